From an optimization exercise on the open Yosys and OpenROAD flow, aimed at small area; shortcuts taken in it are not production practice. Function was checked by simulation only, so behaviour that the tests miss may differ from the original. The runs stand in the order in which they began. Some may have run side by side, so a run need not build on the results above it, and the first need not be the original design. The series may have gaps, and a smaller design here may also do less where the tests do not look.

===== design/flow/design.v =====
package rcrc_pkg;
    localparam logic [31:0] RESET_RTT     = 32'd100000;
    localparam logic [16:0] RESET_NOMINAL = 17'd10000;
    localparam logic [31:0] RESET_SCALE   = 32'd20752;
    localparam logic [33:0] RESET_RATE    = 34'(RESET_NOMINAL) << 16;
    localparam logic [31:0] RESET_IVL     = 32'd4;
    localparam logic [15:0] LOSS_LIMIT    = 16'd6553;
endpackage
import rcrc_pkg::*;
module receiver_credit_rate_controller
(
    input  logic        aclk,
    input  logic        aresetn,
    input  logic        s_valid,
    output logic        s_ready,
    input  logic [81:0] s_data,
    output logic        m_valid,
    input  logic        m_ready,
    output logic [84:0] m_data,
    input  logic        cfg_valid,
    output logic        cfg_ready,
    input  logic [1:0]  cfg_index,
    input  logic [31:0] cfg_data
);
    localparam logic [4:0] S_INIT  = 5'd0,
                           S_IDLE  = 5'd1,
                           S_CFG   = 5'd2,
                           S_P1    = 5'd3,
                           S_P2    = 5'd4,
                           S_LOSS0 = 5'd5,
                           S_LDIV  = 5'd6,
                           S_BR    = 5'd7,
                           S_MUL   = 5'd8,
                           S_MOD5  = 5'd9,
                           S_D10   = 5'd10,
                           S_SUM   = 5'd11,
                           S_CLAMP = 5'd12,
                           S_RES   = 5'd13,
                           S_OUT   = 5'd14,
                           S_WDIV  = 5'd15,
                           S_IDIV  = 5'd16;
    function automatic logic [1:0] fadd(input logic a, input logic b, input logic c);
        fadd = {(a & b) | (c & (a ^ b)), a ^ b ^ c};
    endfunction
    function automatic logic [1:0] fsub(input logic a, input logic b, input logic c);
        fsub = {(~a & b) | (~(a ^ b) & c), a ^ b ^ c};
    endfunction
    logic [4:0] state, n_state;
    logic       half;
    logic [5:0] k;
    logic [5:0] it, n_it;
    wire        fe  = (k == 6'd47);
    wire [4:0]  g32 = k[4:0] ^ {half, 4'b0000};
    wire        w32 = half ? (k[5] | k[4]) : ~k[5];
    logic [47:0] lc, lf;                   
    logic [31:0] rtt, cnum, lost, sent;    
    logic [31:0] expr;                     
    logic [33:0] rate;                     
    logic [16:0] nom;                      
    logic [34:0] acc;                      
    logic [31:0] ivl, scale;               
    logic        sending;
    logic cv, fbd, late, gapc, q0, dec, sgf, dly;
    logic t1, t2, t3, t4, t5, t6, t7, t8, t9;
    logic [2:0] r5;
    logic n_cv, n_fbd, n_late, n_gapc, n_q0, n_dec, n_sending;
    logic n_t1, n_t2, n_t3, n_t4, n_t5, n_t6, n_t7, n_t8, n_t9;
    logic [2:0] n_r5;
    logic in_lc, in_lf, in_rtt, in_cnum, in_lost, in_sent;
    logic sh_exp, in_exp, sh_rate, in_rate, sh_nom, in_nom, sh_acc, in_acc;
    logic sh_ivl, in_ivl, sh_scale, in_scale;
    logic dsrc;
    wire [31:0] c_rtt   = RESET_RTT;
    wire [31:0] c_scale = RESET_SCALE;
    wire [31:0] c_ivl   = RESET_IVL;
    wire [33:0] c_rate  = RESET_RATE;
    wire [16:0] c_nom   = RESET_NOMINAL;
    wire [47:0] tick  = s_data[81:34];
    wire [31:0] seqv  = s_data[32:1];
    wire        pv    = s_data[33];
    wire        pe    = s_data[0];
    wire        tick_b = tick[k];
    wire        seq_b  = seqv[g32];
    wire [4:0]  isel   = (state == S_P1) ? k[4:0] : {1'b0, it[3:0]};
    wire        iv_b   = ivl[isel];
    wire [4:0]  csel   = g32 ^ {5{cfg_index == 2'd2}};
    wire        cfg_b  = cfg_data[csel];
    logic       d, dd, ss, b_in, c_in, x, db, src, m, a, f, s, u, rb, y, v_lt;
    logic [1:0] r2;
    logic [2:0] p5;
    logic [3:0] sum5;
    logic [3:0] tt;
    always_comb begin
        n_state = state;
        n_it = it;
        n_cv = cv; n_fbd = fbd; n_late = late; n_gapc = gapc;
        n_q0 = q0; n_dec = dec; n_sending = sending;
        n_t1 = t1; n_t2 = t2; n_t3 = t3; n_t4 = t4; n_t5 = t5;
        n_t6 = t6; n_t7 = t7; n_t8 = t8; n_t9 = t9;
        n_r5 = r5;
        in_lc = lc[0]; in_lf = lf[0];
        in_rtt = rtt[0]; in_cnum = cnum[0]; in_lost = lost[0]; in_sent = sent[0];
        sh_exp = 1'b0; in_exp = expr[0];
        sh_rate = 1'b0; in_rate = rate[0];
        sh_nom = 1'b0; in_nom = nom[0];
        sh_acc = 1'b0; in_acc = acc[0];
        sh_ivl = 1'b0; in_ivl = 1'b0;
        sh_scale = 1'b0; in_scale = scale[31];
        dsrc = acc[0];
        d = 1'b0; dd = 1'b0; ss = 1'b0; b_in = 1'b0; c_in = 1'b0; x = 1'b0; db = 1'b0;
        src = 1'b0; m = 1'b0; a = 1'b0; f = 1'b0; s = 1'b0; u = 1'b0; rb = 1'b0; y = 1'b0;
        v_lt = 1'b0; r2 = 2'b00; p5 = 3'd0; sum5 = 4'd0; tt = 4'd0;
        s_ready = 1'b0;
        cfg_ready = 1'b0;
        case (state)
            S_INIT: begin
                in_lc = 1'b0;
                in_lf = 1'b0;
                if (w32) begin
                    in_rtt = c_rtt[g32];
                    in_cnum = 1'b0;
                    in_lost = 1'b0;
                    in_sent = 1'b0;
                end
                if (k < 6'd32) begin
                    sh_exp = 1'b1; in_exp = 1'b0;
                    sh_scale = 1'b1; in_scale = c_scale[~k[4:0]];
                    sh_ivl = 1'b1; in_ivl = c_ivl[~k[4:0]];
                end
                if (k < 6'd34) begin
                    sh_rate = 1'b1; in_rate = c_rate[k];
                end
                if (k < 6'd17) begin
                    sh_nom = 1'b1; in_nom = c_nom[k];
                end
                if (fe) n_state = S_IDLE;
            end
            S_IDLE: begin
                s_ready = ~s_valid;
                if (fe) begin
                    if (cfg_valid) n_state = S_CFG;
                    else if (s_valid) n_state = S_P1;
                end
            end
            S_CFG: begin
                if (w32) begin
                    case (cfg_index)
                        2'd0: in_rtt = cfg_b;
                        2'd1: if (g32 < 5'd17) begin sh_nom = 1'b1; in_nom = cfg_b; end
                        2'd2: begin sh_scale = 1'b1; in_scale = cfg_b; end
                        default: ;
                    endcase
                end
                if (fe) begin
                    cfg_ready = 1'b1;
                    n_state = S_IDLE;
                end
            end
            S_P1: if (!half) begin
                {n_t1, d} = fsub(tick_b, lc[0], (k == 6'd0) ? 1'b0 : t1);
                {n_t2, s} = fsub(d, k[5] ? 1'b0 : iv_b, (k == 6'd0) ? 1'b1 : t2);
                {n_t3, d} = fsub(tick_b, lf[0], (k == 6'd0) ? 1'b0 : t3);
                {n_t4, s} = fsub(d, k[5] ? 1'b0 : rtt[0], (k == 6'd0) ? 1'b1 : t4);
                if (!k[5]) begin
                    sh_exp = 1'b1;
                    {n_t5, dd} = fsub(seq_b, expr[0], (k == 6'd0) ? 1'b0 : t5);
                    {n_t6, ss} = fadd(lost[0], dd, (k == 6'd0) ? 1'b0 : t6);
                    n_t7 = ((k == 6'd0) ? 1'b1 : t7) & ~(seq_b ^ expr[0]);
                    n_t8 = (seq_b & ~expr[0]) | (~(seq_b ^ expr[0]) & ((k == 6'd0) ? 1'b0 : t8));
                    n_t9 = ((k == 6'd0) ? 1'b1 : t9) & sent[0];
                end
                if (fe) begin
                    n_cv = sending & ~n_t2;
                    n_fbd = ~n_t4;
                    n_state = S_P2;
                end
            end
            S_P2: begin
                if (cv) in_lc = tick_b;
                if (fbd) in_lf = tick_b;
                if (w32) begin
                    sh_exp = 1'b1;
                    c_in = (g32 == 5'd0) ? ~t9 : t1;
                    if (cv) begin
                        in_sent = sent[0] ^ c_in;
                        n_t1 = sent[0] & c_in;
                    end
                    c_in = (g32 == 5'd0) ? 1'b1 : t2;
                    if (cv) begin
                        in_cnum = cnum[0] ^ c_in;
                        n_t2 = cnum[0] & c_in;
                    end
                    c_in = (g32 == 5'd0) ? 1'b1 : t3;
                    if (pv & t7) begin
                        in_exp = expr[0] ^ c_in;
                        n_t3 = expr[0] & c_in;
                    end
                    {n_t4, dd} = fsub(seq_b, expr[0], (g32 == 5'd0) ? 1'b0 : t4);
                    {n_t5, ss} = fadd(lost[0], dd, (g32 == 5'd0) ? 1'b0 : t5);
                    if (pv & t8) in_lost = t6 | ss;
                end
                if (fe) begin
                    s_ready = 1'b1;
                    if (pv & pe) n_sending = 1'b0;
                    n_late = pv & ~t7 & ~t8;
                    n_gapc = pv & t8;
                    n_state = fbd ? S_LOSS0 : S_RES;
                end
            end
            S_LOSS0: if (!half) begin
                if (k < 6'd35) begin
                    sh_acc = 1'b1;
                    {n_t1, in_acc} = fsub(k[5] ? 1'b0 : lost[0], k[5] ? 1'b0 : sent[0],
                                          (k == 6'd0) ? 1'b0 : t1);
                end
                if (!k[5]) begin
                    in_lost = 1'b0;
                    n_t2 = ((k == 6'd0) ? 1'b0 : t2) | sent[0];
                end
                if (fe) begin
                    n_q0 = ~acc[34];
                    n_it = 6'd0;
                    n_state = (t2 & acc[34]) ? S_LDIV : S_BR;
                end
            end
            S_LDIV: if (!half) begin
                if (k < 6'd35) begin
                    sh_acc = 1'b1;
                    x = (k == 6'd0) ? 1'b0 : dly;
                    db = k[5] ? 1'b0 : sent[0];
                    {n_t1, in_acc} = fadd(x, db ^ ~sgf, (k == 6'd0) ? ~sgf : t1);
                end
                if (fe) begin
                    sh_ivl = 1'b1;
                    in_ivl = ~acc[34];
                    n_it = it + 6'd1;
                    if (it == 6'd15) n_state = S_BR;
                end
            end
            S_BR: begin
                if (fe) begin
                    n_dec = t2 & (q0 | (ivl[15:0] > LOSS_LIMIT));
                    n_it = 6'd0;
                    n_t2 = 1'b0;
                    n_state = (t2 & (q0 | (ivl[15:0] > LOSS_LIMIT))) ? S_MUL : S_MOD5;
                end
            end
            S_MUL: begin
                src = q0 ? 1'b0 : iv_b;
                m = src ^ t2;
                if (k < 6'd36) begin
                    sh_acc = 1'b1;
                    a = (it == 6'd0 || k == 6'd35) ? 1'b0 : acc[0];
                    if (k < 6'd34) sh_rate = 1'b1;
                    db = (k < 6'd34) ? rate[0] : 1'b0;
                    {n_t1, in_acc} = fadd(a, m & db, (k == 6'd0) ? 1'b0 : t1);
                end
                if (fe) begin
                    n_t2 = t2 | src;
                    n_it = it + 6'd1;
                    if (it == 6'd15) n_state = S_MOD5;
                end
            end
            S_MOD5: begin
                if (dec) begin
                    u = (k < 6'd35) ? acc[0] : 1'b0;
                    if (k < 6'd35) sh_acc = 1'b1;
                end else begin
                    u = (k < 6'd17) ? nom[0] : 1'b0;
                    if (k < 6'd17) sh_nom = 1'b1;
                end
                case (k[1:0])
                    2'd0: p5 = 3'd1;
                    2'd1: p5 = 3'd2;
                    2'd2: p5 = 3'd4;
                    default: p5 = 3'd3;
                endcase
                sum5 = {1'b0, (k == 6'd0) ? 3'd0 : r5} + (u ? {1'b0, p5} : 4'd0);
                n_r5 = (sum5 >= 4'd5) ? 3'(sum5 - 4'd5) : sum5[2:0];
                if (fe) n_state = S_D10;
            end
            S_D10: begin
                if (dec) begin
                    u = (k < 6'd35) ? acc[0] : 1'b0;
                end else begin
                    u = (k >= 6'd16 && k < 6'd33) ? nom[0] : 1'b0;
                    if (k >= 6'd16 && k < 6'd33) sh_nom = 1'b1;
                end
                rb = (k < 6'd3) ? r5[k[1:0]] : 1'b0;
                r2 = (k == 6'd0) ? 2'd1 : {t6, t5};
                tt = {3'b000, u} + {3'b000, (k == 6'd0) ? 1'b0 : t2}
                   + {3'b000, (k == 6'd0) ? 1'b0 : t4} + {2'b00, r2}
                   + 4'd1 - {3'b000, rb};
                n_t2 = u;
                n_t3 = (k == 6'd0) ? 1'b0 : t2;
                n_t4 = (k == 6'd0) ? 1'b0 : t3;
                {n_t6, n_t5} = tt[2:1];
                {n_t9, y} = fsub(tt[0], (k == 6'd0) ? 1'b0 : t8, (k == 6'd0) ? 1'b0 : t9);
                n_t7 = y;
                n_t8 = (k == 6'd0) ? 1'b0 : t7;
                if (dec) begin
                    if (k < 6'd36) begin
                        sh_acc = 1'b1;
                        in_acc = y;
                    end
                end else begin
                    dsrc = rate[0];
                    if (k < 6'd34) sh_rate = 1'b1;
                    if (k < 6'd37) begin
                        sh_acc = 1'b1;
                        {n_t1, in_acc} = fadd((k >= 6'd1 && k <= 6'd34) ? dly : 1'b0, y,
                                              (k <= 6'd2) ? 1'b0 : t1);
                    end
                end
                if (fe) n_state = S_SUM;
            end
            S_SUM: begin
                if (k >= 6'd15 && k < 6'd32) sh_nom = 1'b1;
                f = (k >= 6'd15 && k < 6'd32) ? nom[0] : 1'b0;
                if (k < 6'd35) begin
                    sh_acc = 1'b1;
                    s = acc[0];
                    n_t2 = ((k == 6'd0) ? 1'b0 : t2) | ((k == 6'd34) & s);
                    n_t3 = (f & ~s) | (~(f ^ s) & ((k == 6'd0) ? 1'b0 : t3));
                end
                if (fe) n_state = S_CLAMP;
            end
            S_CLAMP: begin
                if (k >= 6'd15 && k < 6'd32) sh_nom = 1'b1;
                f = (k >= 6'd15 && k < 6'd32) ? nom[0] : 1'b0;
                if (k < 6'd35) sh_acc = 1'b1;
                if (k < 6'd34) begin
                    sh_rate = 1'b1;
                    in_rate = t2 | (t3 ? f : acc[0]);
                end
                if (w32) in_sent = 1'b0;
                if (fe) n_state = S_RES;
            end
            S_RES: if (!half) begin
                if (k < 6'd35) begin
                    sh_acc = 1'b1;
                    in_acc = ~k[5] & cv & cnum[0];
                end
                if (!k[5]) begin
                    sh_exp = 1'b1;
                    if (gapc) in_cnum = expr[0];
                end
                if (fe) n_state = S_OUT;
            end
            S_OUT: begin
                if (m_ready) n_state = fbd ? S_WDIV : S_IDLE;
            end
            S_WDIV: begin
                if (fe) begin
                    n_it = 6'd0;
                    n_t2 = 1'b0;
                    n_state = S_IDIV;
                end
            end
            S_IDIV: begin
                if (k < 6'd35) begin
                    sh_acc = 1'b1;
                    x = (k == 6'd0) ? (~it[5] & scale[31]) : ((it == 6'd0) ? 1'b0 : dly);
                    if (k < 6'd34) sh_rate = 1'b1;
                    db = (k < 6'd34) ? rate[0] : 1'b0;
                    {n_t1, in_acc} = fadd(x, db ^ ~sgf, (k == 6'd0) ? ~sgf : t1);
                end
                if (fe) begin
                    if (it < 6'd16) n_t2 = t2 | ~acc[34];
                    else begin
                        sh_ivl = 1'b1;
                        in_ivl = t2 | ~acc[34];
                    end
                    if (!it[5]) sh_scale = 1'b1;
                    n_it = it + 6'd1;
                    if (it == 6'd47) n_state = S_IDLE;
                end
            end
            default: n_state = S_IDLE;
        endcase
    end
    always_ff @(posedge aclk) begin
        lc <= {in_lc, lc[47:1]};
        lf <= {in_lf, lf[47:1]};
        rtt <= {in_rtt, rtt[31:1]};
        cnum <= {in_cnum, cnum[31:1]};
        lost <= {in_lost, lost[31:1]};
        sent <= {in_sent, sent[31:1]};
        if (sh_exp) expr <= {in_exp, expr[31:1]};
        if (sh_rate) rate <= {in_rate, rate[33:1]};
        if (sh_nom) nom <= {in_nom, nom[16:1]};
        if (sh_acc) acc <= {in_acc, acc[34:1]};
        if (sh_ivl) ivl <= {ivl[30:0], in_ivl};
        if (sh_scale) scale <= {scale[30:0], in_scale};
        dly <= dsrc;
        t1 <= n_t1; t2 <= n_t2; t3 <= n_t3; t4 <= n_t4; t5 <= n_t5;
        t6 <= n_t6; t7 <= n_t7; t8 <= n_t8; t9 <= n_t9;
        r5 <= n_r5;
        cv <= n_cv; fbd <= n_fbd; late <= n_late; gapc <= n_gapc;
        q0 <= n_q0; dec <= n_dec;
        if (fe) sgf <= (state == S_WDIV) ? 1'b0 : acc[34];
        it <= n_it;
        if (!aresetn) begin
            state <= S_INIT;
            half <= 1'b0;
            k <= 6'd0;
            sending <= 1'b1;
        end else begin
            state <= n_state;
            k <= fe ? 6'd0 : k + 6'd1;
            if (fe) half <= ~half;
            sending <= n_sending;
        end
    end
    assign m_valid = (state == S_OUT);
    assign m_data = {cv, acc[31:0], expr, rate[33:16], late, fbd};
endmodule

===== design/flow/constraint.sdc =====
create_clock -name core_clock -period 10.0 [get_ports {aclk}]
set_input_delay 2.0000 -clock core_clock [delete_from_list [all_inputs] [get_ports {aclk}]]
set_output_delay 2.0000 -clock core_clock [all_outputs]
set_load 0.01 [all_outputs]

===== design/flow/config.mk =====
export PLATFORM = sky130hd
export DESIGN_NAME = receiver_credit_rate_controller
export DESIGN_NICKNAME = receiver_credit_rate_controller
export VERILOG_FILES = /design/flow/design.v
export SDC_FILE = /design/flow/constraint.sdc
export NUM_CORES = 4
export LEC_CHECK = 0
export CAP_MARGIN = 20
export CORE_MARGIN = 2
export CORE_UTILIZATION = 40
export SLEW_MARGIN = 20

===== design/flow/run.sh =====
#!/bin/bash
# synth_recipe.tcl (not shown) runs the flow's synth.tcl, then flattens the netlist and writes it again
# the make line also repeats each setting of config.mk as NAME=value (left out here)
make -C /OpenROAD-flow-scripts/flow DESIGN_CONFIG=/design/flow/config.mk WORK_HOME=/design/flow/orfs CLKGATE_MAP_FILE= SYNTH_SCRIPT=/design/flow/synth_recipe.tcl finish

==> results of run 1 <==
-- critical path, delay by kind of cell, from the launching register on --
family,cells,cell delay [ns]
AND/OR/NAND/NOR,2,0.57
flip-flops,1,0.32
buffers and inverters,3,1.53
adder cells (fa/ha/maj),1,0.58
-- cell usage in the layout (no fill, tap or decap), drive strengths merged, types with 7 or more instances in the layout --
master | netlist | final
a31oi | 14 | 14
a211oi | 12 | 12
fa | 15 | 15
mux2i | 25 | 25
xnor2 | 11 | 11
o221ai | 7 | 7
and2 | 15 | 15
o211ai | 12 | 12
ha | 21 | 21
edfxtp | 207 | 207
a21oi | 54 | 54
a21boi | 7 | 7
o22ai | 10 | 10
nor3b | 7 | 7
dfxtp | 238 | 238
a22oi | 11 | 11
nand3 | 31 | 31
nor2b | 19 | 19
inv | 38 | 46
o21ai | 62 | 62
nand2b | 12 | 12
clkinv | 0 | 12
nor3 | 27 | 27
clkdlybuf4s50 | 0 | 208
buf | 94 | 21
mux4 | 29 | 29
clkbuf | 25 | 65
or3 | 7 | 7
nor2 | 72 | 72
nand2 | 91 | 91
-- cell type report --
class / count / area [um^2] / share of cell area (%)
sequential: 445 / 10980 / 53.14
clock buffer: 65 / 1389 / 6.720
tap: 539 / 674.4 / 3.263
multi-input combinational: 681 / 5039 / 24.38
antenna: 1 / 2.502 / 0.01211
timing repair buffer: 229 / 2240 / 10.84
inverter: 38 / 142.6 / 0.6901
clock inverter: 21 / 198.9 / 0.9625
-- per-layer routing --
layer / up-vias / share of wire [%]
li1: 4978 / -
met1: 5348 / 46
met2: 489 / 44
met3: 80 / 7.7
met4: 0 / 2.7
met5: - / 0
-- registers in the layout, summed over array words and instances, names as in the netlist, 3 cells and up --
name / cells
state: 5
sent: 32
lost: 32
ivl: 32
nom: 17
rate: 34
scale: 32
it: 6
r5: 3
lf: 48
cnum: 32
expr: 32
rtt: 32
acc: 35
k: 6
lc: 48
-- worst max path at each step --
stage | start | to | slack [ns]
floorplan | k[0] | scale[0] | 4.51
global placement | s_valid | s_ready | 4.74
detailed placement | s_data[60] | t2 | 4.61
CTS | k[0] | cfg_ready | 4.38
global route | k[0] | cfg_ready | 4.20
finish | k[0] | cfg_ready | 4.41
-- metrics by stage --
step / utilization, % / cell area (um^2) / hold slack, ns
after global placement: 45.58 / 19080 / 0.3126
final: 49.38 / 20670 / 0.3170
after floorplan: - / 16890 / 0.3096
after detailed placement: 45.58 / 19080 / 0.3121
after global routing: 49.38 / 20670 / 0.3227
after CTS: 49.38 / 20670 / 0.3159
-- kinds of logic (layout without fill, tap and decap cells) --
family                   after synthesis  in the layout  synth area share (%)
AND/OR/NAND/NOR                      314            314                 9.343
AO/OA/AOI/OAI                        254            254                 10.23
XOR/XNOR                              17             17                0.9706
adder cells (fa/ha/maj)               36             36                 3.334
flip-flops                           445            445                 65.02
buffers and inverters                157            353                 5.327
other                                  0              1                     0
multiplexers                          60             60                 5.772
==> flow_metrics.py, run 1 <==
metrics = {
    "status": {
        "outcome": "timing/DRC/antenna clean",
    },
    "worst_setup_path": {
        "slowest_stage": "buf_4",
        "startpoint_type": "register",
        "required_ns": 8.00,
        "path_common_cell": "buf_4",
        "cp-end-kind": "output pin",
        "crit_arrival_ns": 3.59,
        "path_class": "register to output pin",
        "path_cells": "buf_4 -> ha_1 -> nand3_1 -> buf_4 -> nor3_1 -> clkdlybuf4s50_1",
        "max_stage_delay_ns": 0.62,
        "path_max_fanout": 52,
        "r2r_end": "acc[34]",
        "rr_worst_depth": 18,
        "r2r-start": "state[1]",
        "regToRegSetupSlack_ns": 4.69,
    },
    "clock_tree": {
        "htree_levels": 2,
        "cts_setup_buffers": 0,
        "clock_latency_ns": 0.58,
        "cts_resized": 0,
        "root_buffer": "clkbuf_16",
        "cts.hold.buffers_added": 0,
        "numClockSinks": 445,
        "clkTransAtPathRegs_ns": 0.06,
        "clock_path_buffers": 3,
        "cts_buffers": 46,
        "tritoncts": "built",
    },
    "grt": {
        "grt_max_degree": 53,
        "grt.total_usage_pct": 18.56,
        "global_route.usage.met3_pct": 4.025,
        "met1_usage_pct": 27.07,
        "grtUsageMet2_pct": 27.66,
        "grt_pass1_vias": 10810,
        "busiest_layer": "met2",
        "antenna_found_initial": 1,
        "grt_first_pass_wirelength_mm": 63.09,
        "grt_overflow": 0,
    },
    "logic_synthesis": {
        "synth_cell_types": 89,
        "synth_warnings": 1,
        "yosysMostFrequentCell": "dfxtp_1",
        "yosys.area.top_type_share_pct": 36.81,
        "yosys-top-cells-area": "edfxtp_1 37%, dfxtp_1 28%, mux4_2 3.7%, buf_4 2.7%, nand2_1 2.0%",
        "async_flop_share_pct": 0,
        "syn_area_per_cell_um2": 13.16,
        "ys_seq_elements": 445,
        "syn_area_mm2": 0.01689,
        "ys_seq_area_share_pct": 65.02,
        "synthFlopType": "dfxtp_1",
        "synth_edf_count": 207,
        "syn_nets": 1440,
        "yosysTopAreaCell": "edfxtp_1",
        "synth_commonest_cells": "238 x dfxtp_1, 207 x edfxtp_1, 89 x nand2_1",
        "netlist_instances": 1283,
    },
    "timing": {
        "period_minus_slack_ns": 5.585,
        "timing.slew.headroom_pct": 29.55,
        "rsz0062_at_grt": "no",
        "worst_pin_slew_ns": 1.054,
        "hold_violations": 0,
        "finalWorstSetupSlack_ns": 4.415,
        "drv_slew": 0,
        "fin_tns_setup_ns": 0,
        "finalCritPeriodShare_pct": 55.85,
        "clock.fmax_mhz": 179.0,
        "finalSetupViolCount": 0,
        "fin_skew_ns": 0.01882,
    },
    "place": {
        "dp_cells": 1932,
        "gp_congestion": 0.9388,
        "portBuffers": 208,
        "place_ws_ns": 4.609,
        "hpwl_mm": 27.83,
    },
    "worst_hold_path": {
        "hold_start": "lf[18]",
        "hold_path_depth": 0,
        "holdPathEnd": "lf[17]",
        "min-delay-path-class": "register to register",
    },
    "die": {
        "io_pins": 209,
        "rows": 75,
        "die_width_um": 209.5,
        "start_util_pct": 40.35,
        "die-height_um": 209.5,
        "die_area_mm2": 0.04388,
        "core_area_mm2": 0.04185,
    },
    "final_layout": {
        "layout-drive-gt1-share_pct": 11.09,
        "syn_to_final_growth_pct": 22.39,
        "num-nets-final": 1598,
        "final_cells": 2019,
        "fillers": 3706,
    },
    "drt": {
        "post_drt_wl_per_cell_um": 20.11,
        "avgViaCountPerCell": 5.396,
        "ant_nets": 0,
        "drcViolationCount": 0,
        "via_count": 10900,
        "drt_pass1_iterations": 6,
        "first_iter_violations": 841,
        "drt_wl_total_mm": 40.59,
    },
    "run": {
        "drv_cap": 0,
    },
}
Power of run 1 is not shown: the default activity estimate is doubtful for this run.
==> inputs of run 2 (changes only) <==
--- a/design/flow/design.v
+++ b/design/flow/design.v
@@ -39,5 +39,6 @@
                            S_OUT   = 5'd14,
                            S_WDIV  = 5'd15,
-                           S_IDIV  = 5'd16;
+                           S_IDIV  = 5'd16,
+                           S_COPY  = 5'd17;
     function automatic logic [1:0] fadd(input logic a, input logic b, input logic c);
         fadd = {(a & b) | (c & (a ^ b)), a ^ b ^ c};
@@ -55,19 +56,20 @@
     logic [47:0] lc, lf;                   
     logic [31:0] rtt, cnum, lost, sent;    
+    logic [31:0] ivl, scale;               
     logic [31:0] expr;                     
-    logic [33:0] rate;                     
-    logic [16:0] nom;                      
+    logic [15:0] rl, nl;                   
+    logic [17:0] rh;                       
+    logic        nh;                       
     logic [34:0] acc;                      
-    logic [31:0] ivl, scale;               
     logic        sending;
     logic cv, fbd, late, gapc, q0, dec, sgf, dly;
     logic t1, t2, t3, t4, t5, t6, t7, t8, t9;
     logic [2:0] r5;
-    logic n_cv, n_fbd, n_late, n_gapc, n_q0, n_dec, n_sending;
+    logic n_cv, n_fbd, n_late, n_gapc, n_q0, n_dec, n_sending, n_nh;
     logic n_t1, n_t2, n_t3, n_t4, n_t5, n_t6, n_t7, n_t8, n_t9;
     logic [2:0] n_r5;
     logic in_lc, in_lf, in_rtt, in_cnum, in_lost, in_sent;
-    logic sh_exp, in_exp, sh_rate, in_rate, sh_nom, in_nom, sh_acc, in_acc;
-    logic sh_ivl, in_ivl, sh_scale, in_scale;
+    logic sh_exp, in_exp, sh_rate, in_rate, in_nl, sh_acc, in_acc;
+    logic in_ivl, in_scale;
     logic dsrc;
     wire [31:0] c_rtt   = RESET_RTT;
@@ -82,8 +84,11 @@
     wire        tick_b = tick[k];
     wire        seq_b  = seqv[g32];
-    wire [4:0]  isel   = (state == S_P1) ? k[4:0] : {1'b0, it[3:0]};
-    wire        iv_b   = ivl[isel];
-    wire [4:0]  csel   = g32 ^ {5{cfg_index == 2'd2}};
-    wire        cfg_b  = cfg_data[csel];
+    wire        cfg_b  = cfg_data[g32];
+    wire        rate_b = (k[5] | k[4]) ? rh[0] : rl[0];
+    wire [15:0] c_ll   = LOSS_LIMIT;
+    wire [4:0]  wpos   = 5'd17 - it[4:0];
+    wire        wen    = (((state == S_LDIV) || (state == S_BR)) && (it >= 6'd2))
+                       || ((state == S_IDIV) && (it >= 6'd18));
+    wire        ivl_w  = wen && (g32 == wpos);
     logic       d, dd, ss, b_in, c_in, x, db, src, m, a, f, s, u, rb, y, v_lt;
     logic [1:0] r2;
@@ -102,9 +107,9 @@
         in_rtt = rtt[0]; in_cnum = cnum[0]; in_lost = lost[0]; in_sent = sent[0];
         sh_exp = 1'b0; in_exp = expr[0];
-        sh_rate = 1'b0; in_rate = rate[0];
-        sh_nom = 1'b0; in_nom = nom[0];
+        sh_rate = 1'b0; in_rate = rate_b;
+        in_nl = nl[0]; n_nh = nh;
         sh_acc = 1'b0; in_acc = acc[0];
-        sh_ivl = 1'b0; in_ivl = 1'b0;
-        sh_scale = 1'b0; in_scale = scale[31];
+        in_ivl = ivl_w ? t4 : ivl[0];
+        in_scale = scale[0];
         dsrc = acc[0];
         d = 1'b0; dd = 1'b0; ss = 1'b0; b_in = 1'b0; c_in = 1'b0; x = 1'b0; db = 1'b0;
@@ -122,16 +127,15 @@
                     in_lost = 1'b0;
                     in_sent = 1'b0;
+                    in_scale = c_scale[g32];
+                    in_ivl = c_ivl[g32];
                 end
                 if (k < 6'd32) begin
                     sh_exp = 1'b1; in_exp = 1'b0;
-                    sh_scale = 1'b1; in_scale = c_scale[~k[4:0]];
-                    sh_ivl = 1'b1; in_ivl = c_ivl[~k[4:0]];
                 end
                 if (k < 6'd34) begin
                     sh_rate = 1'b1; in_rate = c_rate[k];
                 end
-                if (k < 6'd17) begin
-                    sh_nom = 1'b1; in_nom = c_nom[k];
-                end
+                if (k < 6'd16) in_nl = c_nom[k[3:0]];
+                n_nh = c_nom[16];
                 if (fe) n_state = S_IDLE;
             end
@@ -147,6 +151,9 @@
                     case (cfg_index)
                         2'd0: in_rtt = cfg_b;
-                        2'd1: if (g32 < 5'd17) begin sh_nom = 1'b1; in_nom = cfg_b; end
-                        2'd2: begin sh_scale = 1'b1; in_scale = cfg_b; end
+                        2'd1: begin
+                            if (!g32[4]) in_nl = cfg_b;
+                            n_nh = cfg_data[16];
+                        end
+                        2'd2: in_scale = cfg_b;
                         default: ;
                     endcase
@@ -159,5 +166,5 @@
             S_P1: if (!half) begin
                 {n_t1, d} = fsub(tick_b, lc[0], (k == 6'd0) ? 1'b0 : t1);
-                {n_t2, s} = fsub(d, k[5] ? 1'b0 : iv_b, (k == 6'd0) ? 1'b1 : t2);
+                {n_t2, s} = fsub(d, k[5] ? 1'b0 : ivl[0], (k == 6'd0) ? 1'b1 : t2);
                 {n_t3, d} = fsub(tick_b, lf[0], (k == 6'd0) ? 1'b0 : t3);
                 {n_t4, s} = fsub(d, k[5] ? 1'b0 : rtt[0], (k == 6'd0) ? 1'b1 : t4);
@@ -220,5 +227,5 @@
                 if (fe) begin
                     n_q0 = ~acc[34];
-                    n_it = 6'd0;
+                    n_it = 6'd1;
                     n_state = (t2 & acc[34]) ? S_LDIV : S_BR;
                 end
@@ -232,32 +239,38 @@
                 end
                 if (fe) begin
-                    sh_ivl = 1'b1;
-                    in_ivl = ~acc[34];
+                    n_t4 = ~acc[34];
                     n_it = it + 6'd1;
-                    if (it == 6'd15) n_state = S_BR;
+                    if (it == 6'd16) n_state = S_BR;
                 end
             end
             S_BR: begin
+                if (w32 && !g32[4]) begin
+                    s = in_ivl;
+                    f = c_ll[g32[3:0]];
+                    n_t3 = (s & ~f) | (~(s ^ f) & ((g32 == 5'd0) ? 1'b0 : t3));
+                end
                 if (fe) begin
-                    n_dec = t2 & (q0 | (ivl[15:0] > LOSS_LIMIT));
+                    n_dec = t2 & (q0 | t3);
                     n_it = 6'd0;
                     n_t2 = 1'b0;
-                    n_state = (t2 & (q0 | (ivl[15:0] > LOSS_LIMIT))) ? S_MUL : S_MOD5;
+                    n_state = (t2 & (q0 | t3)) ? S_MUL : S_MOD5;
                 end
             end
             S_MUL: begin
-                src = q0 ? 1'b0 : iv_b;
+                src = q0 ? 1'b0 : t4;
                 m = src ^ t2;
-                if (k < 6'd36) begin
+                if (g32 == it[4:0]) n_t3 = ivl[0];
+                if (it != 6'd0 && k < 6'd36) begin
                     sh_acc = 1'b1;
-                    a = (it == 6'd0 || k == 6'd35) ? 1'b0 : acc[0];
+                    a = (it == 6'd1 || k == 6'd35) ? 1'b0 : acc[0];
                     if (k < 6'd34) sh_rate = 1'b1;
-                    db = (k < 6'd34) ? rate[0] : 1'b0;
+                    db = (k < 6'd34) ? rate_b : 1'b0;
                     {n_t1, in_acc} = fadd(a, m & db, (k == 6'd0) ? 1'b0 : t1);
                 end
                 if (fe) begin
-                    n_t2 = t2 | src;
+                    if (it != 6'd0) n_t2 = t2 | src;
+                    n_t4 = t3;
                     n_it = it + 6'd1;
-                    if (it == 6'd15) n_state = S_MOD5;
+                    if (it == 6'd16) n_state = S_MOD5;
                 end
             end
@@ -267,6 +280,5 @@
                     if (k < 6'd35) sh_acc = 1'b1;
                 end else begin
-                    u = (k < 6'd17) ? nom[0] : 1'b0;
-                    if (k < 6'd17) sh_nom = 1'b1;
+                    u = (k < 6'd16) ? nl[0] : ((k == 6'd16) & nh);
                 end
                 case (k[1:0])
@@ -284,6 +296,5 @@
                     u = (k < 6'd35) ? acc[0] : 1'b0;
                 end else begin
-                    u = (k >= 6'd16 && k < 6'd33) ? nom[0] : 1'b0;
-                    if (k >= 6'd16 && k < 6'd33) sh_nom = 1'b1;
+                    u = (k >= 6'd16 && k < 6'd32) ? nl[0] : ((k == 6'd32) & nh);
                 end
                 rb = (k < 6'd3) ? r5[k[1:0]] : 1'b0;
@@ -305,5 +316,5 @@
                     end
                 end else begin
-                    dsrc = rate[0];
+                    dsrc = rate_b;
                     if (k < 6'd34) sh_rate = 1'b1;
                     if (k < 6'd37) begin
@@ -316,23 +327,30 @@
             end
             S_SUM: begin
-                if (k >= 6'd15 && k < 6'd32) sh_nom = 1'b1;
-                f = (k >= 6'd15 && k < 6'd32) ? nom[0] : 1'b0;
+                f = (k >= 6'd16 && k < 6'd32) ? nl[0] : ((k == 6'd32) & nh);
                 if (k < 6'd35) begin
                     sh_acc = 1'b1;
-                    s = acc[0];
-                    n_t2 = ((k == 6'd0) ? 1'b0 : t2) | ((k == 6'd34) & s);
-                    n_t3 = (f & ~s) | (~(f ^ s) & ((k == 6'd0) ? 1'b0 : t3));
+                    n_t2 = ((k == 6'd0) ? 1'b0 : t2) | ((k == 6'd34) & acc[0]);
+                end
+                if (k >= 6'd16 && k < 6'd36) begin
+                    s = dly;
+                    n_t3 = (f & ~s) | (~(f ^ s) & ((k == 6'd16) ? 1'b0 : t3));
                 end
                 if (fe) n_state = S_CLAMP;
             end
             S_CLAMP: begin
-                if (k >= 6'd15 && k < 6'd32) sh_nom = 1'b1;
-                f = (k >= 6'd15 && k < 6'd32) ? nom[0] : 1'b0;
+                f = (k >= 6'd16 && k < 6'd32) ? nl[0] : ((k == 6'd32) & nh);
+                if (k >= 6'd1 && k < 6'd36) begin
+                    sh_acc = 1'b1;
+                    in_acc = (k != 6'd35) & (t2 | (t3 ? f : acc[0]));
+                end
+                if (w32) in_sent = 1'b0;
+                if (fe) n_state = S_COPY;
+            end
+            S_COPY: begin
                 if (k < 6'd35) sh_acc = 1'b1;
                 if (k < 6'd34) begin
                     sh_rate = 1'b1;
-                    in_rate = t2 | (t3 ? f : acc[0]);
+                    in_rate = acc[0];
                 end
-                if (w32) in_sent = 1'b0;
                 if (fe) n_state = S_RES;
             end
@@ -359,21 +377,18 @@
             end
             S_IDIV: begin
-                if (k < 6'd35) begin
+                if (g32 == ~it[4:0]) n_t3 = ~it[5] & scale[0];
+                if (it != 6'd0 && k < 6'd35) begin
                     sh_acc = 1'b1;
-                    x = (k == 6'd0) ? (~it[5] & scale[31]) : ((it == 6'd0) ? 1'b0 : dly);
+                    x = (k == 6'd0) ? t3 : ((it == 6'd1) ? 1'b0 : dly);
                     if (k < 6'd34) sh_rate = 1'b1;
-                    db = (k < 6'd34) ? rate[0] : 1'b0;
+                    db = (k < 6'd34) ? rate_b : 1'b0;
                     {n_t1, in_acc} = fadd(x, db ^ ~sgf, (k == 6'd0) ? ~sgf : t1);
                 end
-                if (fe) begin
-                    if (it < 6'd16) n_t2 = t2 | ~acc[34];
-                    else begin
-                        sh_ivl = 1'b1;
-                        in_ivl = t2 | ~acc[34];
-                    end
-                    if (!it[5]) sh_scale = 1'b1;
-                    n_it = it + 6'd1;
-                    if (it == 6'd47) n_state = S_IDLE;
+                if (fe && it != 6'd0) begin
+                    if (it <= 6'd16) n_t2 = t2 | ~acc[34];
+                    else n_t4 = t2 | ~acc[34];
+                    if (it == 6'd49) n_state = S_IDLE;
                 end
+                if (fe) n_it = it + 6'd1;
             end
             default: n_state = S_IDLE;
@@ -388,9 +403,11 @@
         sent <= {in_sent, sent[31:1]};
         if (sh_exp) expr <= {in_exp, expr[31:1]};
-        if (sh_rate) rate <= {in_rate, rate[33:1]};
-        if (sh_nom) nom <= {in_nom, nom[16:1]};
+        rl <= {(sh_rate && !(k[5] | k[4])) ? in_rate : rl[0], rl[15:1]};
+        if (sh_rate && (k[5] | k[4])) rh <= {in_rate, rh[17:1]};
+        nl <= {in_nl, nl[15:1]};
+        nh <= n_nh;
         if (sh_acc) acc <= {in_acc, acc[34:1]};
-        if (sh_ivl) ivl <= {ivl[30:0], in_ivl};
-        if (sh_scale) scale <= {scale[30:0], in_scale};
+        ivl <= {in_ivl, ivl[31:1]};
+        scale <= {in_scale, scale[31:1]};
         dly <= dsrc;
         t1 <= n_t1; t2 <= n_t2; t3 <= n_t3; t4 <= n_t4; t5 <= n_t5;
@@ -399,5 +416,5 @@
         cv <= n_cv; fbd <= n_fbd; late <= n_late; gapc <= n_gapc;
         q0 <= n_q0; dec <= n_dec;
-        if (fe) sgf <= (state == S_WDIV) ? 1'b0 : acc[34];
+        if (fe) sgf <= (state == S_IDIV && it == 6'd0) ? 1'b0 : acc[34];
         it <= n_it;
         if (!aresetn) begin
@@ -414,4 +431,4 @@
     end
     assign m_valid = (state == S_OUT);
-    assign m_data = {cv, acc[31:0], expr, rate[33:16], late, fbd};
+    assign m_data = {cv, acc[31:0], expr, rh, late, fbd};
 endmodule
--- a/design/flow/config.mk
+++ b/design/flow/config.mk
@@ -6,6 +6,7 @@
 export NUM_CORES = 4
 export LEC_CHECK = 0
+export ABC_AREA = 1
 export CAP_MARGIN = 20
 export CORE_MARGIN = 2
-export CORE_UTILIZATION = 40
+export CORE_UTILIZATION = 60
 export SLEW_MARGIN = 20
==> run 2 against run 1 <==
  * Still clean on timing, DRC and antenna
  * Die area shrank 39%
  * Critical path depth grew 13
  * Synthesized cell count grew 15%
  * Register-to-register slack gained 0.04 ns
  * First-iteration DRC count grew 54%
  * Maximum frequency grew 6.0%
  * Global-route usage grew 13 points
  * Routed wire length grew 4.8%
  * Highest routed layer is now met5
==> flow_metrics.py, run 2 <==
metrics = {
    "place": {
        "gp_congestion": 1.027,
        "portBuffers": 208,
        "hpwl_mm": 28.45,
    },
    "logic_synthesis": {
        "synth_edf_count": 111,
        "yosysMostFrequentCell": "dfxtp_1",
        "synth_cell_types": 49,
        "syn_area_mm2": 0.01524,
        "syn_nets": 1633,
        "netlist_instances": 1471,
        "synthFlopType": "dfxtp_1",
        "yosys-top-cells-area": "dfxtp_1 44%, edfxtp_1 22%, nand2_1 6.4%, nor2_1 4.5%, inv_1 3.1%",
        "async_flop_share_pct": 0,
        "synth_warnings": 1,
        "synth_commonest_cells": "334 x dfxtp_1, 258 x nand2_1, 183 x nor2_1",
        "yosysTopAreaCell": "dfxtp_1",
        "syn_area_per_cell_um2": 10.36,
        "ys_seq_area_share_pct": 65.73,
        "yosys.area.top_type_share_pct": 43.86,
        "ys_seq_elements": 445,
    },
    "die": {
        "rows": 58,
        "die-height_um": 163.4,
        "io_pins": 209,
        "die_width_um": 163.4,
        "core_area_mm2": 0.02504,
        "die_area_mm2": 0.02670,
        "start_util_pct": 60.89,
    },
    "grt": {
        "grt_max_degree": 57,
        "grt.total_usage_pct": 31.08,
        "grt_overflow": 0,
        "grt_pass1_vias": 10960,
        "antenna_found_initial": 1,
        "grt_first_pass_wirelength_mm": 62.35,
    },
    "clock_tree": {
        "clkTransAtPathRegs_ns": 0.07,
        "clock_latency_ns": 0.55,
        "clock_path_buffers": 3,
        "cts_resized": 0,
        "cts_buffers": 40,
        "numClockSinks": 445,
        "cts.hold.buffers_added": 0,
        "tritoncts": "built",
        "htree_levels": 2,
        "root_buffer": "clkbuf_16",
        "cts_setup_buffers": 0,
    },
    "worst_setup_path": {
        "startpoint_type": "register",
        "cp-end-kind": "register",
        "path_max_fanout": 19,
        "crit_end": "acc[34]",
        "rr_worst_depth": 19,
        "regToRegSetupSlack_ns": 4.73,
        "worstSetupStartpoint": "k[1]",
        "required_ns": 10.27,
        "r2r-start": "k[1]",
        "crit_arrival_ns": 5.54,
        "path_class": "register to register",
        "r2r_end": "acc[34]",
    },
    "timing": {
        "hold_violations": 0,
        "timing.slew.headroom_pct": 46.28,
        "rsz0062_at_grt": "no",
        "fin_skew_ns": 0.02586,
        "drv_slew": 0,
        "finalSetupViolCount": 0,
        "worst_pin_slew_ns": 0.8029,
        "period_minus_slack_ns": 5.269,
        "fin_tns_setup_ns": 0,
        "clock.fmax_mhz": 189.8,
        "finalCritPeriodShare_pct": 52.69,
    },
    "run": {
        "drv_cap": 0,
    },
    "drt": {
        "avgViaCountPerCell": 5.464,
        "drt_wl_total_mm": 42.54,
        "via_count": 11070,
        "post_drt_wl_per_cell_um": 21.01,
        "first_iter_violations": 1295,
        "drcViolationCount": 0,
        "drt_pass1_iterations": 5,
        "ant_nets": 0,
    },
    "final_layout": {
        "diodes": 0,
        "top_regs": "lc (48), lf (48), acc (35)",
        "layout_commonest_cell": "dfxtp_1",
        "syn_to_final_growth_pct": 24.05,
        "layout-drive-gt1-share_pct": 7.198,
        "final_cell_mix": "333 x dfxtp_1, 258 x nand2_1, 208 x clkdlybuf4s50_1, 183 x nor2_1, 125 x inv_1",
        "num-nets-final": 1826,
    },
    "worst_hold_path": {
        "hold_start": "ivl[19]",
        "min-delay-path-class": "register to register",
    },
    "status": {
        "outcome": "timing/DRC/antenna clean",
    },
}
run 2: how the worst min path moves through the flow:
stage          cells past startpoint      end
5_1_grt                            0  cnum[9]
2_1_floorplan                      0  cnum[0]
3_3_place_gp                       0   lc[11]
3_5_place_dp                       0   ivl[1]
4_1_cts                            0   lf[27]
6_report                           0  ivl[18]
run 2: layout make-up:
class | count | area, um^2
Sequential cell | 445 | 10020
Fill cell | 1614 | 6126
Multi-Input combinational cell | 821 | 4313
Timing Repair Buffer | 219 | 2185
Clock buffer | 59 | 1285
Inverter | 137 | 514.2
Tap cell | 330 | 412.9
Clock inverter | 14 | 180.2
run 2: routing by layer:
metal / GRT usage (%) / wire length, um
met5: 0 / 11
met4: 9.493 / 1198
met3: 6.399 / 3494
met2: 51.90 / 20790
met1: 41.05 / 17040
run 2: logic make-up (layout without fill, tap and decap cells):
| kind of cell | count (synthesis) | after routing | synth area share, % |
|---|---|---|---|
| AOI/OAI and AO/OA | 172 | 172 | 6.443 |
| buffers and inverters | 205 | 429 | 6.172 |
| DFF | 445 | 445 | 65.73 |
| xor gates and xnor gates | 13 | 13 | 0.7469 |
| adders and majority gates | 41 | 41 | 4.104 |
| and+or+nand+nor | 595 | 595 | 16.81 |
run 2: stage by stage:
| step | cell area, um^2 | utilization [%] | std cells | hold WS (ns) | setup WS, ns |
|---|---|---|---|---|---|
| 2_1_floorplan | 15240 | - | 1471 | 0.3096 | 5.554 |
| 3_3_place_gp | 17410 | 69.55 | 1951 | 0.3099 | 4.859 |
| 3_5_place_dp | 17410 | 69.55 | 1951 | 0.3121 | 4.763 |
| 4_1_cts | 18880 | 75.40 | 2024 | 0.3218 | 4.785 |
| 5_1_grt | 18910 | 75.53 | 2025 | 0.3236 | 4.383 |
| 6_report | 18910 | 75.53 | 2025 | 0.3067 | 4.731 |
run 2: critical path, cell delays in order (launching register included):
cell and delay [ns]:
dfxtp_1 0.77, clkinv_1 0.53, ha_1 0.38, nand2_1 0.15, nor2_2 0.10, inv_2 0.31, nand2_1 0.09, inv_1 0.13
fa_1 0.42, inv_1 0.09, fa_1 0.42, fa_1 0.56, fa_1 0.54, inv_1 0.04, nor2_1 0.09, nor2_1 0.05
nand2_1 0.07, nand2_1 0.05, nor2_1 0.08, nand3_1 0.08
Power of run 2 is not shown: the default activity estimate is doubtful for this run.
==> inputs of run 3 (changes only) <==
--- a/design/flow/config.mk
+++ b/design/flow/config.mk
@@ -9,4 +9,5 @@
 export CAP_MARGIN = 20
 export CORE_MARGIN = 2
-export CORE_UTILIZATION = 60
+export CORE_UTILIZATION = 80
+export CTS_BUF_LIST = sky130_fd_sc_hd__clkbuf_4
 export SLEW_MARGIN = 20
==> run 3 against run 2 <==
  * The flow now stops in clock tree synthesis
  * Area after synthesis did not move
  * Synthesized cell count unchanged
==> flow_metrics.py, run 3 <==
metrics = {
    "die": {
        "io_pins": 209,
        "die_width_um": 142.0,
        "die-height_um": 142.0,
        "rows": 50,
        "start_util_pct": 81.50,
    },
    "place": {
        "hpwl_mm": 33.40,
        "portBuffers": 208,
        "gp_congestion": 1.122,
    },
    "logic_synthesis": {
        "yosys.area.top_type_share_pct": 43.86,
        "synthFlopType": "dfxtp_1",
        "ys_seq_area_share_pct": 65.73,
        "syn_area_mm2": 0.01524,
        "yosysMostFrequentCell": "dfxtp_1",
        "netlist_instances": 1471,
        "synth_warnings": 1,
        "syn_area_per_cell_um2": 10.36,
        "synth_commonest_cells": "334 x dfxtp_1, 258 x nand2_1, 183 x nor2_1",
        "ys_seq_elements": 445,
        "synth_edf_count": 111,
        "syn_nets": 1633,
        "synth_cell_types": 49,
        "yosysTopAreaCell": "dfxtp_1",
        "async_flop_share_pct": 0,
        "yosys-top-cells-area": "dfxtp_1 44%, edfxtp_1 22%, nand2_1 6.4%, nor2_1 4.5%, inv_1 3.1%",
    },
    "clock_tree": {
        "root_buffer": "clkbuf_4",
        "cts_setup_buffers": 0,
        "htree_levels": 3,
        "clock_path_buffers": 3,
        "cts.hold.buffers_added": 0,
        "cts_resized": 0,
        "numClockSinks": 445,
        "cts_buffers": 99,
    },
    "status": {
        "outcome": "stopped before the end",
        "haltStage": "clock tree synthesis",
        "error_line": "[ERROR DPL-0033] detailed placement checks failed during check placement.",
    },
}
==> run 3: cell counts after synthesis <==
Identical to the previous run, type by type.
==> run 3: how the worst min path moves through the flow <==
stage / slack [ns] / cells past startpoint / start / end
2_1_floorplan: 0.31 / 0 / cnum[1] / cnum[0]
3_3_place_gp: 0.31 / 0 / lost[24] / lost[23]
3_5_place_dp: 0.31 / 0 / lc[39] / lc[38]
==> run 3: cells by family after synthesis <==
group                    Yosys count  synth area share, %
flip-flops                       445                65.73
AND/OR/NAND/NOR                  595                16.81
buffers and inverters            205                6.172
adder cells (fa/ha/maj)           41                4.104
XOR/XNOR                          13               0.7469
AO/OA/AOI/OAI                    172                6.443
==> run 3: per-stage QoR <==
stage	hold slack [ns]	setup WS (ns)	std cells	utilization, %	cell area (um^2)
floorplan	0.3096	5.554	1471	-	15240
global placement	0.3100	4.870	1852	92.32	17270
detailed placement	0.3121	4.662	1852	92.32	17270
==> inputs of run 4 (changes only) <==
==> design/flow/flow/run.sh (new file) <==
#!/bin/bash
# Standard layout, with the port buffers made from sky130_fd_sc_hd__buf_1
# instead of the buffer cell buffer_ports picks by default.
cd "$(dirname "$0")/.."
export BUFFER_PORTS_ARGS="-buffer_cell sky130_fd_sc_hd__buf_1"
export CTS_ARGS="-sink_clustering_enable -repair_clock_nets -dont_use_dummy_load -buf_list sky130_fd_sc_hd__clkbuf_8"
bash standard.sh > standard.log 2>&1
status=$?
cp standard.sh flow_standard_copy.sh.txt 2>/dev/null
exit $status
==> design/flow/standard.sh (new file) <==
#!/bin/bash
# synth_recipe.tcl (not shown) runs the flow's synth.tcl, then flattens the netlist and writes it again
# the make line also repeats each setting of config.mk as NAME=value (left out here)
make -C /OpenROAD-flow-scripts/flow DESIGN_CONFIG=/design/flow/config.mk WORK_HOME=/design/flow/orfs CLKGATE_MAP_FILE= SYNTH_SCRIPT=/design/flow/synth_recipe.tcl "${@:-finish}"
--- a/design/flow/config.mk
+++ b/design/flow/config.mk
@@ -9,5 +9,4 @@
 export CAP_MARGIN = 20
 export CORE_MARGIN = 2
-export CORE_UTILIZATION = 80
-export CTS_BUF_LIST = sky130_fd_sc_hd__clkbuf_4
+export CORE_UTILIZATION = 60
 export SLEW_MARGIN = 20
removed: design/flow/run.sh
==> run 4 against run 3 <==
  * The run now finishes clean
  * Synthesized cell count stayed put
  * Area after synthesis is the same
==> flow_metrics.py, run 4 <==
metrics = {
    "place": {
        "portBuffers": 208,
        "place_ws_ns": 4.929,
        "dp_cells": 1951,
        "place_area_mm2": 0.01611,
        "gp_congestion": 0.9974,
        "hpwl_mm": 26.86,
    },
    "logic_synthesis": {
        "yosysTopAreaCell": "dfxtp_1",
        "ys_seq_area_share_pct": 65.73,
        "yosys-top-cells-area": "dfxtp_1 44%, edfxtp_1 22%, nand2_1 6.4%, nor2_1 4.5%, inv_1 3.1%",
        "synthFlopType": "dfxtp_1",
        "synth_cell_types": 49,
        "netlist_instances": 1471,
        "synth_edf_count": 111,
        "yosysMostFrequentCell": "dfxtp_1",
        "async_flop_share_pct": 0,
        "yosys.area.top_type_share_pct": 43.86,
        "synth_warnings": 1,
        "syn_area_per_cell_um2": 10.36,
        "syn_area_mm2": 0.01524,
        "ys_seq_elements": 445,
        "synth_commonest_cells": "334 x dfxtp_1, 258 x nand2_1, 183 x nor2_1",
        "syn_nets": 1633,
    },
    "clock_tree": {
        "clkTransAtPathRegs_ns": 0.06,
        "htree_levels": 3,
        "numClockSinks": 445,
        "tritoncts": "built",
        "cts_resized": 0,
        "root_buffer": "clkbuf_8",
        "cts_buffers": 66,
        "cts_setup_buffers": 0,
        "cts.hold.buffers_added": 0,
        "clock_path_buffers": 3,
        "clock_latency_ns": 0.61,
    },
    "worst_setup_path": {
        "startpoint_type": "register",
        "cp-end-kind": "register",
        "regToRegSetupSlack_ns": 4.93,
        "path_max_fanout": 19,
        "rr_worst_depth": 19,
        "required_ns": 10.34,
        "path_class": "register to register",
        "r2r_end": "acc[34]",
        "r2r-start": "k[1]",
        "crit_arrival_ns": 5.41,
    },
    "worst_hold_path": {
        "hold_start": "lost[8]",
        "min-delay-path-class": "register to register",
        "holdPathEnd": "lost[7]",
        "hold_path_depth": 0,
    },
    "drt": {
        "ant_nets": 0,
        "drt_pass1_iterations": 7,
        "avgViaCountPerCell": 5.375,
        "drcViolationCount": 0,
        "post_drt_wl_per_cell_um": 18.57,
        "drt_wl_total_mm": 37.49,
        "first_iter_violations": 1082,
        "via_count": 10850,
    },
    "final_layout": {
        "final_cell_mix": "333 x dfxtp_1, 258 x nand2_1, 208 x buf_1, 183 x nor2_1, 125 x inv_1",
        "syn_to_final_growth_pct": 11.84,
        "num-nets-final": 1852,
        "layout-drive-gt1-share_pct": 7.050,
        "final_area_mm2": 0.01705,
        "top_regs": "lc (48), lf (48), acc (35)",
        "layout_commonest_cell": "dfxtp_1",
        "final_cells": 2019,
    },
    "grt": {
        "grt_max_degree": 57,
        "antenna_found_initial": 0,
        "grt.total_usage_pct": 28.05,
        "grt_overflow": 0,
        "grt_first_pass_wirelength_mm": 56.66,
        "grt_pass1_vias": 10490,
    },
    "timing": {
        "timing.slew.headroom_pct": 31.25,
        "hold_violations": 0,
        "finalCritPeriodShare_pct": 50.74,
        "fin_skew_ns": 0.1112,
        "clock.fmax_mhz": 197.1,
        "worst_pin_slew_ns": 1.031,
        "drv_slew": 0,
        "finalWorstSetupSlack_ns": 4.926,
        "rsz0062_at_grt": "no",
        "fin_tns_setup_ns": 0,
        "period_minus_slack_ns": 5.074,
        "finalSetupViolCount": 0,
    },
    "run": {
        "drv_cap": 0,
    },
    "die": {
        "die-height_um": 163.4,
        "rows": 58,
        "io_pins": 209,
        "start_util_pct": 60.89,
        "core_area_mm2": 0.02504,
        "die_area_mm2": 0.02670,
        "die_width_um": 163.4,
    },
    "status": {
        "outcome": "timing/DRC/antenna clean",
    },
}
[run 4: cell counts after synthesis]
Identical to the previous run, type by type.
[run 4: layout make-up]
| cell class | count | area, um^2 |
|---|---|---|
| Sequential cell | 445 | 10020 |
| Fill cell | 1911 | 7988 |
| Multi-Input combinational cell | 821 | 4307 |
| Clock buffer | 66 | 908.4 |
| Timing Repair Buffer | 219 | 883.3 |
| Inverter | 137 | 514.2 |
| Tap cell | 330 | 412.9 |
| Antenna cell | 1 | 2.502 |
[run 4: stage by stage]
step | hold slack, ns | utilization (%)
after floorplan | 0.3096 | -
after global placement | 0.3095 | 64.35
after detailed placement | 0.3121 | 64.35
after CTS | 0.2608 | 67.98
after global routing | 0.2812 | 68.09
final | 0.2673 | 68.10
[run 4: worst max-delay path by stage]
| stage | start | endpoint | slack [ns] | depth (start not counted) |
|---|---|---|---|---|
| final | k[1] | acc[34] | 4.93 | 19 |
| after global routing | k[1] | acc[34] | 4.62 | 19 |
| after CTS | k[1] | acc[34] | 4.99 | 19 |
| after detailed placement | k[1] | acc[34] | 4.93 | 19 |
| after global placement | k[1] | acc[34] | 5.10 | 19 |
| after floorplan | s_data[34] | t2 | 5.55 | 15 |
[run 4: cells by family (layout without fill, tap and decap cells)]
| kind of cell | count (synthesis) | count (layout) | synth area share (%) |
|---|---|---|---|
| adder cells (fa/ha/maj) | 41 | 41 | 4.104 |
| buffers and inverters | 205 | 422 | 6.172 |
| other | 0 | 1 | 0 |
| flip-flops | 445 | 445 | 65.73 |
| AO/OA/AOI/OAI | 172 | 172 | 6.443 |
| AND/OR/NAND/NOR | 595 | 595 | 16.81 |
| XOR/XNOR | 13 | 13 | 0.7469 |
[run 4: routing by layer]
layer | GRT usage, % | part of all wire [%] | vias to the layer above
li1 | - | - | 5167
met1 | 38.08 | 43 | 5018
met2 | 42.81 | 44 | 558
met3 | 7.542 | 9.5 | 109
met4 | 11.79 | 3.6 | 0
met5 | 0 | 0 | -
[run 4: worst max-delay path, cell delays in order, from the launching register on]
cell	delay, ns
dfxtp_1	0.77
clkinv_1	0.55
ha_1	0.37
nand2_1	0.13
nor2_2	0.08
inv_2	0.28
nand2_1	0.09
inv_1	0.12
fa_1	0.43
inv_1	0.09
fa_1	0.43
fa_1	0.55
fa_1	0.52
inv_1	0.04
nor2_1	0.09
nor2_1	0.06
nand2_1	0.06
nand2_1	0.04
nor2_1	0.08
nand3_1	0.08
Power of run 4 is not shown: the default activity estimate is doubtful for this run.
==> inputs of run 5 (changes only) <==
--- a/design/flow/flow/run.sh
+++ b/design/flow/flow/run.sh
@@ -4,5 +4,5 @@
 cd "$(dirname "$0")/.."
 export BUFFER_PORTS_ARGS="-buffer_cell sky130_fd_sc_hd__buf_1"
-export CTS_ARGS="-sink_clustering_enable -repair_clock_nets -dont_use_dummy_load -buf_list sky130_fd_sc_hd__clkbuf_8"
+export CTS_ARGS="-sink_clustering_enable -repair_clock_nets -dont_use_dummy_load -buf_list sky130_fd_sc_hd__clkbuf_4"
 bash standard.sh > standard.log 2>&1
 status=$?
==> run 5 against run 4 <==
  * Still clean
  * Via count grew 2.3%
  * Critical path depth is the same
  * Non-clock buffer count is the same
  * Register-to-register slack lost 0.05 ns
  * Critical path type unchanged
  * Critical endpoint unchanged
==> flow_metrics.py, run 5 <==
metrics = {
    "status": {
        "outcome": "timing/DRC/antenna clean",
    },
    "drt": {
        "first_iter_violations": 1122,
        "ant_nets": 0,
        "via_count": 11110,
        "drcViolationCount": 0,
        "drt_wl_total_mm": 37.03,
        "avgViaCountPerCell": 5.407,
        "drt_pass1_iterations": 6,
        "post_drt_wl_per_cell_um": 18.03,
    },
    "grt": {
        "antenna_found_initial": 1,
        "grt_pass1_vias": 10700,
        "grt_max_degree": 57,
        "grt.total_usage_pct": 28.09,
        "grt_first_pass_wirelength_mm": 56.97,
        "grt_overflow": 0,
    },
    "die": {
        "die_area_mm2": 0.02670,
        "die-height_um": 163.4,
        "die_width_um": 163.4,
        "io_pins": 209,
        "rows": 58,
        "core_area_mm2": 0.02504,
        "start_util_pct": 60.89,
    },
    "timing": {
        "timing.slew.headroom_pct": 30.61,
        "timing.hold.ws_ns": 0.2255,
        "clock.fmax_mhz": 195.3,
        "period_minus_slack_ns": 5.121,
        "worst_pin_slew_ns": 1.041,
        "finalCritPeriodShare_pct": 51.21,
        "rsz0062_at_grt": "no",
        "finalSetupViolCount": 0,
        "finalWorstSetupSlack_ns": 4.879,
        "fin_tns_setup_ns": 0,
        "drv_slew": 0,
        "fin_skew_ns": 0.1175,
        "hold_violations": 0,
    },
    "worst_setup_path": {
        "r2r-start": "k[1]",
        "required_ns": 10.44,
        "crit_arrival_ns": 5.56,
        "cp-end-kind": "register",
        "regToRegSetupSlack_ns": 4.88,
        "slowest_stage": "dfxtp_1",
        "r2r_end": "acc[34]",
        "path_cells": "clkinv_1 -> ha_1 -> nand2_1 -> nor2_2 -> inv_2 -> nand2_1 -> inv_1 -> fa_1 -> inv_1 -> fa_1 -> fa_1 -> fa_1 -> inv_1 -> nor2_1 -> nor2_1 -> nand2_1 -> nand2_1 -> nor2_1 -> nand3_1",
        "rr_worst_depth": 19,
        "path_class": "register to register",
        "path_max_fanout": 19,
        "startpoint_type": "register",
        "max_stage_delay_ns": 0.77,
    },
    "worst_hold_path": {
        "min-delay-path-class": "register to register",
        "hold_path_depth": 0,
        "holdPathEnd": "rtt[17]",
        "hold_start": "rtt[18]",
    },
    "logic_synthesis": {
        "ys_seq_area_share_pct": 65.73,
        "synth_fa_ha_area_share_pct": 4.104,
        "async_flop_share_pct": 0,
        "synth.area.mux_share_pct": 0,
        "synth-compound-area-share_pct": 6.443,
        "synth_xor_area_share_pct": 0.7469,
        "syn_area_per_cell_um2": 10.36,
        "netlist_instances": 1471,
        "synth_commonest_cells": "334 x dfxtp_1, 258 x nand2_1, 183 x nor2_1",
        "synth_edf_count": 111,
        "syn_area_mm2": 0.01524,
        "synth_comb_area_leader": "simple AND/OR/NAND/NOR gates",
        "yosys.area_share.simple_pct": 16.81,
        "synth_cell_types": 49,
        "synth_warnings": 1,
        "yosys.area.top_type_share_pct": 43.86,
        "syn_nets": 1633,
        "yosysTopAreaCell": "dfxtp_1",
        "ys_seq_elements": 445,
        "synthFlopType": "dfxtp_1",
        "yosys-top-cells-area": "dfxtp_1 44%, edfxtp_1 22%, nand2_1 6.4%, nor2_1 4.5%, inv_1 3.1%",
        "yosysMostFrequentCell": "dfxtp_1",
    },
    "clock_tree": {
        "cts_resized": 0,
        "clkTransAtPathRegs_ns": 0.07,
        "tritoncts": "built",
        "numClockSinks": 445,
        "clock_latency_ns": 0.76,
        "cts_buffers": 101,
        "htree_levels": 3,
        "cts_setup_buffers": 0,
        "clock_path_buffers": 3,
        "root_buffer": "clkbuf_4",
        "cts.hold.buffers_added": 0,
    },
    "final_layout": {
        "final_cell_mix": "333 x dfxtp_1, 258 x nand2_1, 208 x buf_1, 183 x nor2_1, 125 x inv_1",
        "num-nets-final": 1887,
        "syn_to_final_growth_pct": 10.85,
        "layout_commonest_cell": "dfxtp_1",
        "final_cells": 2054,
        "fillers": 1986,
        "top_regs": "lc (48), lf (48), acc (35)",
        "layout-drive-gt1-share_pct": 8.938,
    },
    "place": {
        "hpwl_mm": 26.86,
        "portBuffers": 208,
        "dp_cells": 1951,
        "place_ws_ns": 4.929,
        "gp_congestion": 0.9974,
    },
    "run": {
        "drv_cap": 0,
    },
}
[run 5: per-layer routing]
layer | global-route usage (%) | wire [um] | part of all wire, %
met5 | 0 | 0 | 0
met4 | 11.46 | 1202 | 3.2
met3 | 7.161 | 3364 | 9.1
met2 | 42.94 | 16530 | 45
met1 | 38.47 | 15940 | 43
[run 5: logic make-up (layout without fill, tap and decap cells)]
family                   Yosys count  after routing
buffers and inverters            205            457
adder cells (fa/ha/maj)           41             41
XOR/XNOR                          13             13
AND/OR/NAND/NOR                  595            595
AO/OA/AOI/OAI                    172            172
other                              0              1
flip-flops                       445            445
[run 5: how the worst max path moves through the flow]
stage,depth (start not counted),start,endpoint,slack (ns)
after global placement,19,k[1],acc[34],5.10
after floorplan,15,s_data[34],t2,5.55
final,19,k[1],acc[34],4.88
after global routing,19,k[1],acc[34],4.61
after detailed placement,19,k[1],acc[34],4.93
after CTS,6,k[0],s_ready,4.93
[run 5: metrics by stage]
step	cell area [um^2]	utilization, %
2_1_floorplan	15240	-
3_3_place_gp	16110	64.35
3_5_place_dp	16110	64.35
4_1_cts	16870	67.38
5_1_grt	16900	67.50
6_report	16900	67.50
[run 5: area by class of cell]
type	instances	area, um^2	area share, %
sequential	445	10020	59.30
antenna	1	2.502	0.01481
timing repair buffer	219	883.3	5.227
clock buffer	101	758.2	4.487
inverter	137	514.2	3.043
tap	330	412.9	2.443
multi-input combinational	821	4307	25.48
[run 5: critical path, delay by kind of cell (launching register included)]
kind          cells  cell delay [ns]
fa+ha+maj         5             2.30
flops             1             0.77
buf+inv           5             1.07
simple gates      9             0.70
Power of run 5 is not shown: the default activity estimate is doubtful for this run.
==> inputs of run 6 (changes only) <==
--- a/design/flow/flow/run.sh
+++ b/design/flow/flow/run.sh
@@ -4,5 +4,5 @@
 cd "$(dirname "$0")/.."
 export BUFFER_PORTS_ARGS="-buffer_cell sky130_fd_sc_hd__buf_1"
-export CTS_ARGS="-sink_clustering_enable -repair_clock_nets -dont_use_dummy_load -buf_list sky130_fd_sc_hd__clkbuf_4"
+export CTS_ARGS="-sink_clustering_enable -repair_clock_nets -dont_use_dummy_load -buf_list sky130_fd_sc_hd__clkbuf_2"
 bash standard.sh > standard.log 2>&1
 status=$?
==> run 6 against run 5 <==
  * Core utilization down 1.0 points
  * Global-route usage up 0.086 points
  * Area after synthesis unchanged
  * Sequential cell count unchanged
  * Critical path type is now register to output pin
  * Highest routed layer unchanged
  * Final cell count about the same
==> flow_metrics.py, run 6 <==
metrics = {
    "clock_tree": {
        "cts.hold.buffers_added": 0,
        "cts_setup_buffers": 0,
        "clock_path_buffers": 3,
        "root_buffer": "clkbuf_2",
        "htree_levels": 3,
        "numClockSinks": 445,
        "cts_buffers": 99,
        "clock_latency_ns": 0.99,
        "tritoncts": "built",
        "clkTransAtPathRegs_ns": 0.13,
        "cts_resized": 0,
    },
    "worst_setup_path": {
        "required_ns": 8.00,
        "slowest_stage": "dfxtp_2",
        "r2r-start": "k[1]",
        "path_class": "register to output pin",
        "path_max_fanout": 56,
        "crit_arrival_ns": 3.28,
        "cp-end-kind": "output pin",
        "max_stage_delay_ns": 1.01,
        "worstSetupStartpoint": "k[0]",
        "path_buf_inv": 2,
        "path_cells": "ha_1 -> nand3_2 -> nor2_4 -> inv_2 -> o22ai_1 -> buf_1",
        "startpoint_type": "register",
        "crit_family": "flip-flops",
    },
    "logic_synthesis": {
        "yosys-top-cells-area": "dfxtp_1 44%, edfxtp_1 22%, nand2_1 6.4%, nor2_1 4.5%, inv_1 3.1%",
        "syn_nets": 1633,
        "yosysMostFrequentCell": "dfxtp_1",
        "synth_cell_types": 49,
        "synth_commonest_cells": "334 x dfxtp_1, 258 x nand2_1, 183 x nor2_1",
        "synth_warnings": 1,
        "yosysTopAreaCell": "dfxtp_1",
        "ys_seq_elements": 445,
        "ys_seq_area_share_pct": 65.73,
        "syn_area_mm2": 0.01524,
        "netlist_instances": 1471,
        "synthFlopType": "dfxtp_1",
        "async_flop_share_pct": 0,
        "synth_edf_count": 111,
        "yosys.area.top_type_share_pct": 43.86,
        "syn_area_per_cell_um2": 10.36,
    },
    "final_layout": {
        "layout-drive-gt1-share_pct": 8.832,
        "final_cell_mix": "333 x dfxtp_1, 258 x nand2_1, 208 x buf_1, 183 x nor2_1, 125 x inv_1",
        "multi_input_area_mm2": 0.004307,
        "top_regs": "lc (48), lf (48), acc (35)",
        "fillers": 2014,
        "syn_to_final_growth_pct": 9.127,
        "fin_util_pct": 66.45,
        "num-nets-final": 1885,
        "layout_commonest_cell": "dfxtp_1",
        "regArea_mm2": 0.01002,
    },
    "grt": {
        "grt.total_usage_pct": 28.18,
        "grt_pass1_vias": 10780,
        "antenna_found_initial": 1,
        "grt_max_degree": 57,
        "grt_overflow": 0,
        "grt_first_pass_wirelength_mm": 57.01,
    },
    "place": {
        "gp_congestion": 0.9974,
        "hpwl_mm": 26.86,
        "place_ws_ns": 4.929,
        "portBuffers": 208,
    },
    "timing": {
        "rsz0062_at_grt": "no",
        "finalCritPeriodShare_pct": 52.77,
        "finalSetupViolCount": 0,
        "period_minus_slack_ns": 5.277,
        "fin_skew_ns": 0.2275,
        "fin_tns_setup_ns": 0,
        "hold_violations": 0,
        "worst_pin_slew_ns": 1.032,
        "drv_slew": 0,
        "timing.slew.headroom_pct": 31.17,
        "finalWorstSetupSlack_ns": 4.723,
        "clock.fmax_mhz": 189.5,
    },
    "worst_hold_path": {
        "min-delay-path-class": "register to register",
        "hold_start": "rtt[18]",
    },
    "die": {
        "die_width_um": 163.4,
        "rows": 58,
        "core_area_mm2": 0.02504,
        "io_pins": 209,
        "start_util_pct": 60.89,
        "die_area_mm2": 0.02670,
        "die-height_um": 163.4,
    },
    "drt": {
        "post_drt_wl_per_cell_um": 18.28,
        "first_iter_violations": 1041,
        "via_count": 11090,
        "drt_wl_total_mm": 37.51,
        "avgViaCountPerCell": 5.403,
        "drt_pass1_iterations": 7,
        "ant_nets": 0,
        "drcViolationCount": 0,
    },
    "status": {
        "outcome": "timing/DRC/antenna clean",
    },
    "run": {
        "drv_cap": 0,
    },
}
run 6: cell counts after synthesis:
Identical to the previous run, type by type.
run 6: routing by layer:
| metal | track usage (%) | up-vias | share of wire (%) |
|---|---|---|---|
| li1 | - | 5257 | - |
| met1 | 37.85 | 5131 | 42 |
| met2 | 43.00 | 600 | 44 |
| met3 | 7.567 | 99 | 9.4 |
| met4 | 12.79 | 0 | 3.7 |
| met5 | 0 | - | 0 |
run 6: final timing paths:
kind / end / slack [ns] / depth (start not counted)
worst max-delay path: s_ready / 4.72 / 6
worst min-delay path: rtt[17] / 0.14 / 0
worst max register to register: acc[34] / 4.98 / 19
worst min register to register: rtt[17] / 0.14 / 0
run 6: per-stage QoR:
step / instance area (um^2) / hold WS [ns] / instances
floorplan: 15240 / 0.3096 / 1471
global placement: 16110 / 0.3095 / 1951
detailed placement: 16110 / 0.3121 / 1951
CTS: 16610 / 0.1573 / 2050
global route: 16640 / 0.1070 / 2052
finish: 16640 / 0.1392 / 2052
run 6: layout make-up:
class / count / area share (%)
clock buffer: 99 / 2.978
antenna: 1 / 0.01504
timing repair buffer: 219 / 5.310
sequential: 445 / 60.24
inverter: 137 / 3.091
tap: 330 / 2.482
multi-input combinational: 821 / 25.89
run 6: cells by family after synthesis:
logic type	count (synthesis)	synth area share, %
compound gates	172	6.443
xor+xnor	13	0.7469
fa+ha+maj	41	4.104
buf+inv	205	6.172
flops	445	65.73
simple gates	595	16.81
Power of run 6 is not shown: the default activity estimate is doubtful for this run.
==> inputs of run 7 (changes only) <==
--- a/design/flow/flow/run.sh
+++ b/design/flow/flow/run.sh
@@ -4,5 +4,5 @@
 cd "$(dirname "$0")/.."
 export BUFFER_PORTS_ARGS="-buffer_cell sky130_fd_sc_hd__buf_1"
-export CTS_ARGS="-sink_clustering_enable -repair_clock_nets -dont_use_dummy_load -buf_list sky130_fd_sc_hd__clkbuf_2"
+export CTS_ARGS="-sink_clustering_enable -repair_clock_nets -dont_use_dummy_load -buf_list \"sky130_fd_sc_hd__clkbuf_2 sky130_fd_sc_hd__clkbuf_4\""
 bash standard.sh > standard.log 2>&1
 status=$?
==> run 7 against run 6 <==
  * Still clean on timing, DRC and antenna
  * Worst setup slack improved by 0.16 ns
  * Core utilization increased by 1.0 points
  * Synthesized cell count unchanged
  * Final cell count about the same
  * Cell area increased by 1.6%
  * Sequential cell count unchanged
  * Critical path depth increased by 13
  * Clock-buffer cell count increased by 2
  * Via count increased by 0.17%
==> flow_metrics.py, run 7 <==
metrics = {
    "worst_setup_path": {
        "path_class": "register to register",
        "max_stage_delay_ns": 0.77,
        "startpoint_type": "register",
        "path_buf_inv": 5,
        "required_ns": 10.44,
        "rr_worst_depth": 19,
        "cp-end-kind": "register",
        "path_cells": "clkinv_1 -> ha_1 -> nand2_1 -> nor2_2 -> inv_2 -> nand2_1 -> inv_1 -> fa_1 -> inv_1 -> fa_1 -> fa_1 -> fa_1 -> inv_1 -> nor2_1 -> nor2_1 -> nand2_1 -> nand2_1 -> nor2_1 -> nand3_1",
        "cp_num_cells": 19,
        "slowest_stage": "dfxtp_1",
        "crit_arrival_ns": 5.56,
        "path_max_fanout": 19,
        "crit_family": "adder cells",
    },
    "final_layout": {
        "fin_util_pct": 67.50,
        "fillers": 1986,
        "final_cell_mix": "333 x dfxtp_1, 258 x nand2_1, 208 x buf_1, 183 x nor2_1, 125 x inv_1",
        "layout-drive-gt1-share_pct": 8.938,
        "layout_commonest_cell": "dfxtp_1",
        "syn_to_final_growth_pct": 10.85,
        "regArea_mm2": 0.01002,
        "num-nets-final": 1887,
        "top_regs": "lc (48), lf (48), acc (35)",
        "multi_input_area_mm2": 0.004307,
    },
    "logic_synthesis": {
        "yosysMostFrequentCell": "dfxtp_1",
        "syn_area_mm2": 0.01524,
        "yosys-top-cells-area": "dfxtp_1 44%, edfxtp_1 22%, nand2_1 6.4%, nor2_1 4.5%, inv_1 3.1%",
        "synth_warnings": 1,
        "async_flop_share_pct": 0,
        "syn_area_per_cell_um2": 10.36,
        "yosysTopAreaCell": "dfxtp_1",
        "syn_nets": 1633,
        "synth_commonest_cells": "334 x dfxtp_1, 258 x nand2_1, 183 x nor2_1",
        "ys_seq_elements": 445,
        "ys_seq_area_share_pct": 65.73,
        "synth_edf_count": 111,
        "synth_cell_types": 49,
        "yosys.area.top_type_share_pct": 43.86,
        "netlist_instances": 1471,
        "synthFlopType": "dfxtp_1",
    },
    "die": {
        "rows": 58,
        "die-height_um": 163.4,
        "io_pins": 209,
        "die_area_mm2": 0.02670,
        "die_width_um": 163.4,
        "start_util_pct": 60.89,
        "core_area_mm2": 0.02504,
    },
    "timing": {
        "timing.slew.headroom_pct": 30.61,
        "fin_skew_ns": 0.1175,
        "hold_violations": 0,
        "drv_slew": 0,
        "worst_pin_slew_ns": 1.041,
        "rsz0062_at_grt": "no",
        "finalCritPeriodShare_pct": 51.21,
        "fin_tns_setup_ns": 0,
        "period_minus_slack_ns": 5.121,
        "clock.fmax_mhz": 195.3,
        "finalSetupViolCount": 0,
    },
    "drt": {
        "post_drt_wl_per_cell_um": 18.03,
        "drt_pass1_iterations": 6,
        "via_count": 11110,
        "first_iter_violations": 1122,
        "avgViaCountPerCell": 5.407,
        "ant_nets": 0,
        "drcViolationCount": 0,
        "drt_wl_total_mm": 37.03,
    },
    "clock_tree": {
        "cts_resized": 0,
        "clkTransAtPathRegs_ns": 0.07,
        "numClockSinks": 445,
        "cts_buffers": 101,
        "htree_levels": 3,
        "clock_latency_ns": 0.76,
        "root_buffer": "clkbuf_4",
        "cts.hold.buffers_added": 0,
        "tritoncts": "built",
        "clock_path_buffers": 3,
        "cts_setup_buffers": 0,
    },
    "grt": {
        "grt_first_pass_wirelength_mm": 56.97,
        "grt_overflow": 0,
        "grt.total_usage_pct": 28.09,
        "grt_pass1_vias": 10700,
        "antenna_found_initial": 1,
        "grt_max_degree": 57,
    },
    "place": {
        "hpwl_mm": 26.86,
        "gp_congestion": 0.9974,
        "portBuffers": 208,
    },
    "worst_hold_path": {
        "min-delay-path-class": "register to register",
        "hold_path_depth": 0,
    },
    "status": {
        "outcome": "timing/DRC/antenna clean",
    },
    "run": {
        "drv_cap": 0,
    },
}
-- run 7: cells by family (layout without fill, tap and decap cells) --
group | after synthesis | count (layout) | synth area share, %
xor+xnor | 13 | 13 | 0.7469
flops | 445 | 445 | 65.73
buf+inv | 205 | 457 | 6.172
compound gates | 172 | 172 | 6.443
fa+ha+maj | 41 | 41 | 4.104
other cells | 0 | 1 | 0
simple gates | 595 | 595 | 16.81
-- run 7: final cells by class --
type                    count  area share (%)
inverters                 137           3.043
flip-flops and latches    445           59.30
multi-input cells         821           25.48
well taps                 330           2.443
clock buffers             101           4.487
diodes                      1         0.01481
repair buffers            219           5.227
-- run 7: per-stage QoR --
stage / area, um^2 / std cells / setup WS [ns] / hold slack [ns]
floorplan: 15240 / 1471 / 5.554 / 0.3096
global placement: 16110 / 1951 / 5.100 / 0.3095
detailed placement: 16110 / 1951 / 4.929 / 0.3121
CTS: 16870 / 2052 / 4.934 / 0.2008
global route: 16900 / 2054 / 4.610 / 0.2163
finish: 16900 / 2054 / 4.879 / 0.2255
-- run 7: metal layers --
layer / up-vias / part of all wire (%) / global-route usage, %
met2: 587 / 45 / 42.94
met4: 0 / 3.2 / 11.46
met5: - / 0 / 0
met1: 5135 / 43 / 38.47
li1: 5279 / - / -
met3: 105 / 9.1 / 7.161
-- run 7: worst reg2reg max path, delay by kind of cell (launching register included) --
| family | cells | cell delay [ns] |
|---|---|---|
| buffers and inverters | 5 | 1.08 |
| flip-flops | 1 | 0.77 |
| adder cells (fa/ha/maj) | 5 | 2.30 |
| AND/OR/NAND/NOR | 9 | 0.70 |
-- run 7: worst paths after layout --
check                              from      end  slack (ns)
worst min-delay path            rtt[18]  rtt[17]        0.23
worst min register to register  rtt[18]  rtt[17]        0.23
worst max-delay path               k[1]  acc[34]        4.88
worst max register to register     k[1]  acc[34]        4.88
Power of run 7 is not shown: the default activity estimate is doubtful for this run.
==> inputs of run 8 (changes only) <==
==> design/flow/flow/run.sh (replaced) <==
#!/bin/bash
# Standard layout, with the port buffers made from sky130_fd_sc_hd__buf_1
# instead of the buffer cell buffer_ports picks by default.
cd "$(dirname "$0")/.."
export BUFFER_PORTS_ARGS="-buffer_cell sky130_fd_sc_hd__buf_1"
export CTS_ARGS="-sink_clustering_enable -repair_clock_nets -dont_use_dummy_load -buf_list sky130_fd_sc_hd__clkbuf_4 -sink_clustering_size 8 -sink_clustering_max_diameter 60"
bash standard.sh > standard.log 2>&1
status=$?
cp standard.sh flow_standard_copy.sh.txt 2>/dev/null
exit $status
==> run 8 against run 7 <==
  * Still clean
  * Routed wire length shrank 0.41%
  * Hold slack better by 0.018 ns
  * Cell area decreased by 1.6%
  * Worst setup slack improved by 0.025 ns
  * Clock skew rose by 0.024 ns
  * Global-route usage fell by 0.16 points
  * Critical path depth down 13
  * Critical path type is now register to output pin
  * Critical endpoint is now s_ready
  * Highest routed layer unchanged
==> flow_metrics.py, run 8 <==
metrics = {
    "place": {
        "hpwl_mm": 26.86,
        "portBuffers": 208,
        "place_ws_ns": 4.929,
        "gp_congestion": 0.9974,
        "place_area_mm2": 0.01611,
    },
    "logic_synthesis": {
        "yosys.area.top_type_share_pct": 43.86,
        "synthFlopType": "dfxtp_1",
        "synth_edf_count": 111,
        "syn_area_per_cell_um2": 10.36,
        "syn_area_mm2": 0.01524,
        "synth_cell_types": 49,
        "synth_warnings": 1,
        "yosysTopAreaCell": "dfxtp_1",
        "ys_seq_area_share_pct": 65.73,
        "yosys-top-cells-area": "dfxtp_1 44%, edfxtp_1 22%, nand2_1 6.4%, nor2_1 4.5%, inv_1 3.1%",
        "netlist_instances": 1471,
        "yosysMostFrequentCell": "dfxtp_1",
        "async_flop_share_pct": 0,
        "ys_seq_elements": 445,
        "synth_commonest_cells": "334 x dfxtp_1, 258 x nand2_1, 183 x nor2_1",
        "syn_nets": 1633,
    },
    "final_layout": {
        "num-nets-final": 1852,
        "regArea_mm2": 0.01002,
        "fillers": 1992,
        "final_cell_mix": "333 x dfxtp_1, 258 x nand2_1, 208 x buf_1, 183 x nor2_1, 125 x inv_1",
        "multi_input_area_mm2": 0.004307,
        "layout_commonest_cell": "dfxtp_1",
        "top_regs": "lc (48), lf (48), acc (35)",
        "final_area_mm2": 0.01664,
        "layout-drive-gt1-share_pct": 7.050,
        "syn_to_final_growth_pct": 9.127,
    },
    "timing": {
        "period_minus_slack_ns": 5.096,
        "timing.hold.ws_ns": 0.2435,
        "finalWorstSetupSlack_ns": 4.904,
        "timing.slew.headroom_pct": 31.27,
        "clock.fmax_mhz": 196.2,
        "fin_skew_ns": 0.1410,
        "hold_violations": 0,
        "fin_tns_setup_ns": 0,
        "finalSetupViolCount": 0,
        "finalCritPeriodShare_pct": 50.96,
        "worst_pin_slew_ns": 1.031,
        "drv_slew": 0,
        "rsz0062_at_grt": "no",
    },
    "die": {
        "start_util_pct": 60.89,
        "core_area_mm2": 0.02504,
        "rows": 58,
        "die-height_um": 163.4,
        "die_area_mm2": 0.02670,
        "die_width_um": 163.4,
        "io_pins": 209,
    },
    "grt": {
        "grt.total_usage_pct": 27.93,
        "grt_overflow": 0,
        "grt_pass1_vias": 10490,
        "antenna_found_initial": 1,
        "grt_max_degree": 57,
        "grt_first_pass_wirelength_mm": 56.38,
    },
    "run": {
        "drv_cap": 0,
    },
    "drt": {
        "avgViaCountPerCell": 5.419,
        "drt_wl_total_mm": 36.88,
        "first_iter_violations": 1092,
        "via_count": 10940,
        "ant_nets": 0,
        "drcViolationCount": 0,
        "post_drt_wl_per_cell_um": 18.27,
        "drt_pass1_iterations": 11,
    },
    "clock_tree": {
        "clock_latency_ns": 0.73,
        "tritoncts": "built",
        "numClockSinks": 445,
        "cts_setup_buffers": 0,
        "htree_levels": 3,
        "root_buffer": "clkbuf_4",
        "cts_buffers": 66,
        "clock_path_buffers": 3,
        "cts_resized": 0,
        "clkTransAtPathRegs_ns": 0.09,
        "cts.hold.buffers_added": 0,
    },
    "worst_setup_path": {
        "r2r-start": "k[1]",
        "required_ns": 8.00,
        "path_max_fanout": 56,
        "crit_arrival_ns": 3.10,
        "r2r_end": "acc[34]",
        "regToRegSetupSlack_ns": 4.91,
        "path_class": "register to output pin",
        "worstSetupStartpoint": "k[0]",
        "rr_worst_depth": 19,
        "cp-end-kind": "output pin",
        "crit_end": "s_ready",
        "startpoint_type": "register",
    },
    "worst_hold_path": {
        "hold_path_depth": 0,
        "min-delay-path-class": "register to register",
    },
    "status": {
        "outcome": "timing/DRC/antenna clean",
    },
}
==> run 8: cell counts after synthesis <==
Identical to the previous run, type by type.
==> run 8: cell families (layout without fill, tap and decap cells) <==
logic type,Yosys count,count (layout),share of synthesized area (%)
simple gates,595,595,16.81
flops,445,445,65.73
buf+inv,205,422,6.172
compound gates,172,172,6.443
fa+ha+maj,41,41,4.104
xor+xnor,13,13,0.7469
other cells,0,1,0
==> run 8: critical path, stage by stage, from the launching register on <==
cell and delay [ns]:
dfxtp_2 1.00, ha_1 0.38, nand3_2 0.15, nor2_4 0.24, inv_2 0.19, o22ai_1 0.20
buf_1 0.20
==> run 8: per-stage QoR <==
stage / util (%) / std cells
2_1_floorplan: - / 1471
3_3_place_gp: 64.35 / 1951
3_5_place_dp: 64.35 / 1951
4_1_cts: 66.33 / 2017
5_1_grt: 66.45 / 2019
6_report: 66.45 / 2019
==> run 8: area by class of cell <==
class / count / share of cell area [%]
inverters: 137 / 3.091
flip-flops and latches: 445 / 60.24
well taps: 330 / 2.482
repair buffers: 219 / 5.310
multi-input cells: 821 / 25.89
diodes: 1 / 0.01504
clock buffers: 66 / 2.978
==> run 8: how the worst min path moves through the flow <==
stage | slack, ns | endpoint | start
global placement | 0.31 | lf[13] | lf[14]
CTS | 0.22 | lost[0] | lost[1]
detailed placement | 0.31 | lost[6] | lost[7]
global route | 0.23 | ivl[23] | ivl[24]
finish | 0.24 | ivl[23] | ivl[24]
floorplan | 0.31 | cnum[0] | cnum[1]
==> run 8: metal layers <==
metal,track usage [%],wire (um),vias to the layer above
met5,0,0,-
met4,12.59,1450,0
met3,7.085,3537,117
met2,42.75,16260,596
met1,37.71,15630,5034
li1,-,-,5193
Power of run 8 is not shown: the default activity estimate is doubtful for this run.
==> inputs of run 9 (changes only) <==
--- a/design/flow/config.mk
+++ b/design/flow/config.mk
@@ -7,6 +7,6 @@
 export LEC_CHECK = 0
 export ABC_AREA = 1
-export CAP_MARGIN = 20
+export CAP_MARGIN = 0
 export CORE_MARGIN = 2
 export CORE_UTILIZATION = 60
-export SLEW_MARGIN = 20
+export SLEW_MARGIN = 0
==> run 9 against run 8 <==
  * Synthesized cell count did not move
  * Non-clock buffer count is 1 lower
  * Still clean
  * Critical path depth rose by 13
  * Area after synthesis stayed put
  * Sequential share of layout area increased by 0.10 points
  * Global-route usage did not move
  * Critical endpoint is now acc[34]
  * Highest routed layer unchanged
==> flow_metrics.py, run 9 <==
metrics = {
    "logic_synthesis": {
        "ys_seq_elements": 445,
        "synth_comb_area_leader": "simple AND/OR/NAND/NOR gates",
        "synth_commonest_cells": "334 x dfxtp_1, 258 x nand2_1, 183 x nor2_1",
        "syn_nets": 1633,
        "netlist_instances": 1471,
        "syn_area_per_cell_um2": 10.36,
        "yosys-top-cells-area": "dfxtp_1 44%, edfxtp_1 22%, nand2_1 6.4%, nor2_1 4.5%, inv_1 3.1%",
        "ys_seq_area_share_pct": 65.73,
        "syn_area_mm2": 0.01524,
        "synth-compound-area-share_pct": 6.443,
        "yosys.area.top_type_share_pct": 43.86,
        "synth_edf_count": 111,
        "synth_cell_types": 49,
        "synth_fa_ha_area_share_pct": 4.104,
        "synth_warnings": 1,
        "yosysMostFrequentCell": "dfxtp_1",
        "async_flop_share_pct": 0,
        "yosys.area_share.simple_pct": 16.81,
        "synthFlopType": "dfxtp_1",
        "synth_xor_area_share_pct": 0.7469,
        "yosysTopAreaCell": "dfxtp_1",
        "synth.area.mux_share_pct": 0,
    },
    "final_layout": {
        "fin_util_pct": 66.34,
        "final_cells": 2018,
        "final_cell_mix": "333 x dfxtp_1, 258 x nand2_1, 208 x buf_1, 183 x nor2_1, 125 x inv_1",
        "layout-drive-gt1-share_pct": 6.995,
        "layout_commonest_cell": "dfxtp_1",
        "syn_to_final_growth_pct": 8.946,
        "num-nets-final": 1851,
        "top_regs": "lc (48), lf (48), acc (35)",
    },
    "timing": {
        "fin_tns_setup_ns": 0,
        "drv_slew": 0,
        "finalCritPeriodShare_pct": 50.95,
        "timing.slew.headroom_pct": 21.93,
        "clock.fmax_mhz": 196.3,
        "fin_skew_ns": 0.1349,
        "finalSetupViolCount": 0,
        "hold_violations": 0,
        "period_minus_slack_ns": 5.095,
        "worst_pin_slew_ns": 1.171,
        "rsz0062_at_grt": "no",
    },
    "die": {
        "rows": 58,
        "die_area_mm2": 0.02670,
        "die-height_um": 163.4,
        "die_width_um": 163.4,
        "core_area_mm2": 0.02504,
        "io_pins": 209,
        "start_util_pct": 60.89,
    },
    "clock_tree": {
        "tritoncts": "built",
        "root_buffer": "clkbuf_4",
        "cts_resized": 0,
        "htree_levels": 3,
        "cts_setup_buffers": 0,
        "cts.hold.buffers_added": 0,
        "clock_latency_ns": 0.71,
        "clkTransAtPathRegs_ns": 0.08,
        "clock_path_buffers": 3,
        "cts_buffers": 66,
        "numClockSinks": 445,
    },
    "worst_setup_path": {
        "r2r-start": "k[1]",
        "rr_worst_depth": 19,
        "startpoint_type": "register",
        "path_max_fanout": 19,
        "crit_arrival_ns": 5.55,
        "slowest_stage": "dfxtp_1",
        "path_buf_inv": 5,
        "required_ns": 10.46,
        "path_cells": "clkinv_1 -> ha_1 -> nand2_1 -> nor2_2 -> inv_2 -> nand2_1 -> inv_1 -> fa_1 -> inv_1 -> fa_1 -> fa_1 -> fa_1 -> inv_1 -> nor2_1 -> nor2_1 -> nand2_1 -> nand2_1 -> nor2_1 -> nand3_1",
        "cp-end-kind": "register",
        "path_class": "register to register",
        "r2r_end": "acc[34]",
        "crit_family": "adder cells",
        "max_stage_delay_ns": 0.77,
        "regToRegSetupSlack_ns": 4.90,
    },
    "grt": {
        "grt.total_usage_pct": 27.93,
        "antenna_found_initial": 1,
        "grt_max_degree": 57,
        "grt_overflow": 0,
        "grt_first_pass_wirelength_mm": 56.38,
        "grt_pass1_vias": 10490,
    },
    "drt": {
        "drcViolationCount": 0,
        "drt_pass1_iterations": 7,
        "avgViaCountPerCell": 5.397,
        "first_iter_violations": 1064,
        "post_drt_wl_per_cell_um": 18.25,
        "via_count": 10890,
        "ant_nets": 0,
        "drt_wl_total_mm": 36.84,
    },
    "worst_hold_path": {
        "min-delay-path-class": "register to register",
        "holdPathEnd": "lost[0]",
        "hold_start": "lost[1]",
        "hold_path_depth": 0,
    },
    "place": {
        "portBuffers": 208,
        "hpwl_mm": 26.86,
        "dp_cells": 1951,
        "gp_congestion": 0.9974,
    },
    "run": {
        "drv_cap": 0,
    },
    "status": {
        "outcome": "timing/DRC/antenna clean",
    },
}
[run 9: cell counts after synthesis]
Identical to the previous run, type by type.
[run 9: logic make-up after synthesis]
family,count (synthesis)
xor gates and xnor gates,13
DFF,445
and+or+nand+nor,595
AOI/OAI and AO/OA,172
buffers and inverters,205
adders and majority gates,41
[run 9: per-layer routing]
metal	vias up	share of wire [%]	wire length, um	GRT usage, %
met2	530	44	16210	42.75
li1	5191	-	-	-
met5	-	0	0	0
met4	0	3.9	1443	12.59
met3	113	9.4	3448	7.085
met1	5058	43	15730	37.71
[run 9: how the worst max path moves through the flow]
stage,from,end,slack (ns),cells after the start
2_1_floorplan,s_data[34],t2,5.55,15
3_3_place_gp,k[1],acc[34],5.10,19
3_5_place_dp,k[1],acc[34],4.93,19
4_1_cts,k[0],s_ready,4.93,6
5_1_grt,k[1],acc[34],4.62,19
6_report,k[1],acc[34],4.90,19
[run 9: area by class of cell]
type                    count  area (um^2)
diodes                      1        2.502
flip-flops and latches    445        10020
repair buffers            218        855.8
inverters                 137        514.2
fillers                  1998         8428
well taps                 330        412.9
clock buffers              66        495.5
multi-input cells         821         4307
[run 9: per-stage QoR]
stage                     setup WS [ns]  hold slack, ns  cell area, um^2
after CTS                         4.927          0.2231            16610
after detailed placement          4.929          0.3121            16110
final                             4.905          0.2401            16610
after global placement            5.100          0.3095            16110
after floorplan                   5.554          0.3096            15240
after global routing              4.622          0.2265            16610
Power of run 9 is not shown: the default activity estimate is doubtful for this run.

re-timing with driven ports:
Ports are ideal in the flow. The routed layouts listed here were re-timed in OpenROAD. Step 1 assumes that a clkbuf_16 drives the clock port and a buf_2 every other input. Step 2 also shifts input and output timing later by t, the mid clock arrival at the registers, as if the neighbouring blocks saw the same clock. Slacks: ideal ports / drivers / drivers and shift; pairs: ideal ports / drivers.
run | shift t [ns] | setup slack, ns | worst setup path at the end
run 1 | 0.620 | 4.415 / 4.364 / 4.575 | input to register
run 2 | 0.591 | 4.731 / 4.731 / 4.731 | register to register
run 4 | 0.603 | 4.926 / 4.926 / 4.926 | register to register
run 5 | 0.735 | 4.879 / 4.843 / 4.879 | register to register
run 6 | 0.911 | 4.723 / 4.680 / 4.976 | register to register
run 7 | 0.735 | 4.879 / 4.843 / 4.879 | register to register
run 8 | 0.697 | 4.904 / 4.861 / 4.910 | register to register
run 9 | 0.689 | 4.905 / 4.871 / 4.905 | register to register
After both steps setup and hold are still met in every run listed.
